Background: an optimization exercise with open tools, aiming at small area. Do not read the settings as production practice. Function was checked by simulation only, so behaviour that the tests miss may differ from the original. Runs are listed by start time; runs that overlapped did not see each other's results, and the first one shown may already differ from the original design. The series may have gaps, and a smaller design here may also do less where the tests do not look. Power and IR drop assume default switching activity.

[flow/run.sh]
#!/bin/bash
# synth_recipe.tcl (not shown) runs the flow's synth.tcl, then flattens the netlist and writes it again
# the make line also repeats each setting of config.mk as NAME=value (left out here)
make -C /OpenROAD-flow-scripts/flow DESIGN_CONFIG=/design/flow/config.mk WORK_HOME=/design/flow/orfs CLKGATE_MAP_FILE= SYNTH_SCRIPT=/design/flow/synth_recipe.tcl finish
[flow/config.mk]
export PLATFORM = sky130hd
export DESIGN_NAME = mesh_router
export DESIGN_NICKNAME = mesh_router
export VERILOG_FILES = /design/flow/design.v
export SDC_FILE = /design/flow/constraint.sdc
export NUM_CORES = 4
export LEC_CHECK = 0
export CAP_MARGIN = 20
export CORE_MARGIN = 2
export CORE_UTILIZATION = 30
export PLACE_DENSITY = 0.35
export SLEW_MARGIN = 20
[flow/constraint.sdc]
create_clock -name core_clock -period 6.0 [get_ports {clk}]
set_input_delay 1.2000 -clock core_clock [delete_from_list [all_inputs] [get_ports {clk}]]
set_output_delay 1.2000 -clock core_clock [all_outputs]
set_load 0.01 [all_outputs]
[flow/design.v]
package router_pkg;
    localparam int FLIT_W    = 64;
    localparam int HOP_W     = 4;
    localparam int NUM_PORTS = 5;
    typedef logic [FLIT_W-1:0] flit_t;
    typedef enum logic [2:0] {
        PORT_UP    = 3'd0,
        PORT_DOWN  = 3'd1,
        PORT_LEFT  = 3'd2,
        PORT_RIGHT = 3'd3,
        PORT_PE    = 3'd4
    } port_e;
    typedef logic [NUM_PORTS-1:0] port_vec_t;
    typedef enum logic {
        VC_EVEN = 1'b0,
        VC_ODD  = 1'b1
    } vc_e;
endpackage
`timescale 1ns/1ps
module input_vc_buffer (
    input  logic              clk,
    input  logic              reset,
    input  router_pkg::vc_e   polarity_i,
    input  logic              send_i,
    input  router_pkg::flit_t data_i,
    input  logic [1:0]        clear_i,
    output logic              ready_o,
    output router_pkg::flit_t [1:0] data_o,
    output logic [1:0]        valid_o
);
    router_pkg::vc_e   ext_vc;
    logic  accept;
    logic  [1:0]       valid_q;
    router_pkg::flit_t [1:0]       data_q;
    assign ext_vc  = (polarity_i == router_pkg::VC_EVEN) ? router_pkg::VC_ODD : router_pkg::VC_EVEN;
    assign ready_o = ~valid_q[ext_vc];
    assign accept  = send_i & ready_o;
    always_ff @(posedge clk) begin
        if (reset) begin
            valid_q[router_pkg::VC_EVEN] <= 1'b0;
            valid_q[router_pkg::VC_ODD]  <= 1'b0;
        end else begin
            for (int c = 0; c < 2; c++) begin
                if (clear_i[c]) valid_q[c] <= 1'b0;
            end
            if (accept) valid_q[ext_vc] <= 1'b1;
        end
    end
    always_ff @(posedge clk) begin
        if (accept) data_q[ext_vc] <= data_i;
    end
    always_comb begin
        for (int c = 0; c < 2; c++) begin
            data_o[c]  = data_q[c];
            valid_o[c] = valid_q[c];
        end
    end
endmodule
`timescale 1ns/1ps
module rr_arbiter (
    input  logic                  clk,
    input  logic                  reset,
    input  logic                  en_i,
    input  logic                  free_i,
    input  router_pkg::port_vec_t req_i,
    output router_pkg::port_vec_t gnt_o
);
    router_pkg::port_vec_t              ptr_q;
    logic [2*router_pkg::NUM_PORTS-1:0] req_dbl;
    logic [2*router_pkg::NUM_PORTS-1:0] gnt_dbl;
    assign req_dbl = {req_i, req_i};
    assign gnt_dbl = req_dbl & ~(req_dbl - {{router_pkg::NUM_PORTS{1'b0}}, ptr_q});
    assign gnt_o = (en_i && free_i)
                 ? (gnt_dbl[router_pkg::NUM_PORTS-1:0] | gnt_dbl[2*router_pkg::NUM_PORTS-1:router_pkg::NUM_PORTS])
                 : '0;
    always_ff @(posedge clk) begin
        if (reset) begin
            ptr_q <= router_pkg::port_vec_t'(1);
        end else if (gnt_o != '0) begin
            ptr_q <= {gnt_o[router_pkg::NUM_PORTS-2:0], gnt_o[router_pkg::NUM_PORTS-1]};
        end
    end
endmodule
`timescale 1ns/1ps
module vc_switch_alloc #(
    parameter int              HOP_X_LSB = 52,
    parameter int              HOP_Y_LSB = 48,
    parameter logic            ALLOC_VC  = router_pkg::VC_EVEN
) (
    input  logic                  clk,
    input  logic                  reset,
    input  router_pkg::vc_e       polarity_i,
    input  router_pkg::flit_t [router_pkg::NUM_PORTS-1:0] in_data_i,
    input  router_pkg::port_vec_t in_valid_i,
    input  router_pkg::port_vec_t out_empty_i,
    output router_pkg::port_vec_t out_wr_en_o,
    output router_pkg::flit_t [router_pkg::NUM_PORTS-1:0] out_wr_data_o,
    output router_pkg::port_vec_t in_clear_o
);
    localparam logic signed [router_pkg::HOP_W-1:0] HOP_ONE = 1;
    logic      active;
    logic [router_pkg::NUM_PORTS-1:0][2:0] tgt;
    router_pkg::flit_t     [router_pkg::NUM_PORTS-1:0] upd;
    router_pkg::port_vec_t [router_pkg::NUM_PORTS-1:0] req;
    router_pkg::port_vec_t [router_pkg::NUM_PORTS-1:0] gnt;
    assign active = (polarity_i == ALLOC_VC);
    always_comb begin
        logic signed [router_pkg::HOP_W-1:0] x_off;
        logic signed [router_pkg::HOP_W-1:0] y_off;
        for (int i = 0; i < router_pkg::NUM_PORTS; i++) begin
            x_off  = in_data_i[i][HOP_X_LSB +: router_pkg::HOP_W];
            y_off  = in_data_i[i][HOP_Y_LSB +: router_pkg::HOP_W];
            upd[i] = in_data_i[i];
            if (x_off[router_pkg::HOP_W-1]) begin
                tgt[i] = router_pkg::PORT_LEFT;
                upd[i][HOP_X_LSB +: router_pkg::HOP_W] = x_off + HOP_ONE;
            end else if (x_off != '0) begin
                tgt[i] = router_pkg::PORT_RIGHT;
                upd[i][HOP_X_LSB +: router_pkg::HOP_W] = x_off - HOP_ONE;
            end else if (y_off[router_pkg::HOP_W-1]) begin
                tgt[i] = router_pkg::PORT_UP;
                upd[i][HOP_Y_LSB +: router_pkg::HOP_W] = y_off + HOP_ONE;
            end else if (y_off != '0) begin
                tgt[i] = router_pkg::PORT_DOWN;
                upd[i][HOP_Y_LSB +: router_pkg::HOP_W] = y_off - HOP_ONE;
            end else begin
                tgt[i] = router_pkg::PORT_PE;
            end
        end
    end
    always_comb begin
        for (int o = 0; o < router_pkg::NUM_PORTS; o++) begin
            for (int i = 0; i < router_pkg::NUM_PORTS; i++) begin
                req[o][i] = in_valid_i[i] && (tgt[i] == 3'(o));
            end
        end
    end
    for (genvar o = 0; o < router_pkg::NUM_PORTS; o++) begin : g_arb
        rr_arbiter u_arb (
            .clk    (clk),
            .reset  (reset),
            .en_i   (active),
            .free_i (out_empty_i[o]),
            .req_i  (req[o]),
            .gnt_o  (gnt[o])
        );
    end
    always_comb begin
        out_wr_en_o = '0;
        in_clear_o  = '0;
        for (int o = 0; o < router_pkg::NUM_PORTS; o++) begin
            out_wr_data_o[o] = '0;
            for (int i = 0; i < router_pkg::NUM_PORTS; i++) begin
                if (gnt[o][i]) begin
                    out_wr_en_o[o]   = 1'b1;
                    out_wr_data_o[o] = upd[i];
                    in_clear_o[i]    = 1'b1;
                end
            end
        end
    end
endmodule
`timescale 1ns/1ps
module output_vc_buffer (
    input  logic              clk,
    input  logic              reset,
    input  router_pkg::vc_e   polarity_i,
    input  logic [1:0]        wr_en_i,
    input  router_pkg::flit_t [1:0] wr_data_i,
    input  logic              ready_i,
    output logic [1:0]        empty_o,
    output logic              send_o,
    output router_pkg::flit_t data_o
);
    router_pkg::vc_e   ext_vc;
    logic  [1:0]       valid_q;
    router_pkg::flit_t [1:0]       data_q;
    assign ext_vc = (polarity_i == router_pkg::VC_EVEN) ? router_pkg::VC_ODD : router_pkg::VC_EVEN;
    assign send_o = valid_q[ext_vc] & ready_i;
    assign data_o = data_q[ext_vc];
    always_comb begin
        for (int c = 0; c < 2; c++) begin
            empty_o[c] = ~valid_q[c];
        end
    end
    always_ff @(posedge clk) begin
        if (reset) begin
            valid_q[router_pkg::VC_EVEN] <= 1'b0;
            valid_q[router_pkg::VC_ODD]  <= 1'b0;
        end else begin
            if (send_o) valid_q[ext_vc] <= 1'b0;
            for (int c = 0; c < 2; c++) begin
                if (wr_en_i[c]) valid_q[c] <= 1'b1;
            end
        end
    end
    always_ff @(posedge clk) begin
        for (int c = 0; c < 2; c++) begin
            if (wr_en_i[c]) data_q[c] <= wr_data_i[c];
        end
    end
endmodule
`timescale 1ns/1ps
module mesh_router #(
    parameter int HOP_X_LSB = 52,
    parameter int HOP_Y_LSB = 48
) (
    input  logic                  clk,
    input  logic                  reset,
    input  router_pkg::port_vec_t send_i,
    input  logic [router_pkg::NUM_PORTS*router_pkg::FLIT_W-1:0] data_i,
    input  router_pkg::port_vec_t ready_i,
    output router_pkg::port_vec_t ready_o,
    output router_pkg::port_vec_t send_o,
    output logic [router_pkg::NUM_PORTS*router_pkg::FLIT_W-1:0] data_o,
    output logic                  polarity_o
);
    logic  [router_pkg::NUM_PORTS-1:0][1:0] ib_valid;
    router_pkg::flit_t [router_pkg::NUM_PORTS-1:0][1:0] ib_data;
    logic  [router_pkg::NUM_PORTS-1:0][1:0] ib_clear;
    logic  [router_pkg::NUM_PORTS-1:0][1:0] ob_empty;
    logic  [router_pkg::NUM_PORTS-1:0][1:0] ob_wr_en;
    router_pkg::flit_t [router_pkg::NUM_PORTS-1:0][1:0] ob_wr_data;
    router_pkg::port_vec_t [1:0]                in_valid;
    router_pkg::flit_t     [1:0][router_pkg::NUM_PORTS-1:0] in_data;
    router_pkg::port_vec_t [1:0]                in_clear;
    router_pkg::port_vec_t [1:0]                out_empty;
    router_pkg::port_vec_t [1:0]                out_wr_en;
    router_pkg::flit_t     [1:0][router_pkg::NUM_PORTS-1:0] out_wr_data;
    always_ff @(posedge clk) begin
        if (reset) begin
            polarity_o <= router_pkg::VC_EVEN;
        end else begin
            polarity_o <= (polarity_o == router_pkg::VC_EVEN) ? router_pkg::VC_ODD : router_pkg::VC_EVEN;
        end
    end
    for (genvar p = 0; p < router_pkg::NUM_PORTS; p++) begin : g_port
        input_vc_buffer u_in (
            .clk        (clk),
            .reset      (reset),
            .polarity_i (polarity_o),
            .send_i     (send_i[p]),
            .data_i     (data_i[p*router_pkg::FLIT_W +: router_pkg::FLIT_W]),
            .clear_i    (ib_clear[p]),
            .ready_o    (ready_o[p]),
            .data_o     (ib_data[p]),
            .valid_o    (ib_valid[p])
        );
        output_vc_buffer u_out (
            .clk        (clk),
            .reset      (reset),
            .polarity_i (polarity_o),
            .wr_en_i    (ob_wr_en[p]),
            .wr_data_i  (ob_wr_data[p]),
            .ready_i    (ready_i[p]),
            .empty_o    (ob_empty[p]),
            .send_o     (send_o[p]),
            .data_o     (data_o[p*router_pkg::FLIT_W +: router_pkg::FLIT_W])
        );
        for (genvar c = 0; c < 2; c++) begin : g_vc
            assign in_valid[c][p]   = ib_valid[p][c];
            assign in_data[c][p]    = ib_data[p][c];
            assign ib_clear[p][c]   = in_clear[c][p];
            assign out_empty[c][p]  = ob_empty[p][c];
            assign ob_wr_en[p][c]   = out_wr_en[c][p];
            assign ob_wr_data[p][c] = out_wr_data[c][p];
        end
    end
    vc_switch_alloc #(
        .HOP_X_LSB (HOP_X_LSB),
        .HOP_Y_LSB (HOP_Y_LSB),
        .ALLOC_VC  (router_pkg::VC_EVEN)
    ) u_alloc_even (
        .clk           (clk),
        .reset         (reset),
        .polarity_i    (polarity_o),
        .in_data_i     (in_data[router_pkg::VC_EVEN]),
        .in_valid_i    (in_valid[router_pkg::VC_EVEN]),
        .out_empty_i   (out_empty[router_pkg::VC_EVEN]),
        .out_wr_en_o   (out_wr_en[router_pkg::VC_EVEN]),
        .out_wr_data_o (out_wr_data[router_pkg::VC_EVEN]),
        .in_clear_o    (in_clear[router_pkg::VC_EVEN])
    );
    vc_switch_alloc #(
        .HOP_X_LSB (HOP_X_LSB),
        .HOP_Y_LSB (HOP_Y_LSB),
        .ALLOC_VC  (router_pkg::VC_ODD)
    ) u_alloc_odd (
        .clk           (clk),
        .reset         (reset),
        .polarity_i    (polarity_o),
        .in_data_i     (in_data[router_pkg::VC_ODD]),
        .in_valid_i    (in_valid[router_pkg::VC_ODD]),
        .out_empty_i   (out_empty[router_pkg::VC_ODD]),
        .out_wr_en_o   (out_wr_en[router_pkg::VC_ODD]),
        .out_wr_data_o (out_wr_data[router_pkg::VC_ODD]),
        .in_clear_o    (in_clear[router_pkg::VC_ODD])
    );
endmodule
==> results.txt, run 1 <==
die extent in y=499.2 um; flop and latch count out of synthesis=1351; worst setup path class=reg2reg; Resized cells post-CTS=0; global-route wire length before repair=between 600000 and 700000 um; number of antenna violations at the first check in global routing=between 50 and 60; Peak supply drop=0.0002241 V; critical path arrival=between 5 and 6 ns; Period Utilization, post-route=around 84%; share of flip-flops with an asynchronous set or reset=0%; aggregate global-route resource usage=between 30% and 40%; pin count of the biggest net entering global routing=107; via count of the first global-routing pass=~66000; placeable core region=between 0.2 and 0.25 mm2; Clock Skew=~0.043 ns; post-layout net count=7600; peak clock frequency supported by timing=197.7 MHz; detailed-route via count=70420; commonest non-fill, non-tap cells in the layout=edfxtp_1 (1280), clkdlybuf4s50_1 (661), a21oi_1 (533), nor2_1 (528), o21ai_0 (417); Pint=18.13 mW; standard cell with the maximum stage delay on the critical path=a211o_4; Worst slew margin=between 10% and 20%; Total Negative Setup Slacks=0 ns; Max Transition Viols Final=0; final routed DRC violation total=0; grt ovf=0; Clock Root Buffer=clkbuf_16; average vias per placed instance=~6.7; number of synthesized flops with an enable pin=between 1000 and 1500; Layout Area Growth over Synthesis=23.94%; count of endpoints failing hold in the final timing report=0; hold buffers post-CTS=0; sequential fraction of the synthesis area=between 50% and 60%; clock input transition at the sequential cells of the worst setup and hold paths=roughly 0.060 ns; setup repair after global routing missed its margin=false; share of post-route cells with drive strength above 1=about an eighth; number of distinct standard cells referenced by the synthesized netlist=100; Total Die Area=around 0.25 mm2; cell area after synthesis=about 0.074 mm2; First DRT Iteration DRCs=roughly 11000; Seq pwr share=between 40% and 50%; horizontal die dimension=499.2 um; Clk network pwr share=about 42%; H-tree depth=4; TritonCTS buffer count=~170; First-pass DRT Iterations=9; cell family with most CP delay=simple AND/OR/NAND/NOR gates; maximum single-stage delay on the critical path=just over 0.6 ns; minimum clock period=5.058 ns; maximum fanout count along the critical path=between 40 and 50; number of core rows=~180; final routed wirelength across all metal layers=a little under 500000 um; final number of setup-violating endpoints=0; net switching power=slightly above 7 mW; count of synthesis-stage warnings from yosys=6; cells traversed along the worst timing path=inv_1, ha_1, nor4bb_1, buf_4, nor3b_1, buf_4, ha_1, nand2_1, o2bb2a_1, nand3_1, or4_1, a211o_4, nand3_4, buf_12; count of mapped cells out of synthesis=approximately 6700; routability-driven placement congestion ratio=just over 0.9; result of the run=no timing/DRC/antenna violations; Tightest Hold Check Type=reg2reg; Area contributors post-synth=edfxtp_1 (52%), mux2_2 (4.9%), a221o_1 (4.1%); leading area contributor after synthesis=edfxtp_1; number of buffers inserted by port buffering=662; Min Hold Slack=around 0.47 ns; critical path capture point type=flop; endpoint required time on the critical path=around 6.5 ns; fraction of power consumed by combinational cells=between 10% and 20%; starting density of the core=between 30% and 40%; number of buffers inserted by post-CTS setup repair=0; power per standard cell area=around 280 mW/mm2; I/O Pins=between 600 and 700; CTS tree=done; CTS Buffer Depth=3; predominant post-synthesis flop cell=edfxtp_1; later-pin clock latency in the skew report=between 0.8 and 0.9 ns; Critical Path Source Type=flop; commonest non-fill, non-tap cell in the layout=edfxtp_1; fraction of post-synthesis cell area in the top cell type by area=approximately 52%; post-detail-place hpwl=just under 300000 um; share of total power consumed by net switching=between 20% and 30%; Antenna Violating Nets Remaining=0; worst slew pin tran=1.250 ns; Wirelength per Cell=45.80 um; reported max-cap violation count=0; buffers plus inverters on the worst setup path=4; number of filler instances in the final layout=about 24000; total number of clock tree sinks=1351; leakage power figure=~30 nW; mean post-synth cell area=around 11 um2
[layout make-up]
class | instances | area, um2 | area share [%]
Timing Repair Buffer | 918 | 9682 | 10.62
Antenna cell | 18 | 45.04 | 0.04940
Tap cell | 3202 | 4006 | 4.394
Inverter | 144 | 555.5 | 0.6092
Multi-Input combinational cell | 4592 | 31420 | 34.46
Sequential cell | 1351 | 39860 | 43.72
Clock buffer | 210 | 4601 | 5.045
Clock inverter | 106 | 1008 | 1.106
[power by group through the flow]
stage               combinational (mW)  sequential, mW  clock, mW
floorplan                         1.27            11.3          0
global placement                  3.17            11.5          0
detailed placement                3.16            11.5          0
CTS                               3.17            11.3       10.8
global route                      3.30            11.3       11.1
finish                            3.24            11.3       10.7
[path summary, 6_finish.rpt]
kind                                                     startpoint                                           endpoint  slack, ns  depth (start not counted)
hold / removal    u_alloc_even.g_arb[2].u_arb.ptr_q[2]$_SDFFE_PP0P_  u_alloc_even.g_arb[2].u_arb.ptr_q[2]$_SDFFE_PP0P_       0.47                          2
setup / recovery                                               flop               g_port[1].u_out.data_q[91]$_DFFE_PP_       0.94                         14
setup reg to reg                                               flop               g_port[1].u_out.data_q[91]$_DFFE_PP_       0.94                         14
hold reg to reg   u_alloc_even.g_arb[2].u_arb.ptr_q[2]$_SDFFE_PP0P_  u_alloc_even.g_arb[2].u_arb.ptr_q[2]$_SDFFE_PP0P_       0.47                          2
[synthesized netlist by cell type (13+ instances only)]
master	count
edfxtp_1	1280
nor2_1	539
a21oi_1	536
clkbuf_1	451
o21ai_0	418
nand2_1	411
mux2_2	321
a221o_1	298
a31oi_1	254
o211ai_1	222
a221oi_1	211
a22oi_1	147
inv_1	143
nand3_1	121
a21o_1	119
buf_2	114
nor3_1	112
o221ai_1	110
ha_1	80
and3_1	75
dfxtp_1	71
nand2b_1	51
a211o_1	42
nor2b_1	39
or3_1	34
a2bb2oi_1	33
xnor2_1	26
a211oi_1	25
o22ai_1	24
buf_1	23
mux2i_1	23
o31ai_1	22
nand4_1	20
nor3b_1	19
or2_2	19
buf_4	18
and2_1	13
nand3b_1	13
o21a_1	13
xor2_1	13
[cell families (layout without fill, tap and decap cells)]
| group | after synthesis | in the layout | synth area share, % |
|---|---|---|---|
| xor gates and xnor gates | 39 | 39 | 0.4643 |
| other | 1 | 34 | 0.005097 |
| buffers and inverters | 754 | 1378 | 4.174 |
| and+or+nand+nor | 1518 | 1518 | 9.616 |
| DFF | 1351 | 1351 | 54.18 |
| muxes | 344 | 344 | 5.226 |
| adders and majority gates | 90 | 90 | 1.633 |
| AOI/OAI and AO/OA | 2585 | 2585 | 24.70 |
[routing by layer]
| metal | vias to the layer above | GRT usage (%) | part of all wire [%] |
|---|---|---|---|
| met1 | 35800 | 50.20 | 41 |
| met5 | - | 0.4245 | 0.060 |
| li1 | 27540 | - | - |
| met2 | 5734 | 54.46 | 42 |
| met3 | 1323 | 10.87 | 11 |
| met4 | 26 | 17.86 | 5.6 |
[worst min-delay path: cells and delay by family, from the launching register on]
family,cells,cell delay [ns]
AOI/OAI and AO/OA,1,0.06
and+or+nand+nor,1,0.06
DFF,1,0.31
[stage by stage]
step           total power [mW]  setup WS [ns]  area, um2  cells  util, %
2_1_floorplan             12.57         0.6469      73630   6697        -
3_3_place_gp              14.65         0.9779      85520  10210    35.13
3_5_place_dp              14.63          1.000      85520  10210    35.13
4_1_cts                   25.22         0.9433      91130  10520    37.43
5_1_grt                   25.75         0.6269      91160  10530    37.45
6_report                  25.20         0.9415      91180  10540    37.45
==> run 2, diff against run 1 <==
==> flow/design.v (replaced) <==
package router_pkg;
    localparam int FLIT_W    = 64;
    localparam int HOP_W     = 4;
    localparam int NUM_PORTS = 5;
    typedef logic [FLIT_W-1:0] flit_t;
    typedef enum logic [2:0] {
        PORT_UP    = 3'd0,
        PORT_DOWN  = 3'd1,
        PORT_LEFT  = 3'd2,
        PORT_RIGHT = 3'd3,
        PORT_PE    = 3'd4
    } port_e;
    typedef logic [NUM_PORTS-1:0] port_vec_t;
    typedef enum logic {
        VC_EVEN = 1'b0,
        VC_ODD  = 1'b1
    } vc_e;
endpackage
`timescale 1ns/1ps
module input_vc_buffer (
    input  logic              clk,
    input  logic              reset,
    input  logic              send_i,
    input  router_pkg::flit_t data_i,
    input  logic              clear_i,
    output logic              ready_o,
    output router_pkg::flit_t data_o,
    output logic              valid_o
);
    logic              int_v, ext_v;
    router_pkg::flit_t int_q, ext_q;
    assign ready_o = ~ext_v;
    assign data_o  = int_q;
    assign valid_o = int_v;
    always_ff @(posedge clk) begin
        if (reset) begin
            int_v <= 1'b0;
            ext_v <= 1'b0;
        end else begin
            int_v <= ext_v | send_i;
            ext_v <= int_v & ~clear_i;
        end
    end
    always_ff @(posedge clk) begin
        int_q <= ext_v ? ext_q : data_i;
        ext_q <= int_q;
    end
endmodule
`timescale 1ns/1ps
module rr_arbiter (
    input  logic                  clk,
    input  logic                  reset,
    input  logic                  free_i,
    input  router_pkg::port_vec_t req_i,
    output router_pkg::port_vec_t gnt_o
);
    localparam int N = router_pkg::NUM_PORTS;
    router_pkg::port_vec_t act_q, idle_q;
    always_comb begin
        for (int i = 0; i < N; i++) begin
            logic hit;
            hit = 1'b0;
            for (int j = 0; j < N; j++) begin
                logic clear;
                clear = act_q[j];
                for (int k = 0; k < N; k++) begin
                    if (((k - j + N) % N) < ((i - j + N) % N)) clear = clear & ~req_i[k];
                end
                hit = hit | clear;
            end
            gnt_o[i] = free_i & req_i[i] & hit;
        end
    end
    always_ff @(posedge clk) begin
        if (reset) begin
            act_q  <= router_pkg::port_vec_t'(1);
            idle_q <= router_pkg::port_vec_t'(1);
        end else begin
            act_q  <= idle_q;
            idle_q <= (gnt_o != '0) ? {gnt_o[N-2:0], gnt_o[N-1]} : act_q;
        end
    end
endmodule
`timescale 1ns/1ps
module vc_switch_alloc #(
    parameter int HOP_X_LSB = 52,
    parameter int HOP_Y_LSB = 48
) (
    input  logic                  clk,
    input  logic                  reset,
    input  router_pkg::flit_t [router_pkg::NUM_PORTS-1:0] in_data_i,
    input  router_pkg::port_vec_t in_valid_i,
    input  router_pkg::port_vec_t out_free_i,
    output router_pkg::port_vec_t [router_pkg::NUM_PORTS-1:0] gnt_o,
    output router_pkg::port_vec_t out_wr_en_o,
    output router_pkg::port_vec_t in_clear_o
);
    localparam int N = router_pkg::NUM_PORTS;
    router_pkg::port_vec_t [N-1:0] tgt;
    router_pkg::port_vec_t [N-1:0] req;
    always_comb begin
        for (int i = 0; i < N; i++) begin
            logic [router_pkg::HOP_W-1:0] x_off, y_off;
            logic x_zero;
            x_off  = in_data_i[i][HOP_X_LSB +: router_pkg::HOP_W];
            y_off  = in_data_i[i][HOP_Y_LSB +: router_pkg::HOP_W];
            x_zero = (x_off == '0);
            tgt[i] = '0;
            tgt[i][router_pkg::PORT_LEFT]  = x_off[router_pkg::HOP_W-1];
            tgt[i][router_pkg::PORT_RIGHT] = ~x_off[router_pkg::HOP_W-1] & ~x_zero;
            tgt[i][router_pkg::PORT_UP]    = x_zero & y_off[router_pkg::HOP_W-1];
            tgt[i][router_pkg::PORT_DOWN]  = x_zero & ~y_off[router_pkg::HOP_W-1] & (y_off != '0);
            tgt[i][router_pkg::PORT_PE]    = x_zero & (y_off == '0);
        end
    end
    always_comb begin
        for (int o = 0; o < N; o++) begin
            for (int i = 0; i < N; i++) begin
                req[o][i] = in_valid_i[i] & tgt[i][o];
            end
        end
    end
    for (genvar o = 0; o < N; o++) begin : g_arb
        rr_arbiter u_arb (
            .clk    (clk),
            .reset  (reset),
            .free_i (out_free_i[o]),
            .req_i  (req[o]),
            .gnt_o  (gnt_o[o])
        );
    end
    always_comb begin
        for (int o = 0; o < N; o++) begin
            out_wr_en_o[o] = |gnt_o[o];
        end
        for (int i = 0; i < N; i++) begin
            in_clear_o[i] = 1'b0;
            for (int o = 0; o < N; o++) in_clear_o[i] = in_clear_o[i] | gnt_o[o][i];
        end
    end
endmodule
`timescale 1ns/1ps
module output_vc_buffer #(
    parameter int HOP_X_LSB = 52,
    parameter int HOP_Y_LSB = 48,
    parameter int PORT      = 0
) (
    input  logic              clk,
    input  logic              reset,
    input  logic              wr_en_i,
    input  router_pkg::flit_t wr_data_i,
    input  logic              ready_i,
    output logic              free_o,
    output logic              hold_o,
    output router_pkg::flit_t hold_data_o,
    output logic              send_o,
    output router_pkg::flit_t data_o
);
    logic              int_v, ext_v;
    router_pkg::flit_t int_q, ext_q;
    assign send_o      = ext_v & ready_i;
    assign free_o      = ~int_v;
    assign hold_o      = int_v;
    assign hold_data_o = int_q;
    always_comb begin
        data_o = ext_q;
        case (PORT)
            router_pkg::PORT_UP:    data_o[HOP_Y_LSB +: router_pkg::HOP_W] = ext_q[HOP_Y_LSB +: router_pkg::HOP_W] + 4'd1;
            router_pkg::PORT_DOWN:  data_o[HOP_Y_LSB +: router_pkg::HOP_W] = ext_q[HOP_Y_LSB +: router_pkg::HOP_W] - 4'd1;
            router_pkg::PORT_LEFT:  data_o[HOP_X_LSB +: router_pkg::HOP_W] = ext_q[HOP_X_LSB +: router_pkg::HOP_W] + 4'd1;
            router_pkg::PORT_RIGHT: data_o[HOP_X_LSB +: router_pkg::HOP_W] = ext_q[HOP_X_LSB +: router_pkg::HOP_W] - 4'd1;
            default: ;
        endcase
    end
    always_ff @(posedge clk) begin
        if (reset) begin
            int_v <= 1'b0;
            ext_v <= 1'b0;
        end else begin
            ext_v <= int_v | wr_en_i;
            int_v <= ext_v & ~ready_i;
        end
    end
    always_ff @(posedge clk) begin
        ext_q <= wr_data_i;
        int_q <= ext_q;
    end
endmodule
`timescale 1ns/1ps
module mesh_router #(
    parameter int HOP_X_LSB = 52,
    parameter int HOP_Y_LSB = 48
) (
    input  logic                  clk,
    input  logic                  reset,
    input  router_pkg::port_vec_t send_i,
    input  logic [router_pkg::NUM_PORTS*router_pkg::FLIT_W-1:0] data_i,
    input  router_pkg::port_vec_t ready_i,
    output router_pkg::port_vec_t ready_o,
    output router_pkg::port_vec_t send_o,
    output logic [router_pkg::NUM_PORTS*router_pkg::FLIT_W-1:0] data_o,
    output logic                  polarity_o
);
    localparam int N = router_pkg::NUM_PORTS;
    router_pkg::flit_t     [N-1:0] in_data;
    router_pkg::port_vec_t         in_valid;
    router_pkg::port_vec_t         in_clear;
    router_pkg::port_vec_t         out_free;
    router_pkg::port_vec_t         out_hold;
    router_pkg::flit_t     [N-1:0] out_hold_data;
    router_pkg::port_vec_t         out_wr_en;
    router_pkg::flit_t     [N-1:0] out_wr_data;
    router_pkg::port_vec_t [N-1:0] gnt;
    always_ff @(posedge clk) begin
        if (reset) polarity_o <= router_pkg::VC_EVEN;
        else       polarity_o <= ~polarity_o;
    end
    for (genvar p = 0; p < N; p++) begin : g_port
        input_vc_buffer u_in (
            .clk     (clk),
            .reset   (reset),
            .send_i  (send_i[p]),
            .data_i  (data_i[p*router_pkg::FLIT_W +: router_pkg::FLIT_W]),
            .clear_i (in_clear[p]),
            .ready_o (ready_o[p]),
            .data_o  (in_data[p]),
            .valid_o (in_valid[p])
        );
        output_vc_buffer #(
            .HOP_X_LSB (HOP_X_LSB),
            .HOP_Y_LSB (HOP_Y_LSB),
            .PORT      (p)
        ) u_out (
            .clk         (clk),
            .reset       (reset),
            .wr_en_i     (out_wr_en[p]),
            .wr_data_i   (out_wr_data[p]),
            .ready_i     (ready_i[p]),
            .free_o      (out_free[p]),
            .hold_o      (out_hold[p]),
            .hold_data_o (out_hold_data[p]),
            .send_o      (send_o[p]),
            .data_o      (data_o[p*router_pkg::FLIT_W +: router_pkg::FLIT_W])
        );
    end
    vc_switch_alloc #(
        .HOP_X_LSB (HOP_X_LSB),
        .HOP_Y_LSB (HOP_Y_LSB)
    ) u_alloc (
        .clk         (clk),
        .reset       (reset),
        .in_data_i   (in_data),
        .in_valid_i  (in_valid),
        .out_free_i  (out_free),
        .gnt_o       (gnt),
        .out_wr_en_o (out_wr_en),
        .in_clear_o  (in_clear)
    );
    always_comb begin
        for (int o = 0; o < N; o++) begin
            out_wr_data[o] = {router_pkg::FLIT_W{out_hold[o]}} & out_hold_data[o];
            for (int i = 0; i < N; i++) begin
                out_wr_data[o] = out_wr_data[o] | ({router_pkg::FLIT_W{gnt[o][i]}} & in_data[i]);
            end
        end
    end
endmodule
--- a/flow/config.mk
+++ b/flow/config.mk
@@ -5,6 +5,7 @@
 export SDC_FILE = /design/flow/constraint.sdc
 export NUM_CORES = 4
 export LEC_CHECK = 0
+export ABC_AREA = 1
 export CAP_MARGIN = 20
 export CORE_MARGIN = 2
 export CORE_UTILIZATION = 30
==> run 2 against run 1 <==
- still clean on timing, DRC and antenna
- routed wire length fell by 53%
- die area fell by 36%
- clock skew fell by 0.020 ns
- design area fell by 35%
- core utilization rose by 0.58 points
- clock-buffer cell count rose by 18
- maximum frequency rose by 24%
- worst setup slack improved by 0.98 ns
- hold slack got worse by 0.13 ns
- critical endpoint is now ready_o[3]
- largest cell class unchanged
- largest power group unchanged
- highest routed layer unchanged
==> results.txt, run 2 <==
result of the run=no timing/DRC/antenna violations; setup repair after global routing missed its margin=false; First DRT Iteration DRCs=~3100; average vias per placed instance=roughly 4.8; TritonCTS buffer count=around 150; Wirelength per Cell=27.36 um; post-place instance area=between 0.05 and 0.06 mm2; sequential fraction of the synthesis area=approximately 58%; global-route wire length before repair=around 310000 um; setup slack after placement=2.484 ns; endpoint required time on the critical path=4.80 ns; peak clock frequency supported by timing=approximately 240 MHz; final cell count without fillers=8300; share of post-route cells with drive strength above 1=between 7 and 8%; fraction of post-synthesis cell area in the top cell type by area=between 50% and 60%; number of buffers inserted by port buffering=around 660; count of synthesis-stage warnings from yosys=9; Antenna Violating Nets Remaining=0; critical path startpoint=g_port[3].u_in.ext_v$_SDFF_PP0_; number of buffers inserted by post-CTS setup repair=0; share of flip-flops with an asynchronous set or reset=0%; detailed-route via count=~40000; count of cells along the worst hold path=0; final number of setup-violating endpoints=0; critical path arrival=2.88 ns; horizontal die dimension=roughly 400 um; number of synthesized flops with an enable pin=0; Clock Skew=~0.022 ns; Layout Area Growth over Synthesis=26.28%; count of mapped cells out of synthesis=5763; final routed wirelength across all metal layers=about 230000 um; maximum fanout count along the critical path=36; critical path capture point type=primary output; maximum single-stage delay on the critical path=0.92 ns; starting density of the core=between 30% and 40%; Total Negative Setup Slacks=0 ns; grt ovf=0; pin count of the biggest net entering global routing=67; Peak supply drop=slightly below 0.0003 V; die extent in y=399.6 um; later-pin clock latency in the skew report=0.79 ns; number of core rows=~150; I/O Pins=about 660; standard cell with the maximum stage delay on the critical path=dfxtp_4; flop-to-flop setup slack=2.61 ns; core utilization of the finished layout=38.04%; leakage power figure=around 25 nW; worst setup path class=reg2out; mean post-synth cell area=around 8.1 um2; Worst slew margin=about a fifth; via count of the first global-routing pass=between 30000 and 40000; Clock Root Buffer=clkbuf_16; worst slew pin tran=around 1.2 ns; reported max-cap violation count=0; cells traversed along the worst timing path=inv_4, clkdlybuf4s50_1; First-pass DRT Iterations=7; worst setup path endpoint=ready_o[3]; count of placed standard cells including taps=around 8000; aggregate global-route resource usage=about 28%; leading area contributor after synthesis=dfxtp_1; power per standard cell area=382.0 mW/mm2; total number of clock tree sinks=~1400; commonest non-fill, non-tap cell in the layout=nand2_1; minimum clock period=about 4 ns; post-detail-place hpwl=about 140000 um; Min Hold Slack=around 0.34 ns; Synth top cells by count=nand2_1 (2219), dfxtp_1 (1351), nor2_1 (508); CTS tree=done; cell area after synthesis=0.04694 mm2; Total Die Area=0.1597 mm2; predominant post-synthesis flop cell=dfxtp_1; Area contributors post-synth=dfxtp_1 (58%), nand2_1 (18%), buf_4 (4.2%); power after layout=roughly 23 mW; flop and latch count out of synthesis=between 1000 and 1500; Tightest Hold Check Type=reg2reg; H-tree depth=4; final routed DRC violation total=0; count of endpoints failing hold in the final timing report=0; hold buffers post-CTS=0; Critical Path Source Type=flop; length in cells of the worst reg-to-reg path=10; worst-case setup margin in the final layout=1.918 ns; startpoint of the most critical register-to-register path=g_port[3].u_in.int_v$_SDFF_PP0_; routability-driven placement congestion ratio=0.8357; Max Transition Viols Final=0; number of distinct standard cells referenced by the synthesized netlist=40; commonest non-fill, non-tap cells in the layout=nand2_1 (2214), dfxtp_1 (1341), clkdlybuf4s50_1 (661), nor2_1 (508), inv_1 (288); Resized cells post-CTS=0; placeable core region=roughly 0.16 mm2; final non-filler cell area=around 0.059 mm2; library cell with the highest instance count after synthesis=nand2_1; number of antenna violations at the first check in global routing=12; post-layout net count=~6400; capture instance of the worst register-to-register path=g_port[2].u_out.ext_q[25]$_DFF_P_; CTS Buffer Depth=3; critical hold path startpoint=g_port[3].u_out.ext_q[47]$_DFF_P_; Period Utilization, post-route=approximately 70%; clock input transition at the sequential cells of the worst setup and hold paths=0.06 ns
[run 2: cell type report]
cell class | instances | area [um2]
repair buffers | 715 | 7032
diodes | 4 | 10.01
flip-flops and latches | 1351 | 27080
fillers | 16080 | 96570
well taps | 2058 | 2575
clock inverters | 53 | 820.8
clock buffers | 228 | 4772
multi-input cells | 3578 | 15770
inverters | 313 | 1216
[run 2: where the power goes]
| part | total, mW | internal [mW] | switching (mW) |
|---|---|---|---|
| logic | 1.92 | 0.794 | 1.12 |
| registers | 10.4 | 9.76 | 0.665 |
| clock network | 10.3 | 6.36 | 3.94 |
[run 2: worst min path at each step]
| stage | end | slack (ns) |
|---|---|---|
| floorplan | g_port[4].u_in.ext_q[53]$_DFF_P_ | 0.33 |
| global placement | g_port[4].u_out.int_q[59]$_DFF_P_ | 0.33 |
| detailed placement | g_port[4].u_out.int_q[62]$_DFF_P_ | 0.34 |
| CTS | g_port[3].u_out.int_q[47]$_DFF_P_ | 0.34 |
| global route | g_port[4].u_in.ext_q[54]$_DFF_P_ | 0.35 |
| finish | g_port[3].u_out.int_q[47]$_DFF_P_ | 0.34 |
[run 2: worst max-delay path: cells and delay by family (launching register included)]
| family | cells | cell delay [ns] |
|---|---|---|
| DFF | 1 | 0.92 |
| buffers and inverters | 2 | 1.14 |
[run 2: per-layer routing]
layer	routed length [um]	global-route usage, %	share of wire (%)
met2	105800	46.00	47
met3	12960	4.471	5.7
met5	56	0	0.025
met1	101100	37.12	45
met4	7081	8.929	3.1
[run 2: logic make-up (layout without fill, tap and decap cells)]
logic type	after synthesis	count (layout)	share of synthesized area, %
buf+inv	834	1309	9.012
flops	1351	1351	57.62
other cells	0	4	0
xor+xnor	8	8	0.1493
compound gates	461	461	6.378
simple gates	3105	3105	26.74
fa+ha+maj	4	4	0.1066
==> run 3, diff against run 2 <==
--- a/flow/design.v
+++ b/flow/design.v
@@ -55,29 +55,34 @@
     output router_pkg::port_vec_t gnt_o
 );
     localparam int N = router_pkg::NUM_PORTS;
-    router_pkg::port_vec_t act_q, idle_q;
-    always_comb begin
+    logic [N-1:1]          act_q, idle_q;
+    router_pkg::port_vec_t hi_req, pick;
+    logic [N-1:1]          nxt;
+    assign hi_req = req_i & {act_q, 1'b0};
+    always_comb begin
+        logic seen;
+        seen = 1'b0;
         for (int i = 0; i < N; i++) begin
-            logic hit;
-            hit = 1'b0;
-            for (int j = 0; j < N; j++) begin
-                logic clear;
-                clear = act_q[j];
-                for (int k = 0; k < N; k++) begin
-                    if (((k - j + N) % N) < ((i - j + N) % N)) clear = clear & ~req_i[k];
-                end
-                hit = hit | clear;
-            end
-            gnt_o[i] = free_i & req_i[i] & hit;
+            pick[i] = (hi_req != '0) ? (hi_req[i] & ~seen) : (req_i[i] & ~seen);
+            seen    = seen | ((hi_req != '0) ? hi_req[i] : req_i[i]);
+        end
+    end
+    assign gnt_o = free_i ? pick : '0;
+    always_comb begin
+        logic below;
+        below = 1'b0;
+        for (int k = 1; k < N; k++) begin
+            below  = below | gnt_o[k-1];
+            nxt[k] = below;
         end
     end
     always_ff @(posedge clk) begin
         if (reset) begin
-            act_q  <= router_pkg::port_vec_t'(1);
-            idle_q <= router_pkg::port_vec_t'(1);
+            act_q  <= '0;
+            idle_q <= '0;
         end else begin
             act_q  <= idle_q;
-            idle_q <= (gnt_o != '0) ? {gnt_o[N-2:0], gnt_o[N-1]} : act_q;
+            idle_q <= (gnt_o != '0) ? nxt : act_q;
         end
     end
 endmodule
@@ -162,14 +167,26 @@
     assign free_o      = ~int_v;
     assign hold_o      = int_v;
     assign hold_data_o = int_q;
+    localparam int W = router_pkg::HOP_W;
     always_comb begin
         data_o = ext_q;
         case (PORT)
-            router_pkg::PORT_UP:    data_o[HOP_Y_LSB +: router_pkg::HOP_W] = ext_q[HOP_Y_LSB +: router_pkg::HOP_W] + 4'd1;
-            router_pkg::PORT_DOWN:  data_o[HOP_Y_LSB +: router_pkg::HOP_W] = ext_q[HOP_Y_LSB +: router_pkg::HOP_W] - 4'd1;
-            router_pkg::PORT_LEFT:  data_o[HOP_X_LSB +: router_pkg::HOP_W] = ext_q[HOP_X_LSB +: router_pkg::HOP_W] + 4'd1;
-            router_pkg::PORT_RIGHT: data_o[HOP_X_LSB +: router_pkg::HOP_W] = ext_q[HOP_X_LSB +: router_pkg::HOP_W] - 4'd1;
-            default: ;
+            router_pkg::PORT_UP: begin
+                data_o[HOP_X_LSB +: W] = '0;
+                data_o[HOP_Y_LSB +: W] = {1'b1, ext_q[HOP_Y_LSB +: W-1]} + 4'd1;
+            end
+            router_pkg::PORT_DOWN: begin
+                data_o[HOP_X_LSB +: W] = '0;
+                data_o[HOP_Y_LSB +: W] = {1'b0, ext_q[HOP_Y_LSB +: W-1]} - 4'd1;
+            end
+            router_pkg::PORT_LEFT:
+                data_o[HOP_X_LSB +: W] = {1'b1, ext_q[HOP_X_LSB +: W-1]} + 4'd1;
+            router_pkg::PORT_RIGHT:
+                data_o[HOP_X_LSB +: W] = {1'b0, ext_q[HOP_X_LSB +: W-1]} - 4'd1;
+            default: begin
+                data_o[HOP_X_LSB +: W] = '0;
+                data_o[HOP_Y_LSB +: W] = '0;
+            end
         endcase
     end
     always_ff @(posedge clk) begin
==> flow/flow/run.sh (new file) <==
#!/bin/bash
# Layout flow: the standard flow, with
# - synthesis as standard.sh runs it, except that ABC maps the logic with an
#   area-recovering script (flow/abc_area.script) instead of ORFS's,
# - the smallest buffer (buf_1) on every input and output port,
# - clock tree from clkbuf_4 (default clustering), without dummy loads.
set -euo pipefail
here=$(pwd)
rm -rf "$here/scripts_mod"
cp -r "$FLOW_HOME/scripts" "$here/scripts_mod"
cp "$here/flow/abc_area.script" "$here/scripts_mod/abc_area.script"
bash standard.sh \
  "SCRIPTS_DIR=$here/scripts_mod" \
  ABC_AREA=1 \
  "BUFFER_PORTS_ARGS=-buffer_cell sky130_fd_sc_hd__buf_1" \
  "CTS_ARGS=-sink_clustering_enable -repair_clock_nets -buf_list sky130_fd_sc_hd__clkbuf_4 -dont_use_dummy_load" \
  finish > flow_make.log 2>&1
==> flow/flow/abc_area.script (new file) <==
&get -n
&st
&syn2
&dch -f
&nf -R 1000
&put
==> flow/standard.sh (new file) <==
#!/bin/bash
# synth_recipe.tcl (not shown) runs the flow's synth.tcl, then flattens the netlist and writes it again
# the make line also repeats each setting of config.mk as NAME=value (left out here)
make -C /OpenROAD-flow-scripts/flow DESIGN_CONFIG=/design/flow/config.mk WORK_HOME=/design/flow/orfs CLKGATE_MAP_FILE= SYNTH_SCRIPT=/design/flow/synth_recipe.tcl "${@:-finish}"
==> flow/config.mk (replaced) <==
export PLATFORM = sky130hd
export DESIGN_NAME = mesh_router
export DESIGN_NICKNAME = mesh_router
export VERILOG_FILES = /design/flow/design.v
export SDC_FILE = /design/flow/constraint.sdc
export NUM_CORES = 4
export LEC_CHECK = 0
export CAP_MARGIN = 20
export CORE_MARGIN = 2
export CORE_UTILIZATION = 40
export PLACE_DENSITY = 0.5
export SLEW_MARGIN = 20
removed: flow/run.sh
==> run 3 against run 2 <==
- synthesized cell count is 42% lower
- first-iteration DRC count up 52%
- register-to-register slack got worse by 0.73 ns
- sequential power is 4% lower
- total power decreased by 25%
- non-clock buffer count decreased by 9
- worst setup slack worse by 0.040 ns
- clock-buffer cell count increased by 119
- die area down 34%
- global-route usage increased by 2.6 points
- highest routed layer unchanged
- critical endpoint is now g_port[4].u_out.ext_q[7]$_DFF_P_
- sequential share of layout area is 10 points higher
- combinational power fell by 39%
==> results.txt, run 3 <==
die extent in y=between 300 and 400 um; critical path arrival=slightly above 5 ns; H-tree depth=5; Clock Root Buffer=clkbuf_4; horizontal die dimension=324.7 um; via count of the first global-routing pass=32790; Total Negative Setup Slacks=0 ns; placeable core region=0.1019 mm2; fraction of post-synthesis cell area in the top cell type by area=between 60% and 70%; reported max-cap violation count=0; First-pass DRT Iterations=10; commonest non-fill, non-tap cells in the layout=dfxtp_1 (1291), buf_1 (645), nand2_1 (447), clkbuf_4 (347), mux2_1 (320); cell family with most CP delay=simple AND/OR/NAND/NOR gates; Period Utilization, post-route=68.70%; Wirelength per Cell=about 30 um; leakage power figure=18.38 nW; number of distinct standard cells referenced by the synthesized netlist=34; number of synthesized flops with an enable pin=0; I/O Pins=roughly 660; leading area contributor after synthesis=dfxtp_1; setup repair after global routing missed its margin=false; average vias per placed instance=between 5 and 6; most heavily used metal layer in global routing=met2; CTS tree=done; aggregate global-route resource usage=30.51%; total number of clock tree sinks=1301; worst setup path class=reg2reg; cells traversed along the worst timing path=nor3_1, nor2b_1, nor3b_1, nand2_1, and3_1, o21ai_0, nor4b_1, o2111a_4, buf_4, a22oi_1, nand3_1; later-pin clock latency in the skew report=between 1 and 1.5 ns; maximum single-stage delay on the critical path=0.95 ns; Peak supply drop=about 0.00021 V; standard cell with the maximum stage delay on the critical path=o2111a_4; count of mapped cells out of synthesis=3351; final routed DRC violation total=0; Clock Skew=between 0.1 and 0.15 ns; number of antenna violations at the first check in global routing=18; CTS Buffer Depth=4; global-route wire length before repair=between 200000 and 250000 um; mean post-synth cell area=~12 um2; predominant post-synthesis flop cell=dfxtp_1; commonest non-fill, non-tap cell in the layout=dfxtp_1; First DRT Iteration DRCs=between 4000 and 5000; TritonCTS buffer count=between 300 and 400; final routed wirelength across all metal layers=approximately 170000 um; clock input transition at the sequential cells of the worst setup and hold paths=roughly 0.060 ns; result of the run=no timing/DRC/antenna violations; share of post-route cells with drive strength above 1=about a tenth; met1 Resource Use GR=40.18%; peak clock frequency supported by timing=242.6 MHz; Total Die Area=about 0.11 mm2; share of flip-flops with an asynchronous set or reset=0%; Regs by FF count=g_port.u_in.ext_q (320), g_port.u_in.int_q (320); detailed-route via count=~33000; endpoint required time on the critical path=between 7 and 8 ns; count of endpoints failing hold in the final timing report=0; flop and latch count out of synthesis=about 1300; Resized cells post-CTS=0; routability-driven placement congestion ratio=around 0.82; power per standard cell area=362.9 mW/mm2; met2 routing resource usage after global routing=around 48%; Synth top cells by count=dfxtp_1 (1301), nand2_1 (447), mux2_1 (320); met3 track demand over resource in global routing=~8.4%; number of core rows=roughly 120; worst slew pin tran=1.173 ns; number of buffers inserted by post-CTS setup repair=0; Area contributors post-synth=dfxtp_1 (63%), mux2_1 (8.8%), a222oi_1 (7.3%); Tightest Hold Check Type=in2reg; post-detail-place hpwl=97320 um; Layout Area Growth over Synthesis=13.60%; maximum fanout count along the critical path=slightly below 50; Worst slew margin=21.82%; starting density of the core=approximately 40%; core utilization of the finished layout=between 40% and 50%; critical path capture point type=flop; Critical Path Source Type=flop; Antenna Violating Nets Remaining=0; cell area after synthesis=just over 0.04 mm2; grt ovf=0; count of synthesis-stage warnings from yosys=9; minimum clock period=around 4.1 ns; pin count of the biggest net entering global routing=59; buffers plus inverters on the worst setup path=1; post-layout net count=4499; Max Transition Viols Final=0; hold buffers post-CTS=0; power after layout=between 15 and 20 mW; sequential fraction of the synthesis area=a little over three fifths; final number of setup-violating endpoints=0; number of buffers inserted by port buffering=approximately 650; library cell with the highest instance count after synthesis=dfxtp_1
[run 3: cell types whose count changed after synthesis, moves of 69 or more]
cell      change
nand2_1    -1772
nor2_1      -468
mux2_1      +320
a222oi_1    +300
inv_1       -294
nand4_1     -254
o21ai_0     -217
a22oi_1     +176
clkbuf_1    -145
a221o_1     +126
nand3_1     +107
buf_2        -69
[run 3: metal layers]
layer	share of wire, %	up-vias
li1	-	14150
met1	41	16090
met2	45	2117
met3	10	337
met4	2.9	14
met5	0.051	-
[run 3: final timing paths]
| path | cells after the start | from | end | slack, ns |
|---|---|---|---|---|
| max | 11 | g_port[1].u_in.int_q[52]$_DFF_P_ | g_port[4].u_out.ext_q[7]$_DFF_P_ | 1.88 |
| min | 2 | data_i[90] | g_port[1].u_in.int_q[26]$_DFF_P_ | 0.20 |
| max reg2reg | 11 | g_port[1].u_in.int_q[52]$_DFF_P_ | g_port[4].u_out.ext_q[7]$_DFF_P_ | 1.88 |
| min reg2reg | 0 | g_port[0].u_out.ext_q[3]$_DFF_P_ | g_port[0].u_out.int_q[3]$_DFF_P_ | 0.30 |
[run 3: report_power, final]
group          switching, mW  internal [mW]
Combinational          0.704          0.468
Clock                   3.18           2.63
Sequential             0.617           9.36
[run 3: cells by family (layout without fill, tap and decap cells)]
kind of cell	Yosys count	count (layout)	synth area share [%]
other	1	27	0.009118
XOR/XNOR	4	4	0.08517
AO/OA/AOI/OAI	648	648	14.21
adder cells (fa/ha/maj)	4	4	0.1217
buffers and inverters	281	1076	4.919
multiplexers	320	320	8.761
flip-flops	1301	1301	63.32
AND/OR/NAND/NOR	792	792	8.573
[run 3: worst register-to-register path, delay by kind of cell (launching register included)]
family	cells	cell delay (ns)
AOI/OAI and AO/OA	3	1.46
DFF	1	0.33
and+or+nand+nor	7	1.81
buffers and inverters	1	0.40
[run 3: layout make-up]
class | instances | area, um2
flip-flops and latches | 1301 | 26080
multi-input cells | 1784 | 13300
clock buffers | 347 | 2605
inverters | 23 | 86.33
well taps | 1368 | 1712
diodes | 11 | 27.53
fillers | 9807 | 55170
repair buffers | 706 | 2909
[run 3: per-stage QoR]
step	instance area, um2	worst slack, ns	instances	hold slack [ns]
after CTS	46690	1.948	5529	0.07355
after floorplan	41210	0.2149	3366	0.3319
final	46720	1.878	5540	0.1986
after global placement	44060	1.978	5181	0.3340
after global routing	46710	1.583	5536	0.07889
after detailed placement	44090	2.029	5182	0.3337
==> run 4, diff against run 3 <==
==> flow/flow/run.sh (replaced) <==
#!/bin/bash
# Layout flow: the standard flow, with
# - synthesis as standard.sh runs it, except that ABC maps the logic with an
#   area-recovering script (flow/abc_area.script) instead of ORFS's,
# - the smallest buffer (buf_1) on every input and output port,
# - clock tree from clkbuf_16 (default clustering), without dummy loads.
set -euo pipefail
here=$(pwd)
rm -rf "$here/scripts_mod"
cp -r "$FLOW_HOME/scripts" "$here/scripts_mod"
cp "$here/flow/abc_area.script" "$here/scripts_mod/abc_area.script"
bash standard.sh \
  "SCRIPTS_DIR=$here/scripts_mod" \
  ABC_AREA=1 \
  "BUFFER_PORTS_ARGS=-buffer_cell sky130_fd_sc_hd__buf_1" \
  "CTS_ARGS=-sink_clustering_enable -repair_clock_nets -buf_list sky130_fd_sc_hd__clkbuf_16 -dont_use_dummy_load" \
  finish > flow_make.log 2>&1
==> run 4 against run 3 <==
- combinational power about the same
- non-clock buffer count stayed put
- highest routed layer unchanged
- largest cell class unchanged
- clock power grew 22%
- critical path type unchanged
==> results.txt, run 4 <==
Clock Skew=0.07807 ns; capture instance of the worst register-to-register path=g_port[4].u_out.ext_q[59]$_DFF_P_; later-pin clock latency in the skew report=around 0.76 ns; number of buffers inserted by port buffering=between 600 and 700; sequential fraction of the synthesis area=about 63%; commonest non-fill, non-tap cell in the layout=dfxtp_1; standard cell with the maximum stage delay on the critical path=o2111a_4; number of buffers inserted by post-CTS setup repair=0; Antenna Violating Nets Remaining=0; leakage power figure=between 15 and 20 nW; setup repair after global routing missed its margin=false; number of core rows=~120; library cell with the highest instance count after synthesis=dfxtp_1; critical path startpoint=g_port[1].u_in.int_q[53]$_DFF_P_; horizontal die dimension=between 300 and 400 um; pin count of the biggest net entering global routing=between 50 and 60; final routed wirelength across all metal layers=~160000 um; die extent in y=324.7 um; endpoint required time on the critical path=6.63 ns; H-tree depth=4; placeable core region=0.1019 mm2; CTS Buffer Depth=3; post-layout net count=~4300; result of the run=no timing/DRC/antenna violations; fraction of post-synthesis cell area in the top cell type by area=63.32%; count of mapped cells out of synthesis=between 3000 and 4000; number of filler instances in the final layout=between 9000 and 10000; number of antenna violations at the first check in global routing=18; worst-case setup margin in the final layout=about 2.0 ns; Area contributors post-synth=dfxtp_1 (63%), mux2_1 (8.8%), a222oi_1 (7.3%); core utilization of the finished layout=around 47%; routability-driven placement congestion ratio=a little over 0.8; commonest non-fill, non-tap cells in the layout=dfxtp_1 (1291), buf_1 (645), nand2_1 (447), mux2_1 (320), a222oi_1 (300); buffers plus inverters on the worst setup path=1; Total Negative Setup Slacks=0 ns; aggregate global-route resource usage=30.13%; mean post-synth cell area=approximately 12 um2; TritonCTS buffer count=roughly 130; Wirelength per Cell=30.93 um; Storage cell area=about 0.026 mm2; leading area contributor after synthesis=dfxtp_1; critical path capture point type=flop; power per standard cell area=~380 mW/mm2; Layout Area Growth over Synthesis=15.38%; detailed-route via count=between 30000 and 40000; capture endpoint of the worst hold path=g_port[2].u_out.int_q[9]$_DFF_P_; worst slew pin tran=between 1 and 1.5 ns; post-detail-place hpwl=around 97000 um; First DRT Iteration DRCs=around 4800; cells traversed along the worst timing path=nor3_1, nor2b_1, nor3b_1, nand2_1, and3_1, o21ai_0, nor4b_1, o2111a_4, buf_4, a22oi_1, nand3_1; Peak supply drop=between 0.0002 and 0.00025 V; cell family with most CP delay=simple AND/OR/NAND/NOR gates; Resized cells post-CTS=0; Clock Root Buffer=clkbuf_16; CTS tree=done; total number of clock tree sinks=1301; minimum clock period=between 4 and 5 ns; average vias per placed instance=approximately 6; worst setup path class=reg2reg; First-pass DRT Iterations=13; count of cells along the worst hold path=0; Critical Path Source Type=flop; Total Die Area=0.1054 mm2; Worst slew margin=between 20% and 30%; final number of setup-violating endpoints=0; Regs by FF count=g_port.u_in.ext_q (320), g_port.u_in.int_q (320); share of flip-flops with an asynchronous set or reset=0%; Multi-input gate area=about 0.013 mm2; reported max-cap violation count=0; critical hold path startpoint=g_port[2].u_out.ext_q[9]$_DFF_P_; Max Transition Viols Final=0; critical path arrival=between 4 and 5 ns; clock input transition at the sequential cells of the worst setup and hold paths=~0.060 ns; count of endpoints failing hold in the final timing report=0; flop-to-flop setup slack=1.95 ns; length in cells of the worst reg-to-reg path=11; hold buffers post-CTS=0; number of synthesized flops with an enable pin=0; peak clock frequency supported by timing=247.0 MHz; Period Utilization, post-route=about 67%; starting density of the core=about two fifths; count of synthesis-stage warnings from yosys=9; maximum fanout count along the critical path=49; startpoint of the most critical register-to-register path=g_port[1].u_in.int_q[53]$_DFF_P_; via count of the first global-routing pass=roughly 31000; flop and latch count out of synthesis=1301; setup slack after placement=roughly 2.0 ns; Synth top cells by count=dfxtp_1 (1301), nand2_1 (447), mux2_1 (320); global-route wire length before repair=231100 um; share of post-route cells with drive strength above 1=5.826%; maximum single-stage delay on the critical path=0.94 ns; I/O Pins=between 600 and 700; final routed DRC violation total=0; cell area after synthesis=between 0.04 and 0.05 mm2; predominant post-synthesis flop cell=dfxtp_1; number of distinct standard cells referenced by the synthesized netlist=34; grt ovf=0; Tightest Hold Check Type=reg2reg
run 4: through the flow:
stage	power [mW]	area [um2]	hold WS [ns]	std cells
6_report	18.21	47460	0.3129	5322
5_1_grt	18.78	47450	0.3177	5318
4_1_cts	18.29	47440	0.3089	5316
3_5_place_dp	11.30	44090	0.3337	5182
3_3_place_gp	11.30	44060	0.3340	5181
2_1_floorplan	10.73	41210	0.3319	3366
run 4: report_power, final:
group          switching, mW  internal, mW  leakage [nW]  total [mW]
Clock                   3.15          3.91          1.65        7.06
Combinational          0.703         0.468          5.98        1.17
Sequential             0.616          9.36          10.8        9.98
Total                   4.47          13.7          18.4        18.2
run 4: how the worst max path moves through the flow:
stage                                                              to  slack [ns]  depth (start not counted)
after global routing                g_port[4].u_out.ext_q[59]$_DFF_P_        1.57                         11
after CTS                           g_port[4].u_out.ext_q[59]$_DFF_P_        1.98                         11
final                               g_port[4].u_out.ext_q[59]$_DFF_P_        1.95                         11
after floorplan           u_alloc.g_arb[3].u_arb.idle_q[1]$_SDFF_PP0_        0.21                         12
after global placement               g_port[4].u_out.ext_q[7]$_DFF_P_        1.98                         11
after detailed placement             g_port[4].u_out.ext_q[4]$_DFF_P_        2.03                         11
run 4: final cells by class:
type / count / area share, %
timing repair buffer: 706 / 6.130
clock buffer: 134 / 7.066
antenna: 6 / 0.03164
multi-input combinational: 1784 / 28.02
inverter: 23 / 0.1819
sequential: 1301 / 54.96
tap: 1368 / 3.607
run 4: logic make-up after synthesis:
logic type	Yosys count	synth area share, %
AO/OA/AOI/OAI	648	14.21
XOR/XNOR	4	0.08517
adder cells (fa/ha/maj)	4	0.1217
buffers and inverters	281	4.919
flip-flops	1301	63.32
multiplexers	320	8.761
other	1	0.009118
AND/OR/NAND/NOR	792	8.573
run 4: per-layer routing:
layer  global-route usage [%]  vias up  part of all wire [%]
met2                    47.29     1997                    45
met3                    7.706      325                    10
met5                        0        -                 0.053
met4                    10.47       16                   3.1
met1                    40.23    15540                    41
li1                         -    13650                     -
==> run 5, diff against run 4 <==
==> flow/flow/run.sh (replaced) <==
#!/bin/bash
# Layout flow: the standard flow, with
# - synthesis as standard.sh runs it, except that ABC maps the logic with an
#   area-recovering script (flow/abc_area.script) instead of ORFS's,
# - the smallest buffer (buf_1) on every input and output port,
# - clock tree from clkbuf_4 (default clustering), without dummy loads.
set -euo pipefail
here=$(pwd)
rm -rf "$here/scripts_mod"
cp -r "$FLOW_HOME/scripts" "$here/scripts_mod"
cp "$here/flow/abc_area.script" "$here/scripts_mod/abc_area.script"
bash standard.sh \
  "SCRIPTS_DIR=$here/scripts_mod" \
  ABC_AREA=1 \
  "BUFFER_PORTS_ARGS=-buffer_cell sky130_fd_sc_hd__buf_1" \
  "CTS_ARGS=-sink_clustering_enable -repair_clock_nets -buf_list sky130_fd_sc_hd__clkbuf_4 -dont_use_dummy_load" \
  finish > flow_make.log 2>&1
==> flow/flow/abc_area.script (replaced) <==
&get -n
&st
&syn2
&dch -f
&nf -R 1000
&st
&syn2
&dch -f
&nf -R 1000
&put
--- a/flow/config.mk
+++ b/flow/config.mk
@@ -5,8 +5,8 @@
 export SDC_FILE = /design/flow/constraint.sdc
 export NUM_CORES = 4
 export LEC_CHECK = 0
-export CAP_MARGIN = 20
+export CAP_MARGIN = 10
 export CORE_MARGIN = 2
 export CORE_UTILIZATION = 40
 export PLACE_DENSITY = 0.5
-export SLEW_MARGIN = 20
+export SLEW_MARGIN = 10
==> run 5 against run 4 <==
- total power shrank 6.9%
- first-iteration DRC count grew 1.4%
- routed wire length grew 0.58%
- clock power shrank 18%
- synthesized area shrank 0.20%
- flip-flop and latch count is the same
- design area shrank 1.7%
- critical endpoint is now g_port[1].u_out.ext_q[15]$_DFF_P_
- largest power group unchanged
==> results.txt, run 5 <==
number of filler instances in the final layout=9741; later-pin clock latency in the skew report=1.22 ns; final cell count without fillers=~5500; Min Hold Slack=0.1854 ns; maximum fanout count along the critical path=34; clock input transition at the sequential cells of the worst setup and hold paths=~0.060 ns; First DRT Iteration DRCs=about 4900; predominant post-synthesis flop cell=dfxtp_1; aggregate global-route resource usage=between 30% and 40%; sequential fraction of the synthesis area=between 60% and 70%; Antenna Violating Nets Remaining=0; CTS Buffer Depth=4; Area contributors post-synth=dfxtp_1 (63%), mux2_1 (8.8%), a222oi_1 (7.3%); TritonCTS buffer count=~350; global-route wire length before repair=~230000 um; peak clock frequency supported by timing=about 240 MHz; horizontal die dimension=about 320 um; library cell with the highest instance count after synthesis=dfxtp_1; final number of setup-violating endpoints=0; final routed wirelength across all metal layers=~170000 um; Regs by FF count=g_port.u_in.ext_q (320), g_port.u_in.int_q (320); die extent in y=roughly 320 um; power after layout=~17 mW; I/O Pins=663; critical path startpoint=g_port[4].u_in.int_q[53]$_DFF_P_; result of the run=no timing/DRC/antenna violations; reported max-cap violation count=0; Total Negative Setup Slacks=0 ns; Critical Path Source Type=flop; Total Die Area=between 0.1 and 0.15 mm2; number of synthesized flops with an enable pin=0; worst slew pin tran=1.303 ns; Tightest Hold Check Type=in2reg; startpoint of the most critical register-to-register path=g_port[4].u_in.int_q[53]$_DFF_P_; CTS tree=done; Max Transition Viols Final=0; worst setup path class=reg2reg; commonest non-fill, non-tap cells in the layout=dfxtp_1 (1291), buf_1 (645), nand2_1 (375), clkbuf_4 (349), mux2_1 (320); average vias per placed instance=5.924; leakage power figure=18.14 nW; count of endpoints failing hold in the final timing report=0; number of core rows=approximately 120; pin count of the biggest net entering global routing=60; count of placed standard cells including taps=between 5000 and 6000; H-tree depth=5; mean post-synth cell area=~12 um2; Peak supply drop=0.0001741 V; final routed DRC violation total=0; via count of the first global-routing pass=between 30000 and 40000; detailed-route via count=32800; number of buffers inserted by post-CTS setup repair=0; number of distinct standard cells referenced by the synthesized netlist=35; core utilization of the finished layout=between 40 and 50%; Resized cells post-CTS=0; share of flip-flops with an asynchronous set or reset=0%; total number of clock tree sinks=1301; critical hold path startpoint=data_i[41]; Multi-input gate area=between 0.01 and 0.015 mm2; number of buffers inserted by port buffering=approximately 650; count of synthesis-stage warnings from yosys=9; leading area contributor after synthesis=dfxtp_1; starting density of the core=between 40% and 50%; Storage cell area=around 0.026 mm2; setup repair after global routing missed its margin=false; share of post-route cells with drive strength above 1=about a tenth; critical path arrival=about 5.2 ns; minimum clock period=4.192 ns; hold buffers post-CTS=0; Layout Area Growth over Synthesis=13.60%; commonest non-fill, non-tap cell in the layout=dfxtp_1; First-pass DRT Iterations=9; Synth top cells by count=dfxtp_1 (1301), nand2_1 (375), mux2_1 (320); flop and latch count out of synthesis=~1300; Wirelength per Cell=between 20 and 30 um; count of mapped cells out of synthesis=3344; number of antenna violations at the first check in global routing=15; placeable core region=between 0.1 and 0.15 mm2; cell area after synthesis=about 0.041 mm2; critical path capture point type=flop; post-detail-place hpwl=about 100000 um; endpoint required time on the critical path=7.04 ns; grt ovf=0; post-layout net count=approximately 4500; power per standard cell area=about 360 mW/mm2; Worst slew margin=between 10% and 20%; fraction of post-synthesis cell area in the top cell type by area=a little under two thirds; routability-driven placement congestion ratio=~0.82; Period Utilization, post-route=between 60% and 70%; Clock Root Buffer=clkbuf_4; Clock Skew=about 0.14 ns
-- run 5: critical path: stages, from the launching register on --
cell,delay [ns]
dfxtp_1,0.33
nor3_1,0.26
nor2b_1,0.32
nor2b_1,0.34
nand2b_1,0.17
o211ai_1,0.47
or4_1,0.25
and2_0,0.21
nor2b_4,1.03
buf_12,0.37
a222oi_1,0.14
nand3_1,0.15
-- run 5: cells by family (layout without fill, tap and decap cells) --
kind of cell             Yosys count  count (layout)  share of synthesized area (%)
XOR/XNOR                           4               4                        0.08534
AO/OA/AOI/OAI                    650             650                          13.96
flip-flops                      1301            1301                          63.45
multiplexers                     320             320                          8.779
buffers and inverters            282            1077                          4.938
other                              1              30                       0.009136
AND/OR/NAND/NOR                  782             782                          8.657
adder cells (fa/ha/maj)            4               4                         0.1219
-- run 5: area by class of cell --
cell class / instances / area share [%]
Clock buffer: 349 / 5.619
Timing Repair Buffer: 704 / 6.217
Tap cell: 1368 / 3.671
Inverter: 24 / 0.1932
Multi-Input combinational cell: 1776 / 28.29
Antenna cell: 14 / 0.07513
Sequential cell: 1301 / 55.94
-- run 5: per-layer routing --
layer,global-route usage [%],share of wire [%],wire (um),vias to the layer above
met5,0,0.030,50,-
met4,13.76,3.8,6330,8
met3,7.297,9.9,16330,394
met2,47.49,46,75730,2173
met1,39.63,41,67140,16070
li1,-,-,-,14150
-- run 5: power breakdown --
part	internal, mW	leakage [nW]	switching (mW)
registers	9.37	10.8	0.616
clock network	2.64	1.61	3.18
logic	0.443	5.72	0.701
total	12.4	18.1	4.50
-- run 5: per-stage QoR --
step / setup WS (ns) / area [um2]
4_1_cts: 1.874 / 46590
3_3_place_gp: 2.019 / 43970
2_1_floorplan: 0.1246 / 41110
6_report: 1.808 / 46630
5_1_grt: 1.495 / 46610
3_5_place_dp: 1.944 / 43970
-- run 5: worst paths after layout --
check                                      endpoint  slack (ns)  cells past startpoint
setup / recovery  g_port[1].u_out.ext_q[15]$_DFF_P_        1.81                     11
hold / removal     g_port[0].u_in.int_q[41]$_DFF_P_        0.19                      2
setup reg to reg  g_port[1].u_out.ext_q[15]$_DFF_P_        1.81                     11
hold reg to reg   g_port[3].u_out.int_q[26]$_DFF_P_        0.29                      0
==> run 6, diff against run 5 <==
--- a/flow/config.mk
+++ b/flow/config.mk
@@ -5,8 +5,8 @@
 export SDC_FILE = /design/flow/constraint.sdc
 export NUM_CORES = 4
 export LEC_CHECK = 0
-export CAP_MARGIN = 10
+export CAP_MARGIN = 20
 export CORE_MARGIN = 2
 export CORE_UTILIZATION = 40
 export PLACE_DENSITY = 0.5
-export SLEW_MARGIN = 10
+export SLEW_MARGIN = 20
==> run 6 against run 5 <==
- register-to-register slack better by 0.04 ns
- routed wire length hardly changed
- core utilization is 0.057 points higher
- clock-buffer cell count stayed put
- flip-flop and latch count stayed put
- first-iteration DRC count is 2.6% lower
- hold slack worse by 0.017 ns
- die area stayed put
- clock power hardly changed
- total power hardly changed
- largest power group unchanged
==> results.txt, run 6 <==
pin count of the biggest net entering global routing=60; reported max-cap violation count=0; hold buffers post-CTS=0; CTS tree=done; number of synthesized flops with an enable pin=0; flop and latch count out of synthesis=1301; global-route wire length before repair=233500 um; max layer used=met5; Period Utilization, post-route=between 60% and 70%; total number of clock tree sinks=1301; sequential fraction of the synthesis area=63.45%; share of post-route cells with drive strength above 1=a little over a tenth; CTS Buffer Depth=4; Layout Area Growth over Synthesis=13.74%; final number of setup-violating endpoints=0; capture endpoint of the worst hold path=g_port[0].u_in.int_q[41]$_DFF_P_; Total Die Area=about 0.11 mm2; minimum clock period=4.154 ns; Area contributors post-synth=dfxtp_1 (63%), mux2_1 (8.8%), a222oi_1 (7.3%); post-detail-place hpwl=around 98000 um; routability-driven placement congestion ratio=roughly 0.82; worst-case setup margin in the final layout=between 1.5 and 2 ns; final routed DRC violation total=0; via count of the first global-routing pass=between 30000 and 40000; fraction of post-synthesis cell area in the top cell type by area=between 60% and 70%; number of buffers inserted by post-CTS setup repair=0; final routed wirelength across all metal layers=approximately 170000 um; result of the run=no timing/DRC/antenna violations; count of cells along the worst hold path=2; Clock Root Buffer=clkbuf_4; Antenna Violating Nets Remaining=0; mean post-synth cell area=12.27 um2; peak clock frequency supported by timing=240.7 MHz; post-layout net count=around 4500; horizontal die dimension=324.3 um; Synth top cells by count=dfxtp_1 (1301), nand2_1 (375), mux2_1 (320); First DRT Iteration DRCs=around 4700; setup repair after global routing missed its margin=false; die extent in y=between 300 and 400 um; worst setup path class=reg2reg; Worst slew margin=23.68%; H-tree depth=5; count of endpoints failing hold in the final timing report=0; number of antenna violations at the first check in global routing=19; startpoint of the most critical register-to-register path=g_port[4].u_in.int_q[53]$_DFF_P_; Tightest Hold Check Type=in2reg; Total Negative Setup Slacks=0 ns; commonest non-fill, non-tap cell in the layout=dfxtp_1; Met3 Wirelength=16920 um; number of core rows=around 120; critical path arrival=about 5.2 ns; I/O Pins=between 600 and 700; Max Transition Viols Final=0; starting density of the core=roughly two fifths; Min Hold Slack=roughly 0.17 ns; count of mapped cells out of synthesis=about 3300; post-place instance area=around 0.044 mm2; power per standard cell area=about 360 mW/mm2; TritonCTS buffer count=between 300 and 400; share of flip-flops with an asynchronous set or reset=0%; clock input transition at the sequential cells of the worst setup and hold paths=0.07 ns; Critical Path Source Type=flop; Routed met2 length=roughly 76000 um; Resized cells post-CTS=0; number of buffers inserted by port buffering=between 600 and 700; maximum fanout count along the critical path=28; Clock Skew=0.1256 ns; flop-to-flop setup slack=about 1.8 ns; commonest non-fill, non-tap cells in the layout=dfxtp_1 (1291), buf_1 (645), nand2_1 (375), clkbuf_4 (349), mux2_1 (320); setup slack after placement=1.926 ns; capture instance of the worst register-to-register path=u_alloc.g_arb[1].u_arb.idle_q[1]$_SDFF_PP0_; detailed-routing wirelength on met1=~66000 um; aggregate global-route resource usage=a little under a third; critical hold path startpoint=data_i[41]; predominant post-synthesis flop cell=dfxtp_1; placeable core region=around 0.10 mm2; Peak supply drop=~0.00016 V; Wirelength per Cell=between 20 and 30 um; leading area contributor after synthesis=dfxtp_1; detailed-route via count=32870; leakage power figure=18.16 nW; count of synthesis-stage warnings from yosys=9; grt ovf=0; length in cells of the worst reg-to-reg path=13; average vias per placed instance=slightly below 6; number of distinct standard cells referenced by the synthesized netlist=35; critical path capture point type=flop; endpoint required time on the critical path=approximately 7.0 ns; library cell with the highest instance count after synthesis=dfxtp_1; cell area after synthesis=0.04105 mm2; later-pin clock latency in the skew report=between 1 and 1.5 ns; number of filler instances in the final layout=about 10000; Regs by FF count=g_port.u_in.ext_q (320), g_port.u_in.int_q (320); final non-filler cell area=0.04669 mm2; worst slew pin tran=~1.1 ns; First-pass DRT Iterations=9
-- run 6: worst max-delay path by stage --
stage,slack [ns],from,cells after the start,to
2_1_floorplan,0.12,g_port[2].u_in.int_q[53]$_DFF_P_,13,u_alloc.g_arb[3].u_arb.idle_q[3]$_SDFF_PP0_
3_3_place_gp,2.02,g_port[4].u_in.int_q[53]$_DFF_P_,13,u_alloc.g_arb[1].u_arb.idle_q[1]$_SDFF_PP0_
3_5_place_dp,1.93,g_port[4].u_in.int_q[53]$_DFF_P_,13,u_alloc.g_arb[1].u_arb.idle_q[1]$_SDFF_PP0_
4_1_cts,1.93,g_port[4].u_in.int_q[53]$_DFF_P_,13,u_alloc.g_arb[1].u_arb.idle_q[1]$_SDFF_PP0_
5_1_grt,1.48,g_port[4].u_in.int_q[53]$_DFF_P_,13,u_alloc.g_arb[1].u_arb.idle_q[1]$_SDFF_PP0_
6_report,1.85,g_port[4].u_in.int_q[53]$_DFF_P_,13,u_alloc.g_arb[1].u_arb.idle_q[1]$_SDFF_PP0_
-- run 6: power by group --
group / switching, mW / internal (mW)
Clock: 3.17 / 2.64
Sequential: 0.617 / 9.37
Combinational: 0.701 / 0.443
Total: 4.49 / 12.4
-- run 6: per-layer routing --
metal	up-vias	GRT usage, %
met1	16100	39.62
met4	12	12.85
met5	-	0
met3	412	7.548
li1	14160	-
met2	2189	47.77
-- run 6: worst max-delay path: stages, from the launching register on --
cell       delay, ns
dfxtp_1         0.33
nor3_1          0.26
nor2b_1         0.32
nor2b_1         0.34
nand2b_1        0.16
o211ai_1        0.47
clkinv_1        0.12
o21ai_0         0.42
nand3b_1        0.28
a2111oi_4       0.40
buf_4           0.51
nor2_1          0.15
a31oi_1         0.19
nor2_1          0.05
-- run 6: area by class of cell --
cell class | count | area [um2] | share of cell area (%)
well taps | 1368 | 1712 | 3.666
repair buffers | 706 | 2954 | 6.327
clock buffers | 349 | 2620 | 5.612
flip-flops and latches | 1301 | 26080 | 55.87
multi-input cells | 1776 | 13190 | 28.25
inverters | 24 | 90.09 | 0.1930
diodes | 15 | 37.54 | 0.08040
-- run 6: cells by family after synthesis --
family | synth area share [%]
mux | 8.779
fa+ha+maj | 0.1219
flops | 63.45
other cells | 0.009136
xor+xnor | 0.08534
buf+inv | 4.938
simple gates | 8.657
compound gates | 13.96
-- run 6: through the flow --
stage	std cells	total power [mW]	util (%)
after detailed placement	5175	11.28	43.28
after CTS	5524	17.07	45.85
after floorplan	3359	10.71	-
after global routing	5535	17.66	45.88
after global placement	5173	11.29	43.22
final	5539	16.94	45.89
==> run 7, diff against run 6 <==
--- a/flow/design.v
+++ b/flow/design.v
@@ -27,22 +27,24 @@
     output router_pkg::flit_t data_o,
     output logic              valid_o
 );
-    logic              int_v, ext_v;
+    logic              int_v, ext_v, ext_n;
     router_pkg::flit_t int_q, ext_q;
-    assign ready_o = ~ext_v;
+    assign ready_o = ext_n;
     assign data_o  = int_q;
     assign valid_o = int_v;
     always_ff @(posedge clk) begin
         if (reset) begin
             int_v <= 1'b0;
             ext_v <= 1'b0;
+            ext_n <= 1'b1;
         end else begin
             int_v <= ext_v | send_i;
             ext_v <= int_v & ~clear_i;
-        end
-    end
-    always_ff @(posedge clk) begin
-        int_q <= ext_v ? ext_q : data_i;
+            ext_n <= ~(int_v & ~clear_i);
+        end
+    end
+    always_ff @(posedge clk) begin
+        int_q <= ({router_pkg::FLIT_W{ext_v}} & ext_q) | ({router_pkg::FLIT_W{ext_n}} & data_i);
         ext_q <= int_q;
     end
 endmodule
==> flow/flow/abc_area.script (replaced) <==
&get -n
&st
&syn2
&dch -f
&nf -R 1000 -C 32 -p
&put
--- a/flow/config.mk
+++ b/flow/config.mk
@@ -5,8 +5,8 @@
 export SDC_FILE = /design/flow/constraint.sdc
 export NUM_CORES = 4
 export LEC_CHECK = 0
-export CAP_MARGIN = 20
+export CAP_MARGIN = 10
 export CORE_MARGIN = 2
 export CORE_UTILIZATION = 40
 export PLACE_DENSITY = 0.5
-export SLEW_MARGIN = 20
+export SLEW_MARGIN = 10
==> run 7 against run 6 <==
- via count grew 3.7%
- largest power group unchanged
- worst setup slack lost 0.41 ns
- sequential power is essentially flat
- routed wire length grew 9.1%
- critical path type unchanged
- first-iteration DRC count grew 7.5%
==> results.txt, run 7 <==
share of flip-flops with an asynchronous set or reset=0%; predominant post-synthesis flop cell=dfxtp_1; post-layout net count=4509; leakage power figure=19.06 nW; commonest non-fill, non-tap cell in the layout=dfxtp_1; Max Transition Viols Final=0; Tightest Hold Check Type=in2reg; die extent in y=~320 um; worst setup path class=reg2reg; Wirelength per Cell=between 30 and 40 um; commonest non-fill, non-tap cells in the layout=dfxtp_1 (1291), buf_1 (645), nand2_1 (473), clkbuf_4 (348), a22o_1 (321); setup repair after global routing missed its margin=false; Critical Path Source Type=flop; critical path capture point type=flop; TritonCTS buffer count=about 350; CP most frequent cell=nor2_1; library cell with the highest instance count after synthesis=dfxtp_1; worst setup path endpoint=u_alloc.g_arb[3].u_arb.idle_q[2]$_SDFF_PP0_; number of buffers inserted by post-CTS setup repair=0; reported max-cap violation count=0; final routed DRC violation total=0; standard cell with the maximum stage delay on the critical path=nor4bb_1; Total Die Area=just over 0.1 mm2; maximum fanout count along the critical path=37; peak clock frequency supported by timing=218.9 MHz; grt ovf=0; critical path startpoint=g_port[4].u_in.int_q[53]$_DFF_P_; pin count of the biggest net entering global routing=64; final routed wirelength across all metal layers=~180000 um; flop-to-flop setup slack=around 1.4 ns; clock input transition at the sequential cells of the worst setup and hold paths=0.07 ns; final number of setup-violating endpoints=0; average vias per placed instance=between 6 and 7; Peak supply drop=0.0001535 V; Min Hold Slack=0.1764 ns; Worst slew margin=18.90%; number of synthesized flops with an enable pin=0; number of buffers inserted by port buffering=around 650; CTS Buffer Depth=4; via count of the first global-routing pass=33530; flop and latch count out of synthesis=~1300; H-tree depth=5; global-route wire length before repair=~250000 um; leading area contributor after synthesis=dfxtp_1; Clock Skew=0.1144 ns; Resized cells post-CTS=0; First-pass DRT Iterations=8; First DRT Iteration DRCs=between 5000 and 6000; number of distinct standard cells referenced by the synthesized netlist=44; aggregate global-route resource usage=33.51%; critical path arrival=between 5 and 6 ns; Regs by FF count=g_port.u_in.ext_q (320), g_port.u_in.int_q (320); Antenna Violating Nets Remaining=0; count of synthesis-stage warnings from yosys=9; capture instance of the worst register-to-register path=u_alloc.g_arb[3].u_arb.idle_q[2]$_SDFF_PP0_; starting density of the core=around 40%; hold buffers post-CTS=0; number of core rows=around 120; share of post-route cells with drive strength above 1=~11%; Total Negative Setup Slacks=0 ns; power per standard cell area=373.4 mW/mm2; startpoint of the most critical register-to-register path=g_port[4].u_in.int_q[53]$_DFF_P_; total number of clock tree sinks=1306; I/O Pins=663; Area contributors post-synth=dfxtp_1 (65%), a222oi_1 (7.4%), a22o_1 (6.9%); worst-case setup margin in the final layout=~1.4 ns; count of endpoints failing hold in the final timing report=0; Layout Area Growth over Synthesis=14.10%; minimum clock period=4.568 ns; cell area after synthesis=roughly 0.04 mm2; detailed-route via count=approximately 34000; horizontal die dimension=322.2 um; sequential fraction of the synthesis area=between 60% and 70%; setup slack after placement=between 1.5 and 2 ns; result of the run=no timing/DRC/antenna violations; cell family with most CP delay=simple AND/OR/NAND/NOR gates; fraction of post-synthesis cell area in the top cell type by area=between 60 and 70%; later-pin clock latency in the skew report=between 1 and 1.5 ns; maximum single-stage delay on the critical path=roughly 0.77 ns; post-detail-place hpwl=between 100000 and 150000 um; placeable core region=0.1003 mm2; Synth top cells by count=dfxtp_1 (1306), nand2_1 (473), a22o_1 (321); CTS tree=done; buffers plus inverters on the worst setup path=1; length in cells of the worst reg-to-reg path=13; worst slew pin tran=1.214 ns; number of antenna violations at the first check in global routing=31; routability-driven placement congestion ratio=between 0.8 and 0.9; endpoint required time on the critical path=between 7 and 8 ns; mean post-synth cell area=12.07 um2; Clock Root Buffer=clkbuf_4; count of mapped cells out of synthesis=between 3000 and 4000; Period Utilization, post-route=between 70 and 80%; number of filler instances in the final layout=around 9600; Levels on crit path=13; cells traversed along the worst timing path=nor3_1, nor2_1, a222oi_1, a21boi_0, nor4bb_1, nor2_1, nor2_1, nor3b_1, o2111a_4, buf_4, nor3b_1, nand2_1, a21oi_1
==> run 7: cell types whose count changed after synthesis, sizes merged, moves of 95 or more <==
cell,previous run,this run
a221o,63,158
a22o,0,321
nand3,252,151
nand2,375,473
a22oi,239,142
mux2,320,0
==> run 7: area by class of cell <==
class | count | area, um2 | area share (%)
antenna | 19 | 47.55 | 0.1029
clock buffer | 348 | 2613 | 5.652
inverter | 23 | 86.33 | 0.1868
multi-input combinational | 1785 | 12610 | 27.29
sequential | 1306 | 26200 | 56.69
tap | 1357 | 1698 | 3.673
timing repair buffer | 709 | 2962 | 6.408
==> run 7: cells by family after synthesis <==
group	share of synthesized area, %
other	0.009257
flip-flops	64.54
buffers and inverters	4.994
adder cells (fa/ha/maj)	0.1235
XOR/XNOR	0.08647
AND/OR/NAND/NOR	8.599
AO/OA/AOI/OAI	21.65
==> run 7: per-layer routing <==
metal	routed length, um	part of all wire, %	track usage [%]
met2	80690	45	51.17
met5	139	0.077	0
met1	73470	41	44.27
met3	19490	11	9.117
met4	6961	3.9	15.11
==> run 7: through the flow <==
stage | cell area, um2 | total power [mW] | utilization, % | std cells
3_5_place_dp | 43560 | 11.56 | 43.43 | 5180
3_3_place_gp | 43560 | 11.56 | 43.43 | 5180
4_1_cts | 46170 | 17.34 | 46.04 | 5528
2_1_floorplan | 40620 | 10.89 | - | 3372
5_1_grt | 46220 | 17.94 | 46.08 | 5545
6_report | 46220 | 17.26 | 46.09 | 5547
==> run 7: where the power goes <==
| part | leakage (nW) | internal [mW] | switching, mW |
|---|---|---|---|
| clock network | 1.60 | 2.63 | 3.20 |
| logic | 6.62 | 0.481 | 0.785 |
| registers | 10.8 | 9.44 | 0.711 |
==> run 7: how the worst min path moves through the flow <==
stage,start,endpoint,cells past startpoint
floorplan,g_port[0].u_out.ext_q[0]$_DFF_P_,g_port[0].u_out.int_q[0]$_DFF_P_,0
global placement,g_port[3].u_out.ext_q[15]$_DFF_P_,g_port[3].u_out.int_q[15]$_DFF_P_,0
global route,data_i[314],g_port[4].u_in.int_q[58]$_DFF_P_,2
detailed placement,g_port[3].u_out.ext_q[15]$_DFF_P_,g_port[3].u_out.int_q[15]$_DFF_P_,0
CTS,data_i[317],g_port[4].u_in.int_q[61]$_DFF_P_,2
finish,data_i[317],g_port[4].u_in.int_q[61]$_DFF_P_,2
==> run 8, diff against run 7 <==
--- a/flow/config.mk
+++ b/flow/config.mk
@@ -5,8 +5,8 @@
 export SDC_FILE = /design/flow/constraint.sdc
 export NUM_CORES = 4
 export LEC_CHECK = 0
-export CAP_MARGIN = 10
+export CAP_MARGIN = 0
 export CORE_MARGIN = 2
 export CORE_UTILIZATION = 40
 export PLACE_DENSITY = 0.5
-export SLEW_MARGIN = 10
+export SLEW_MARGIN = 0
==> run 8 against run 7 <==
- critical path type unchanged
- first-iteration DRC count stayed put
- flip-flop and latch count unchanged
- highest routed layer unchanged
- worst setup slack stayed put
- combinational power is essentially flat
- sequential power is essentially flat
- total power unchanged
- sequential share of layout area unchanged
- hold slack did not move
- clock-buffer cell count did not move
- via count did not move
==> results.txt, run 8 <==
post-place instance area=~0.044 mm2; post-detail-place hpwl=about 100000 um; adder-cell area share of the yosys netlist=0.1235%; Max Transition Viols Final=0; detailed-route via count=34090; Critical Path Source Type=flop; number of core rows=~120; power per standard cell area=373.4 mW/mm2; Clk network pwr share=between 30% and 40%; mean post-synth cell area=around 12 um2; number of filler instances in the final layout=~9600; leakage power figure=between 15 and 20 nW; via count of the first global-routing pass=33530; number of buffers inserted by port buffering=646; horizontal die dimension=322.2 um; critical path capture point type=flop; Worst slew margin=a little under a fifth; maximum single-stage delay on the critical path=0.77 ns; core utilization of the finished layout=between 40% and 50%; placeable core region=0.1003 mm2; count of endpoints failing hold in the final timing report=0; die extent in y=about 320 um; peak clock frequency supported by timing=approximately 220 MHz; number of buffers inserted by post-CTS setup repair=0; Layout Area Growth over Synthesis=14.10%; share of total power consumed by net switching=27.23%; Min Hold Slack=approximately 0.18 ns; leading area contributor after synthesis=dfxtp_1; Tightest Hold Check Type=in2reg; final non-filler cell area=0.04622 mm2; Wirelength per Cell=around 33 um; simple-gate share of the synthesized area=about 8.6%; multiplexer share of the synthesized area=0%; Area contributors post-synth=dfxtp_1 (65%), a222oi_1 (7.4%), a22o_1 (6.9%); number of antenna violations at the first check in global routing=31; Synth top cells by count=dfxtp_1 (1306), nand2_1 (473), a22o_1 (321); xor-xnor portion of the synthesized cell area=0.08648%; First-pass DRT Iterations=8; share of flip-flops with an asynchronous set or reset=0%; minimum clock period=approximately 4.6 ns; final routed wirelength across all metal layers=between 150000 and 200000 um; Clock Skew=0.1144 ns; routability-driven placement congestion ratio=around 0.83; count of synthesis-stage warnings from yosys=9; buffers plus inverters on the worst setup path=1; Total Negative Setup Slacks=0 ns; Regs by FF count=g_port.u_in.ext_q (320), g_port.u_in.int_q (320); flop and latch count out of synthesis=approximately 1300; critical path arrival=5.63 ns; power after layout=~17 mW; TritonCTS buffer count=approximately 350; number of distinct standard cells referenced by the synthesized netlist=44; complex-gate fraction of the synthesized area=roughly 22%; Clock Root Buffer=clkbuf_4; hold buffers post-CTS=0; total number of clock tree sinks=~1300; CTS Buffer Depth=4; final number of setup-violating endpoints=0; Period Utilization, post-route=about three quarters; cell area after synthesis=between 0.04 and 0.05 mm2; count of mapped cells out of synthesis=roughly 3400; Pint=between 10 and 15 mW; library cell with the highest instance count after synthesis=dfxtp_1; CP most frequent cell=nor2_1; standard cell with the maximum stage delay on the critical path=nor4bb_1; pin count of the biggest net entering global routing=64; Resized cells post-CTS=0; fraction of power consumed by combinational cells=between 7 and 8%; CTS tree=done; worst slew pin tran=1.214 ns; sequential fraction of the synthesis area=64.54%; predominant post-synthesis flop cell=dfxtp_1; aggregate global-route resource usage=approximately a third; Seq pwr share=between 50% and 60%; I/O Pins=between 600 and 700; grt ovf=0; clock input transition at the sequential cells of the worst setup and hold paths=about 0.07 ns; reported max-cap violation count=0; starting density of the core=40.39%; cell family with most CP delay=simple AND/OR/NAND/NOR gates; post-layout net count=approximately 4500; Antenna Violating Nets Remaining=0; commonest non-fill, non-tap cells in the layout=dfxtp_1 (1291), buf_1 (645), nand2_1 (473), clkbuf_4 (348), a22o_1 (321); First DRT Iteration DRCs=~5000; later-pin clock latency in the skew report=approximately 1.2 ns; cells traversed along the worst timing path=nor3_1, nor2_1, a222oi_1, a21boi_0, nor4bb_1, nor2_1, nor2_1, nor3b_1, o2111a_4, buf_4, nor3b_1, nand2_1, a21oi_1; setup repair after global routing missed its margin=false; worst setup path class=reg2reg; combinational family with the most area after synthesis=compound AO/OA/AOI/OAI gates; H-tree depth=5; global-route wire length before repair=roughly 250000 um; average vias per placed instance=around 6; result of the run=no timing/DRC/antenna violations; share of post-route cells with drive strength above 1=a little over a tenth; Peak supply drop=about 0.00015 V; final routed DRC violation total=0; Total Die Area=approximately 0.10 mm2; endpoint required time on the critical path=7.06 ns; fraction of post-synthesis cell area in the top cell type by area=between 60% and 70%; commonest non-fill, non-tap cell in the layout=dfxtp_1; number of synthesized flops with an enable pin=0; net switching power=approximately 4.7 mW; maximum fanout count along the critical path=37
==> run 8: area by class of cell <==
cell class / count / area (um2) / area share, %
antenna: 19 / 47.55 / 0.1029
clock buffer: 348 / 2613 / 5.652
inverter: 23 / 86.33 / 0.1868
multi-input combinational: 1785 / 12610 / 27.29
sequential: 1306 / 26200 / 56.69
tap: 1357 / 1698 / 3.673
timing repair buffer: 709 / 2962 / 6.408
==> run 8: kinds of logic (layout without fill, tap and decap cells) <==
family | after synthesis | after routing
DFF | 1306 | 1306
buffers and inverters | 281 | 1080
AOI/OAI and AO/OA | 970 | 970
adders and majority gates | 4 | 4
other | 1 | 35
xor gates and xnor gates | 4 | 4
and+or+nand+nor | 791 | 791
==> run 8: worst paths after layout <==
path                                          start                                           to  slack, ns  cells past startpoint
setup / recovery   g_port[4].u_in.int_q[53]$_DFF_P_  u_alloc.g_arb[3].u_arb.idle_q[2]$_SDFF_PP0_       1.43                     13
hold / removal                          data_i[317]             g_port[4].u_in.int_q[61]$_DFF_P_       0.18                      2
setup reg to reg   g_port[4].u_in.int_q[53]$_DFF_P_  u_alloc.g_arb[3].u_arb.idle_q[2]$_SDFF_PP0_       1.43                     13
hold reg to reg   g_port[0].u_out.ext_q[34]$_DFF_P_            g_port[0].u_out.int_q[34]$_DFF_P_       0.30                      0
==> run 8: power by group through the flow <==
| stage | logic, mW | clock network [mW] | registers, mW |
|---|---|---|---|
| after global routing | 1.34 | 6.39 | 10.2 |
| after CTS | 1.25 | 5.95 | 10.1 |
| after global placement | 1.24 | 0 | 10.3 |
| after detailed placement | 1.25 | 0 | 10.3 |
| final | 1.27 | 5.84 | 10.2 |
| after floorplan | 0.864 | 0 | 10.0 |
==> run 8: stage by stage <==
| step | instances | setup slack [ns] |
|---|---|---|
| after floorplan | 3372 | 0.2246 |
| after global placement | 5180 | 1.712 |
| after detailed placement | 5180 | 1.576 |
| after CTS | 5528 | 1.556 |
| after global routing | 5545 | 1.194 |
| final | 5547 | 1.432 |
==> run 8: layer usage <==
layer  share of wire [%]  wire [um]  global-route usage [%]
met5               0.077        139                       0
met4                 3.9       6961                   15.11
met3                  11      19490                   9.117
met2                  45      80690                   51.17
met1                  41      73470                   44.27
==> run 8: worst register-to-register path: stages (launching register included) <==
cell,delay [ns]
dfxtp_1,0.35
nor3_1,0.35
nor2_1,0.16
a222oi_1,0.37
a21boi_0,0.45
nor4bb_1,0.77
nor2_1,0.08
nor2_1,0.19
nor3b_1,0.10
o2111a_4,0.41
buf_4,0.47
nor3b_1,0.54
nand2_1,0.10
a21oi_1,0.15

-- port drivers added, routing unchanged --
Ports are ideal in the flow. The routed layouts listed here were re-timed in OpenROAD. Step 1 assumes that a clkbuf_16 drives the clock port and a buf_2 every other input. Step 2, shift: input delay + t, output delay - t, t = (earliest + latest rising clock arrival at the registers) / 2. This alone moves slack from input paths to output paths. a / b / c = ideal ports / drivers / drivers and shift; a / b = the first two.
| run | shift t [ns] | setup WS [ns] | worst setup path after step 2 | worst register clock-pin slew, ns |
|---|---|---|---|---|
| run 1 | 0.939 | 0.942 / 0.941 / 0.941 | register to register | 0.07 / 0.07 |
| run 2 | 0.863 | 1.918 / 1.830 / 2.458 | input to output | 0.06 / 0.06 |
| run 3 | 1.202 | 1.878 / 1.878 / 1.878 | register to register | 0.07 / 0.07 |
| run 4 | 0.790 | 1.951 / 1.951 / 1.951 | register to register | 0.07 / 0.07 |
| run 5 | 1.224 | 1.808 / 1.808 / 1.808 | register to register | 0.07 / 0.07 |
| run 6 | 1.228 | 1.846 / 1.846 / 1.846 | register to register | 0.07 / 0.07 |
| run 7 | 1.229 | 1.432 / 1.432 / 1.432 | register to register | 0.07 / 0.07 |
| run 8 | 1.229 | 1.432 / 1.432 / 1.432 | register to register | 0.07 / 0.07 |
After both steps setup and hold are still met in every run listed. The setup slack of run 1, which loses most, moves by -0.001 ns with the drivers and by -0.001 ns with both steps.
